This design comes from an exercise in tuning for a short achievable clock period and few clock cycles per item on the open sky130 flow, not from production work. Where RTL was checked, it was by simulation tests only, not by an equivalence proof against the original. Order is by start time. A run may have started before the one above it ended, and the first run may already hold edits. The series may have gaps, and a smaller design here may also do less where the tests do not look. For runs 3 to 7, only the layout was checked, not whether the RTL still works. No activity file was given, so power comes from the tool's default toggle rates.

`flow/run.sh`:
```
#!/bin/bash
# synth_recipe.tcl (not shown) runs the flow's synth.tcl, then flattens the netlist and writes it again
# the make line also repeats each setting of config.mk as NAME=value (left out here)
make -C /OpenROAD-flow-scripts/flow DESIGN_CONFIG=/design/flow/config.mk WORK_HOME=/design/flow/orfs CLKGATE_MAP_FILE= SYNTH_SCRIPT=/design/flow/synth_recipe.tcl finish
```
`flow/config.mk`:
```
export PLATFORM = sky130hd
export DESIGN_NAME = dmem_responder
export DESIGN_NICKNAME = dmem_responder
export VERILOG_FILES = /design/flow/design.v
export SDC_FILE = /design/flow/constraint.sdc
export NUM_CORES = 4
export LEC_CHECK = 0
export CAP_MARGIN = 20
export CORE_MARGIN = 2
export CORE_UTILIZATION = 40
export SLEW_MARGIN = 20
```
`flow/constraint.sdc`:
```
create_clock -name core_clock -period 5.0 [get_ports {clk}]
set_input_delay 1.0000 -clock core_clock [delete_from_list [all_inputs] [get_ports {clk}]]
set_output_delay 1.0000 -clock core_clock [all_outputs]
set_load 0.01 [all_outputs]
```
`flow/design.v`:
```
package dmem_responder_pkg;
  localparam int DEPTH_DEF   = 64;
  localparam int LATENCY_DEF = 2;
  localparam int CNT_W       = 4;
  localparam logic [1:0] ALIGN_OK  = 2'b00;
  localparam int         WORD_BYTES = 4;
  typedef enum logic [1:0] {
    IDLE = 2'd0,
    BUSY = 2'd1,
    RESP = 2'd2
  } state_t;
  function automatic logic addrErr(
    input logic [31:0] addr,
    input int          depth
  );
    addrErr = (addr[1:0] != ALIGN_OK) ||
              (addr >= 32'(WORD_BYTES * depth));
  endfunction
endpackage
import dmem_responder_pkg::*;
module dmem_array
#(
  parameter  int DEPTH = DEPTH_DEF,
  localparam int AW    = $clog2(DEPTH)
) (
  input  logic          clk,
  input  logic          rst_n,
  input  logic          we,
  input  logic [AW-1:0] addr,
  input  logic [31:0]   wdata,
  output logic [31:0]   rdata
);
  logic [31:0] mem [DEPTH];
  always_ff @(posedge clk or negedge rst_n) begin
    if (!rst_n) begin
      for (int i = 0; i < DEPTH; i++) begin
        mem[i] <= '0;
      end
    end else if (we) begin
      mem[addr] <= wdata;
    end
  end
  assign rdata = mem[addr];
endmodule
import dmem_responder_pkg::*;
module dmem_responder
#(
  parameter int DEPTH   = DEPTH_DEF,
  parameter int LATENCY = LATENCY_DEF
) (
  input  logic        clk,
  input  logic        rst_n,
  input  logic        req_valid,
  output logic        req_ready,
  input  logic        req_write,
  input  logic [31:0] req_addr,
  input  logic [31:0] req_wdata,
  output logic        rsp_valid,
  input  logic        rsp_ready,
  output logic [31:0] rsp_rdata,
  output logic        rsp_err
);
  localparam int AW = $clog2(DEPTH);
  localparam logic [CNT_W-1:0] CNT_INIT =
    CNT_W'(LATENCY - 1);
  dmem_responder_pkg::state_t state;
  dmem_responder_pkg::state_t nextState;
  logic [CNT_W-1:0] cnt;
  logic [31:0]      capAddr;
  logic [31:0]      capWdata;
  logic             capWrite;
  logic [31:0]      rdataQ;
  logic             errQ;
  logic [31:0]      memRdata;
  logic             accept;
  logic             enterResp;
  logic             capErr;
  logic             memWe;
  assign accept    = (state == dmem_responder_pkg::IDLE) && req_valid;
  assign enterResp = (state == dmem_responder_pkg::BUSY) && (cnt == '0);
  assign capErr    = dmem_responder_pkg::addrErr(capAddr, DEPTH);
  assign memWe     = enterResp && capWrite && !capErr;
  dmem_array #(.DEPTH(DEPTH)) u_array (
    .clk   (clk),
    .rst_n (rst_n),
    .we    (memWe),
    .addr  (capAddr[AW+1:2]),
    .wdata (capWdata),
    .rdata (memRdata)
  );
  always_ff @(posedge clk or negedge rst_n) begin
    if (!rst_n) begin
      state <= dmem_responder_pkg::IDLE;
    end else begin
      state <= nextState;
    end
  end
  always_comb begin
    nextState = state;
    unique case (state)
      dmem_responder_pkg::IDLE: if (req_valid) nextState = dmem_responder_pkg::BUSY;
      dmem_responder_pkg::BUSY: if (cnt == '0) nextState = dmem_responder_pkg::RESP;
      dmem_responder_pkg::RESP: if (rsp_ready) nextState = dmem_responder_pkg::IDLE;
      default: nextState = dmem_responder_pkg::IDLE;
    endcase
  end
  always_comb begin
    req_ready = 1'b0;
    rsp_valid = 1'b0;
    unique case (1'b1)
      (state == dmem_responder_pkg::IDLE): req_ready = 1'b1;
      (state == dmem_responder_pkg::RESP): rsp_valid = 1'b1;
      default: ;
    endcase
  end
  always_ff @(posedge clk or negedge rst_n) begin
    if (!rst_n) begin
      cnt      <= '0;
      capAddr  <= '0;
      capWdata <= '0;
      capWrite <= 1'b0;
      rdataQ   <= '0;
      errQ     <= 1'b0;
    end else begin
      if (accept) begin
        cnt      <= CNT_INIT;
        capAddr  <= req_addr;
        capWdata <= req_wdata;
        capWrite <= req_write;
      end else if (state == dmem_responder_pkg::BUSY && cnt != '0) begin
        cnt <= cnt - 1'b1;
      end
      if (enterResp) begin
        rdataQ <= (capErr || capWrite) ? '0 : memRdata;
        errQ   <= capErr;
      end
    end
  end
  assign rsp_rdata = rdataQ;
  assign rsp_err   = errQ;
endmodule
```
==> impl_results.md, run 1 <==
* Status: finished clean
* Detail-routed net length per standard cell at about 40 µm
* Core Area at 0.2356 mm²
* Gp weighted congestion at about 0.9
* Sw Ratio at 32.75%
* Post-Synthesis Cells at 7078
* Final Net Count at 7021
* Min cycle time layout at 4.639 ns
* Final ANT Viol Nets at 0
* Share of cells above drive strength 1 at 16.10%
* Critical Path Fanout Max at 32
* First-pass GRT wire length at 560.3 mm
* Post-CTS Hold Buffers at 0
* Post-synthesis adder-cell area fraction at 0.01318%
* Area Overhead vs Synth at 12.32%
* Leading cell type in the layout, fill and taps excluded: dfrtp_1
* Tcrit/Tclk final at 92.79%
* Hold Crit Class: in2async
* Most frequent cells in the layout: 2125 x dfrtp_1, 1763 x mux2_1, 862 x a22oi_1, 410 x nand2_1, 286 x mux2_2
* Final hold viol count at 0
* Buffers on Ports at 103
* Max-slew violations at 0
* Initial antenna violation count at 25
* Number of synthesized register bits at 2152
* Worst EP arrival at 5.39 ns
* Area fraction in and, or, nand and nor cells after synthesis at 5.606%
* CTS Buffer Depth at 3
* Die width at a little under 500 µm
* Crit end category: flop
* DPL Wire Length at 239.5 mm
* Vias per cell at around 6.7
* Compound-Gate Fraction of Synth Area at 8.464%
* Largest family of logic cells by synthesized area: multiplexers
* Mean Syn Cell Area at 13.41 µm²
* PostCTS Resize Cnt at 0
* Post-synth top flop: dfrtp_1
* Setup total negative slack at 0 ns
* Crit-path slowest cell: and4b_1
* Clk slew on worst S/H paths at 0.06 ns
* Critical path type: reg2reg
* Core Rows at 178
* Worst rel slew slack at between 10% and 20%
* Startpoint Class: flop
* Largest net degree at the start of global routing at between 150 and 200
* Post-CTS setup buffer count at 0
* PwrDens at 396.6 mW/mm²
* Iteration count of the initial detailed-routing pass at 6
* Reg power frac at 43.5%
* 1st-iter DRT viols at 10820
* CTS H-tree depth at 4
* XOR/XNOR Fraction of Synth Area at 0.01846%
* Hold slack final at 0.06356 ns
* Slew at the pin closest to its max-slew limit at ~1.2 ns
* Top Family by Delay on Critical Path: simple AND/OR/NAND/NOR gates
* Residual DRC count at 0
* Net Count, Synth at 7148
* Number of synthesized flops with an enable pin at 0
* Async SR Flop Fraction at 100.0%
* Initial Util at 40.28%
* Die area at between 0.2 and 0.25 mm²
* Leakage at 54.66 nW
* Root Driver: clkbuf_16
* Gr usage total at 33.45%
* RSZ-0062 raised after global routing: no
* Global route overflow at 0
* CTS sink count at 2152
* Die Y at ~490 µm
* Worst Skew at ~0.04 ns
* I/O Pins at 104
* CP cell instances: and4b_1 > and2_2 > and3_4 > mux2_1
* CTS tree: built
* Distinct cells, synth at 49
* Final WL at slightly above 400 mm
* Switch Pwr at about 14 mW
* Combinational Power Share at 16.1%
* P_int at 28.43 mW
* Max Clk Rate at roughly 0.22 GHz
* Clock Latency Late Sink at 0.91 ns
* Post-synthesis mux area share at 24.31%
* Worst Path Required at 5.75 ns
* YS warnings at 3
* Layout fillers at roughly 21000
* Number of global-route vias before repair at 66140
* Peak supply drop at ~0.58 mV
* Vias at 68650
* CP peak stage delay at 1.07 ns
* CP Buf/Inv Count at 0
* Post-Syn Area at 0.09490 mm²
* Max Cap Violations at 0
* Clock Power Share at 40.4%
* Total CTS buffers at between 200 and 250
* Sequential cell area fraction in the yosys report at 56.74%
* Final setup viols at 0
synthesized netlist by cell type, types with 2 or more instances:
master / n / share of area (%)
and2_1: 53 / 0.35
nor4b_2: 4 / 0.063
nor4_2: 2 / 0.026
a2111oi_0: 56 / 0.52
a2111oi_2: 3 / 0.047
nand4_2: 2 / 0.026
buf_4: 91 / 0.72
nor3_1: 17 / 0.090
a21oi_1: 38 / 0.20
mux2_2: 286 / 3.4
nand2_1: 412 / 1.6
inv_1: 5 / 0.020
a32oi_1: 18 / 0.17
clkbuf_1: 414 / 1.6
nor2_1: 11 / 0.044
nor2b_1: 5 / 0.033
buf_6: 157 / 1.9
nor4_1: 81 / 0.53
o21a_1: 14 / 0.11
a22o_1: 37 / 0.34
o211ai_1: 3 / 0.024
a31oi_1: 15 / 0.099
nand2b_1: 3 / 0.020
and4b_1: 4 / 0.042
mux2_1: 1763 / 21
dfrtp_1: 2152 / 57
nand3_1: 67 / 0.35
nand4_1: 103 / 0.68
o21ai_0: 21 / 0.11
and4bb_2: 4 / 0.053
and3_1: 230 / 1.5
buf_2: 97 / 0.51
and2_0: 12 / 0.079
a22oi_1: 862 / 6.8
buf_1: 22 / 0.087
final cells by class:
cell class                      count  area (µm²)  share of cell area [%]
Clock buffer                      344        6658                   6.246
Multi-Input combinational cell   4139       36810                   34.53
Sequential cell                  2152       53890                   50.56
Antenna cell                       20       50.05                 0.04695
Timing Repair Buffer              431        4439                   4.165
Clock inverter                     70       784.5                  0.7360
Inverter                            5       18.77                 0.01761
Tap cell                         3150        3941                   3.697
logic make-up after synthesis:
group	after synthesis
AO/OA/AOI/OAI	1070
XOR/XNOR	2
adder cells (fa/ha/maj)	1
buffers and inverters	787
flip-flops	2152
multiplexers	2049
AND/OR/NAND/NOR	1017
per-layer routing:
| metal | global-route usage, % | up-vias | wire length, µm |
|---|---|---|---|
| met5 | 0.4762 | - | 208 |
| met4 | 20.06 | 12 | 28610 |
| met3 | 10.65 | 1322 | 51200 |
| met2 | 47.80 | 5112 | 174500 |
| met1 | 44.23 | 36440 | 157600 |
| li1 | - | 25770 | - |
power groups by stage:
| stage | clock (mW) | sequential (mW) | combinational, mW |
|---|---|---|---|
| 2_1_floorplan | 0 | 18.1 | 3.27 |
| 4_1_cts | 17.1 | 18.4 | 6.45 |
| 3_3_place_gp | 0 | 18.7 | 6.35 |
| 5_1_grt | 17.9 | 18.4 | 6.80 |
| 3_5_place_dp | 0 | 18.7 | 6.44 |
| 6_report | 17.1 | 18.4 | 6.80 |
worst register-to-register path: stages, from the launching register on:
cell     delay [ns]
dfrtp_1        0.84
and4b_1        1.08
and2_2         1.08
and3_4         1.04
mux2_1         0.45
path summary, 6_finish.rpt:
path	endpoint	start	cells past startpoint	slack [ns]
min in group core_clock	capAddr[12]	capAddr[12]	2	0.47
setup reg to reg	u_array.mem[29][3]	capAddr[2]	4	0.36
hold / removal	u_array.mem[8][2]	rst_n	1	0.06
setup / recovery	u_array.mem[29][3]	capAddr[2]	4	0.36
max in group asynchronous	u_array.mem[50][24]	rst_n	2	3.38
hold reg to reg	capAddr[12]	capAddr[12]	2	0.47
sequential cells by signal, summed over array words and instances (netlist names):
name,flops
capWdata,32
capAddr,32
rdataQ,32
capWrite,1
cnt,4
errQ,1
u_array.mem,2048
state,2
metrics by stage:
| step | cells | util (%) | power [mW] | setup slack [ns] | area [µm²] |
|---|---|---|---|---|---|
| floorplan | 7078 | - | 21.39 | 2.474 | 94900 |
| global placement | 9876 | 42.04 | 25.01 | 0.6226 | 99070 |
| detailed placement | 9877 | 42.06 | 25.13 | 0.6394 | 99100 |
| CTS | 10290 | 45.21 | 41.93 | 0.5940 | 106500 |
| global route | 10290 | 45.22 | 43.12 | 0.4931 | 106500 |
| finish | 10310 | 45.24 | 42.27 | 0.3606 | 106600 |
Testbench counts, summed over its fixed seeds: cycles 12,800, items 3,200.
==> inputs of run 2 (changes only) <==
==> flow/design.v (replaced) <==
package dmem_responder_pkg;
  localparam int DEPTH_DEF   = 64;
  localparam int LATENCY_DEF = 2;
endpackage
import dmem_responder_pkg::*;
module dmem_array
#(
  parameter int DEPTH = DEPTH_DEF
) (
  input  logic             clk,
  input  logic [DEPTH-1:0] we,      
  input  logic [31:0]      wdata,
  input  logic [DEPTH-1:0] rsel,    
  output logic [31:0]      rdata
);
  logic [DEPTH-1:0][31:0] mem;
  always_ff @(posedge clk) begin
    for (int i = 0; i < DEPTH; i++) begin
      if (we[i]) mem[i] <= wdata;
    end
  end
  always_comb begin
    rdata = '0;
    for (int i = 0; i < DEPTH; i++) begin
      rdata = rdata | ({32{rsel[i]}} & mem[i]);
    end
  end
endmodule
import dmem_responder_pkg::*;
module dmem_responder
#(
  parameter int DEPTH   = DEPTH_DEF,
  parameter int LATENCY = LATENCY_DEF
) (
  input  logic        clk,
  input  logic        rst_n,
  input  logic        req_valid,
  output logic        req_ready,
  input  logic        req_write,
  input  logic [31:0] req_addr,
  input  logic [31:0] req_wdata,
  output logic        rsp_valid,
  input  logic        rsp_ready,
  output logic [31:0] rsp_rdata,
  output logic        rsp_err
);
  localparam int AW = $clog2(DEPTH);
  logic             accept;
  logic             reqErr;
  logic [DEPTH-1:0] dec;
  assign accept = req_valid && req_ready;
  assign reqErr = (req_addr[1:0] != 2'b00) || (req_addr[31:AW+2] != '0);
  always_comb begin
    for (int i = 0; i < DEPTH; i++) begin
      dec[i] = (req_addr[AW+1:2] == AW'(i));
    end
  end
  logic             v1;       
  logic             err1;
  logic [DEPTH-1:0] weQ;
  logic [DEPTH-1:0] rselQ;
  logic [31:0]      wdataQ;
  logic [DEPTH-1:0] wvalid;   
  always_ff @(posedge clk or negedge rst_n) begin
    if (!rst_n) begin
      v1     <= 1'b0;
      weQ    <= '0;
      wvalid <= '0;
    end else begin
      v1     <= accept;
      weQ    <= (accept && req_write && !reqErr) ? dec : '0;
      wvalid <= wvalid | weQ;
    end
  end
  always_ff @(posedge clk) begin
    err1   <= reqErr;
    wdataQ <= req_wdata;
    rselQ  <= (!req_write && !reqErr) ? (dec & (wvalid | weQ)) : '0;
  end
  logic [31:0] resData;
  dmem_array #(.DEPTH(DEPTH)) u_array (
    .clk   (clk),
    .we    (weQ),
    .wdata (wdataQ),
    .rsel  (rselQ),
    .rdata (resData)
  );
  logic        hv;
  logic [31:0] hData;
  logic        hErr;
  logic [31:0] qData [2];
  logic        qErr  [2];
  logic [1:0]  qCnt;
  logic        qRp;
  logic        qWp;
  logic [1:0]  nOut;      
  logic        rdyQ;
  logic hold;
  logic pop;
  logic qNe;
  logic hTake;            
  logic resToH;
  logic resToQ;
  logic qToH;
  assign hold   = hv && !rsp_ready;
  assign pop    = hv && rsp_ready;
  assign qNe    = (qCnt != 2'd0);
  assign hTake  = !hold;
  assign qToH   = hTake && qNe;
  assign resToH = hTake && !qNe && v1;
  assign resToQ = v1 && !resToH;
  always_ff @(posedge clk or negedge rst_n) begin
    if (!rst_n) begin
      hv   <= 1'b0;
      qCnt <= 2'd0;
      qRp  <= 1'b0;
      qWp  <= 1'b0;
    end else begin
      if (hTake) hv <= qNe || v1;
      if (qToH) qRp <= !qRp;
      if (resToQ) qWp <= !qWp;
      qCnt <= qCnt + {1'b0, resToQ} - {1'b0, qToH};
    end
  end
  always_ff @(posedge clk) begin
    if (hTake) begin
      hData <= qNe ? qData[qRp] : resData;
      hErr  <= qNe ? qErr[qRp]  : err1;
    end
    if (v1) begin
      qData[qWp] <= resData;
      qErr[qWp]  <= err1;
    end
  end
  logic [1:0] nNext;
  assign nNext = nOut + {1'b0, accept} - {1'b0, pop};
  always_ff @(posedge clk or negedge rst_n) begin
    if (!rst_n) begin
      nOut <= 2'd0;
      rdyQ <= 1'b1;
    end else begin
      nOut <= nNext;
      rdyQ <= (nNext != 2'd3);
    end
  end
  assign req_ready = rdyQ;
  assign rsp_valid = hv;
  assign rsp_rdata = hData;
  assign rsp_err   = hErr;
endmodule
==> run 2 against run 1 <==
- still clean
- clock power hardly changed
- non-clock buffer count is 172 lower
- via count is 35% lower
- routed wire length is 43% lower
- total power is 4.2% lower
- critical endpoint is now hData[3]
- largest power group unchanged
==> impl_results.md, run 2 <==
* Status: finished clean
* Startpoint Class: flop
* Place WS at 1.234 ns (+0.5942 ns)
* Detail-routed net length per standard cell at 31.37 µm (-22%)
* Die width at 460.4 µm (-6.2%)
* RSZ-0062 raised after global routing: no
* Total CTS buffers at 230 (+3.6%)
* Share of cells above drive strength 1 at 13.69% (-2.4 points)
* CTS Buffer Depth at 3 (unchanged)
* PostCTS Resize Cnt at 0 (unchanged)
* Sequential cell area fraction in the yosys report at 83.82% (+27 points)
* Final Net Count at 4589 (-35%)
* Non-Filler Instances at 7508 (-27%)
* Clk slew on worst S/H paths at 0.06 ns (about the same)
* Worst rel slew slack at 19.89% (+4.8 points)
* Max-slew violations at 0 (unchanged)
* Post-Synthesis Cells at 4236 (-40%)
* Worst EP arrival at 3.96 ns (-1.43 ns)
* Slew at the pin closest to its max-slew limit at 1.202 ns (-0.03997 ns)
* Final setup viols at 0 (unchanged)
* 1st-iter DRT viols at 5935 (-45%)
* Worst-case reg-to-reg path depth at 6 (+2)
* Initial Util at 40.24% (about the same)
* Cells after DPL at 7072 (-28%)
* PwrDens at 423.9 mW/mm² (+6.9%)
* Global route overflow at 0 (unchanged)
* Number of synthesized flops with an enable pin at 2147 (+2147)
* Pwr Total at 40.49 mW (-4.2%)
* Number of global-route vias before repair at 43390 (-34%)
* Largest net degree at the start of global routing at 110 (-30%)
* Hold slack final at 0.2676 ns (+0.2040 ns)
* Worst Path Required at 5.63 ns (-0.12 ns)
* Vias per cell at 5.949 (-11%)
* CTS H-tree depth at 4 (unchanged)
* Final ANT Viol Nets at 0 (unchanged)
* Clock Latency Late Sink at 0.87 ns (-0.04 ns)
* Iteration count of the initial detailed-routing pass at 6 (unchanged)
* Net Count, Synth at 4309 (-40%)
* Initial antenna violation count at 23 (-8.0%)
* DP Area at 0.08816 mm² (-11%)
* Synth cell count leaders: 2147 x edfxtp_1, 384 x a221oi_1, 384 x a22o_1
* Layout fillers at 17280 (-18%)
* Buffers on Ports at 103 (unchanged)
* Min cycle time layout at 3.333 ns (-1.306 ns)
* Finished Cell Area at 0.09551 mm² (-10%)
* CP Buf/Inv Count at 1 (+1)
* Critical Path Fanout Max at 18 (-44%)
* Max Cap Violations at 0 (unchanged)
* CP peak stage delay at 0.71 ns (-0.36 ns)
* Largest Register: u_array.mem
* Most frequent cells in the layout: 2147 x edfxtp_1, 384 x a22o_1, 384 x a221oi_1, 246 x a22oi_1, 233 x clkbuf_16
* Setup total negative slack at 0 ns (unchanged)
* Synth area leaders: edfxtp_1 77%, dfrtp_1 4.1%, a221oi_1 4.0%
* Core Area at 0.2071 mm² (-12%)
* Tcrit/Tclk final at 66.66% (-26 points)
* Residual DRC count at 0 (unchanged)
* Async SR Flop Fraction at 5.754% (-94 points)
* Distinct cells, synth at 33 (-33%)
* Leading cell type in the layout, fill and taps excluded: edfxtp_1
* Most frequent cell after synthesis: edfxtp_1
* Final WS setup at 1.667 ns (+1.306 ns)
* Number of synthesized register bits at 2381 (+11%)
* Final hold viol count at 0 (unchanged)
* Crit end category: flop
* CTS sink count at 2381 (+11%)
* Largest register FFs at 2048 (unchanged)
* Die area at 0.2120 mm² (-12%)
* Gp weighted congestion at 0.8138 (-11%)
* Hold Crit Class: in2async
* Peak supply drop at 0.3878 mV (-33%)
* DPL Wire Length at 126.6 mm (-47%)
* First-pass GRT wire length at 328.5 mm (-41%)
* Yosys top cell area share at 77.37% (+21 points)
* Crit-path slowest cell: or4_4
* Top Family by Delay on Critical Path: simple AND/OR/NAND/NOR gates
* CP Depth at 6 (+2)
* CTS tree: built
* Worst Skew at 0.07144 ns (+0.03057 ns)
* Max Clk Rate at 0.3000 GHz (+39%)
* Gr usage total at 21.85% (-12 points)
* Final WL at 235.5 mm (-43%)
* Mean Syn Cell Area at 19.67 µm² (+47%)
* YS warnings at 2 (-1)
* Post-CTS setup buffer count at 0 (unchanged)
* Vias at 44670 (-35%)
* Post-Syn Area at 0.08333 mm² (-12%)
* CP cell instances: buf_4 > a22o_1 > a221oi_1 > nand4_1 > or4_4 > a21o_1
* Synth area leader: edfxtp_1
* Die Y at 460.4 µm (-6.2%)
* Area Overhead vs Synth at 14.62%
* Leakage at 31.25 nW (-43%)
* I/O Pins at 104 (unchanged)
* Layout Utilization at 46.12% (+0.89 points)
* Post-CTS Hold Buffers at 0 (unchanged)
* Critical path type: reg2reg
* Root Driver: clkbuf_16
* Core Rows at 167 (-6.2%)
* Post-synth top flop: edfxtp_1
-- run 2: cell types whose count changed after synthesis, moves of 229 or more --
cell,change
dfrtp_1,-2016
edfxtp_1,+2147
a22o_1,+347
clkbuf_1,-251
mux2_2,-286
and3_1,-229
nand2_1,-328
a22oi_1,-616
mux2_1,-1763
a221oi_1,+384
-- run 2: where the power goes --
part	switching (mW)	internal [mW]
registers	0.120	22.0
logic	0.987	0.549
clock network	7.39	9.39
-- run 2: layer usage --
layer	vias up	part of all wire (%)	wire length (µm)	global-route usage [%]
met4	6	2.5	5839	5.956
met5	-	0.017	41	0
met2	2267	46	109100	34.08
met1	23600	42	97820	31.01
li1	18470	-	-	-
met3	324	9.6	22700	4.742
-- run 2: final cells by class --
class | instances | area (µm²) | share of cell area [%]
inverter | 5 | 20.02 | 0.02096
multi-input combinational | 1639 | 12520 | 13.11
timing repair buffer | 259 | 2206 | 2.310
sequential | 2381 | 69930 | 73.22
antenna | 10 | 25.02 | 0.02620
clock inverter | 129 | 1176 | 1.231
tap | 2788 | 3488 | 3.652
clock buffer | 297 | 6141 | 6.430
-- run 2: cell families (layout without fill, tap and decap cells) --
family	count (synthesis)	in the layout	synth area share, %
AND/OR/NAND/NOR	538	538	3.748
flip-flops	2381	2381	83.82
multiplexers	33	33	0.3964
XOR/XNOR	6	6	0.06307
buffers and inverters	216	690	1.174
AO/OA/AOI/OAI	1058	1058	10.74
other	0	10	0
adder cells (fa/ha/maj)	4	4	0.06007
-- run 2: path summary, 6_finish.rpt --
kind	startpoint	endpoint	slack (ns)
max in group asynchronous	rst_n	weQ[14]	3.68
min	rst_n	wvalid[16]	0.27
min reg2reg	wvalid[45]	wvalid[45]	0.44
max reg2reg	rselQ[44]	hData[3]	1.67
max	rselQ[44]	hData[3]	1.67
min in group core_clock	wvalid[45]	wvalid[45]	0.44
Testbench counts for the RTL of run 2, summed over its fixed seeds: cycles 3,216, items 3,200.
==> inputs of run 3 (changes only) <==
--- a/flow/design.v
+++ b/flow/design.v
@@ -137,7 +137,7 @@
   always_ff @(posedge clk or negedge rst_n) begin
     if (!rst_n) begin
       nOut <= 2'd0;
-      rdyQ <= 1'b1;
+      rdyQ <= 1'b0;
     end else begin
       nOut <= nNext;
       rdyQ <= (nNext != 2'd3);
--- a/flow/config.mk
+++ b/flow/config.mk
@@ -5,7 +5,9 @@
 export SDC_FILE = /design/flow/constraint.sdc
 export NUM_CORES = 4
 export LEC_CHECK = 0
+export ABC_CLOCK_PERIOD_IN_PS = 1700
 export CAP_MARGIN = 20
 export CORE_MARGIN = 2
 export CORE_UTILIZATION = 40
+export SETUP_SLACK_MARGIN = 3.3
 export SLEW_MARGIN = 20
==> run 3 against run 2 <==
- die area about the same
- sequential share of layout area down 3.5 points
- sequential cell count unchanged
- utilization up 2.4 points
- fmax up 16%
- hold slack worse by 0.072 ns
- critical path depth up 2
- count of clock-buffer cells in the layout up 9
- critical path type unchanged
- global-route usage up 1.2 points
==> impl_results.md, run 3 <==
* Final hold viol count at 0 (unchanged)
* Leakage at 33.15 nW (+6.1%)
* Global route overflow at 0 (unchanged)
* CTS H-tree depth at 4 (unchanged)
* Post-synth top flop: edfxtp_1
* Sequential cell area fraction in the yosys report at 83.82% (about the same)
* Slew at the pin closest to its max-slew limit at 1.198 ns (-0.004015 ns)
* Area Overhead vs Synth at 20.71%
* Layout fillers at 16720 (-3.3%)
* Gp weighted congestion at 0.8228 (+1.1%)
* Final setup viols at 0 (unchanged)
* Met1 Usage GRT at 31.99% (+0.99 points)
* Total CTS buffers at 230 (unchanged)
* Place WS at 1.367 ns (+0.1336 ns)
* Min cycle time layout at 2.885 ns (-0.4483 ns)
* Peak supply drop at 0.2660 mV (-31%)
* Residual DRC count at 0 (unchanged)
* Number of synthesized flops with an enable pin at 2147 (unchanged)
* Clk slew on worst S/H paths at 0.06 ns (about the same)
* Die width at 460.4 µm (about the same)
* Final WL at 248.7 mm (+5.6%)
* Post-Syn Area at 0.08332 mm² (about the same)
* Initial Util at 40.24% (about the same)
* Share of cells above drive strength 1 at 28.66% (+15 points)
* PwrDens at 404.3 mW/mm² (-4.6%)
* Core Area at 0.2071 mm² (unchanged)
* Most frequent cell after synthesis: edfxtp_1
* Number of synthesized register bits at 2381 (unchanged)
* Hold Crit Class: in2async
* Final Net Count at 4696 (+2.3%)
* Synth area leaders: edfxtp_1 77%, dfrtp_1 4.1%, a221oi_1 4.0%
* Max Clk Rate at 0.3466 GHz (+16%)
* Detail-routed net length per standard cell at 32.61 µm (+4.0%)
* Async SR Flop Fraction at 5.754% (unchanged)
* Met3 Use GR at 4.450% (-0.29 points)
* Busiest grt layer: met2
* Net Count, Synth at 4309 (unchanged)
* Iteration count of the initial detailed-routing pass at 6 (unchanged)
* Largest register FFs at 2048 (unchanged)
* Post-CTS Hold Buffers at 0 (unchanged)
* Critical path type: reg2reg
* Max Cap Violations at 0 (unchanged)
* Most frequent cells in the layout: 2147 x edfxtp_1, 384 x a22o_1, 330 x a221oi_2, 244 x a22oi_1, 236 x clkbuf_16
* CTS Buffer Depth at 3 (unchanged)
* Vias per cell at 5.961 (+0.21%)
* Yosys top cell area share at 77.37% (about the same)
* Largest net degree at the start of global routing at 69 (-37%)
* Pwr Total at 40.67 mW (+0.44%)
* Initial antenna violation count at 32 (+39%)
* Worst Path Required at 5.61 ns (-0.02 ns)
* 1st-iter DRT viols at 5659 (-4.7%)
* Largest Register: u_array.mem
* Area of the multi-input gates at 0.01592 mm² (+27%)
* Met2 Resource Use GR at 36.44% (+2.4 points)
* Seq. cell area at 0.07011 mm² (+0.25%)
* Status: finished clean
* Leading cell type in the layout, fill and taps excluded: edfxtp_1
* Post-Synthesis Cells at 4236 (unchanged)
* DPL Wire Length at 125.5 mm (-0.89%)
* CTS sink count at 2381 (unchanged)
* Cells after DPL at 7040 (-0.45%)
* Worst EP arrival at 3.50 ns (-0.46 ns)
* Die Y at 460.4 µm (about the same)
* Startpoint Class: flop
* First-pass GRT wire length at 342.5 mm (+4.3%)
* Vias at 45470 (+1.8%)
* Number of global-route vias before repair at 43620 (+0.54%)
* Final ANT Viol Nets at 0 (unchanged)
* Clock Latency Late Sink at 0.86 ns (about the same)
* Worst rel slew slack at 20.16% (+0.27 points)
* Setup total negative slack at 0 ns (unchanged)
* Critical Path Fanout Max at 8 (-10)
* Die area at 0.2120 mm² (about the same)
* Non-Filler Instances at 7627 (+1.6%)
* Tcrit/Tclk final at 57.70% (-9.0 points)
* Core Rows at 167 (unchanged)
* Gr usage total at 23.04% (+1.2 points)
* YS warnings at 2 (unchanged)
* Distinct cells, synth at 32 (-3.0%)
* I/O Pins at 104 (unchanged)
* Crit end category: flop
* Synth area leader: edfxtp_1
* Worst Skew at 0.04276 ns (-0.02868 ns)
* Buffers on Ports at 103 (unchanged)
* Mean Syn Cell Area at 19.67 µm² (about the same)
* CTS tree: built
* Hold slack final at 0.1956 ns (-0.07199 ns)
* Synth cell count leaders: 2147 x edfxtp_1, 384 x a221oi_1, 384 x a22o_1
* RSZ-0062 raised after global routing: yes
* Root Driver: clkbuf_16
* Final WS setup at 2.115 ns (+0.4483 ns)
* Max-slew violations at 0 (unchanged)
[run 3: changes by cell type after synthesis]
| cell | delta |
|---|---|
| dfrtp_1 | +1 |
| dfstp_2 | -1 |
[run 3: path summary, 6_finish.rpt]
| kind | from | end | slack (ns) | cells past startpoint |
|---|---|---|---|---|
| worst max-delay path | rselQ[10] | hData[24] | 2.12 | 8 |
| worst min-delay path | rst_n | wvalid[55] | 0.20 | 1 |
| worst max register to register | rselQ[10] | hData[24] | 2.12 | 8 |
| worst min register to register | wvalid[24] | wvalid[24] | 0.44 | 1 |
| max in group asynchronous | rst_n | weQ[31] | 3.73 | 2 |
| min in group core_clock | wvalid[24] | wvalid[24] | 0.44 | 1 |
[run 3: power breakdown]
group | total (mW) | leakage (nW) | internal, mW | switching, mW
Clock | 16.9 | 3.58 | 9.52 | 7.33
Combinational | 1.62 | 7.56 | 0.551 | 1.07
Sequential | 22.2 | 22.0 | 22.0 | 0.161
[run 3: final cells by class]
class / count / share of cell area (%)
Sequential cell: 2381 / 69.70
Multi-Input combinational cell: 1648 / 15.83
Clock buffer: 306 / 6.249
Timing Repair Buffer: 356 / 3.657
Tap cell: 2788 / 3.468
Clock inverter: 128 / 1.028
Antenna cell: 14 / 0.03483
Inverter: 5 / 0.02239
Timing Repair inverter: 1 / 0.007464
[run 3: kinds of logic after synthesis]
kind of cell / Yosys count / share of synthesized area (%)
fa+ha+maj: 4 / 0.06007
compound gates: 1058 / 10.74
simple gates: 538 / 3.748
flops: 2381 / 83.82
buf+inv: 216 / 1.174
xor+xnor: 6 / 0.06307
mux: 33 / 0.3964
[run 3: timing repair]
item / CTS / global route
endpoints found under the setup margin: 474 / 274
pin swaps: 96 / 106
endpoints found under the hold margin: 0 / 0
cloned: 15 / 3
gates resized for setup: 570 / 184
setup buffers: 94 / 26
[run 3: worst max-delay path: stages, from the launching register on]
cell and delay (ns):
dfxtp_4 0.38, buf_12 0.14, buf_16 0.15, buf_12 0.13, a22o_1 0.21, a221oi_2 0.16, nand4_1 0.58, or4_4 0.72
a21o_1 0.17
[run 3: per-layer routing]
| layer | up-vias | share of wire [%] |
|---|---|---|
| met4 | 16 | 3.3 |
| li1 | 18790 | - |
| met1 | 24070 | 41 |
| met2 | 2213 | 47 |
| met5 | - | 0.043 |
| met3 | 380 | 8.7 |
[run 3: through the flow]
stage / util (%) / area, µm²
3_3_place_gp: 43.28 / 89630
4_1_cts: 48.00 / 99390
5_1_grt: 48.56 / 100600
3_5_place_dp: 43.29 / 89630
2_1_floorplan: - / 85750
6_report: 48.57 / 100600
==> inputs of run 4 (changes only) <==
--- a/flow/config.mk
+++ b/flow/config.mk
@@ -8,6 +8,9 @@
 export ABC_CLOCK_PERIOD_IN_PS = 1700
 export CAP_MARGIN = 20
 export CORE_MARGIN = 2
-export CORE_UTILIZATION = 40
+export CORE_UTILIZATION = 65
+export CTS_CLUSTER_DIAMETER = 50
+export CTS_CLUSTER_SIZE = 30
+export PLACE_DENSITY = 0.7
 export SETUP_SLACK_MARGIN = 3.3
 export SLEW_MARGIN = 20
==> run 4 against run 3 <==
- still clean on timing, DRC and antenna
- area after synthesis unchanged
- routed wire length is 7.0% lower
- die area shrank 38%
- synthesized cell count is the same
- utilization up 27 points
- register-to-register slack lost 0.04 ns
- hold slack better by 0.13 ns
- sequential power is essentially flat
- fmax decreased by 1.5%
- sequential cell count is the same
- sequential share of layout area grew 2.7 points
- largest cell class unchanged
==> impl_results.md, run 4 <==
* Status: finished clean
* Core Rows at 131 (-22%)
* Final WL at 231.2 mm (-7.0%)
* Startpoint Class: flop
* Final hold viol count at 0 (unchanged)
* Max Clk Rate at 0.3414 GHz (-1.5%)
* I/O Pins at 104 (unchanged)
* Die width at 362.0 µm (-21%)
* Sequential cell area fraction in the yosys report at 83.82% (unchanged)
* Root Driver: clkbuf_16
* Clock Latency Late Sink at 0.83 ns (-0.03 ns)
* Post-synth top flop: edfxtp_1
* Clk slew on worst S/H paths at 0.09 ns (+0.03 ns)
* 1st-iter DRT viols at 6720 (+19%)
* Final Net Count at 4596 (-2.1%)
* Most frequent cell after synthesis: edfxtp_1
* Worst Path Required at 5.54 ns (-0.07 ns)
* Async SR Flop Fraction at 5.754% (unchanged)
* Worst-case reg-to-reg path depth at 7 (-1)
* Tcrit/Tclk final at 58.58% (+0.88 points)
* RSZ-0062 raised after global routing: yes
* Yosys top cell area share at 77.37% (unchanged)
* Final ANT Viol Nets at 0 (unchanged)
* Worst EP arrival at 3.47 ns (-0.03 ns)
* CTS sink count at 2381 (unchanged)
* Gp weighted congestion at 0.8701 (+5.7%)
* Crit end category: flop
* Number of synthesized register bits at 2381 (unchanged)
* Synth area leader: edfxtp_1
* Net Count, Synth at 4309 (unchanged)
* Peak supply drop at 0.4144 mV (+56%)
* Mean Syn Cell Area at 19.67 µm² (unchanged)
* Setup total negative slack at 0 ns (unchanged)
* YS warnings at 2 (unchanged)
* Detail-routed net length per standard cell at 36.54 µm (+12%)
* Hold Crit Class: in2async
* Initial antenna violation count at 19 (-41%)
* Vias per cell at 7.164 (+20%)
* Iteration count of the initial detailed-routing pass at 8 (+2)
* R2r setup slk at 2.07 ns (-0.04 ns)
* Global route overflow at 0 (unchanged)
* Largest register FFs at 2048 (unchanged)
* Most frequent cells in the layout: 2147 x edfxtp_1, 384 x a22o_1, 304 x a221oi_2, 246 x a22oi_1, 176 x clkbuf_16
* Final setup viols at 0 (unchanged)
* Largest Register: u_array.mem
* Initial Util at 65.43% (+25 points)
* CTS tree: built
* Die area at 0.1311 mm² (-38%)
* Largest net degree at the start of global routing at 109 (+58%)
* Gr usage total at 34.69% (+12 points)
* Critical path type: reg2reg
* Die Y at 362.0 µm (-21%)
* Area Overhead vs Synth at 16.11%
* Vias at 45330 (-0.30%)
* Leakage at 32.04 nW (-3.3%)
* Max-slew violations at 0 (unchanged)
* RR Startpoint: rselQ[20]
* Reg-to-Reg End: hData[27]
* Worst Skew at 0.04388 ns (+0.001124 ns)
* Total CTS buffers at 163 (-29%)
* PwrDens at 391.4 mW/mm² (-3.2%)
* Distinct cells, synth at 32 (unchanged)
* Max Cap Violations at 0 (unchanged)
* CP Launch Point: rselQ[20]
* Post-CTS Hold Buffers at 0 (unchanged)
* Share of cells above drive strength 1 at 27.29% (-1.4 points)
* Non-Filler Instances at 6328 (-17%)
* Post-Syn Area at 0.08332 mm² (unchanged)
* Critical Path Fanout Max at 7 (-1)
* Min cycle time layout at 2.929 ns (+0.04395 ns)
* Worst rel slew slack at 20.97% (+0.82 points)
* CTS Buffer Depth at 3 (unchanged)
* Number of global-route vias before repair at 42460 (-2.7%)
* Cells after DPL at 5912 (-16%)
* Leading cell type in the layout, fill and taps excluded: edfxtp_1
* Number of synthesized flops with an enable pin at 2147 (unchanged)
* Synth area leaders: edfxtp_1 77%, dfrtp_1 4.1%, a221oi_1 4.0%
* Slew at the pin closest to its max-slew limit at 1.185 ns (-0.01225 ns)
* Post-Synthesis Cells at 4236 (unchanged)
* CTS H-tree depth at 4 (unchanged)
* Synth cell count leaders: 2147 x edfxtp_1, 384 x a221oi_1, 384 x a22o_1
* Residual DRC count at 0 (unchanged)
* DPL Wire Length at 117.5 mm (-6.3%)
* Core Area at 0.1274 mm² (-38%)
* First-pass GRT wire length at 315.8 mm (-7.8%)
* Layout fillers at 6916 (-59%)
* End of the critical path: hData[27]
* Buffers on Ports at 103 (unchanged)
==> run 4: cell counts after synthesis <==
No cell type changed its count.
==> run 4: area by class of cell <==
cell class	count	area, µm²	area share [%]
Clock inverter	121	1355	1.401
Sequential cell	2381	70050	72.40
Inverter	5	22.52	0.02328
Clock buffer	179	4339	4.485
Antenna cell	8	20.02	0.02069
Timing Repair inverter	1	7.507	0.007759
Tap cell	1662	2079	2.149
Multi-Input combinational cell	1648	15730	16.26
Timing Repair Buffer	323	3153	3.259
==> run 4: cells by family after synthesis <==
| family | synth area share (%) |
|---|---|
| simple gates | 3.748 |
| xor+xnor | 0.06307 |
| mux | 0.3964 |
| flops | 83.82 |
| buf+inv | 1.174 |
| fa+ha+maj | 0.06007 |
| compound gates | 10.74 |
==> run 4: what timing repair did <==
action,in CTS,in global routing
gates resized for setup,455,203
endpoints found under the hold margin,0,0
cloned,5,12
pin swaps,50,70
setup buffers,54,35
setup endpoints to repair,418,295
==> run 4: how the worst min path moves through the flow <==
stage	cells past startpoint	to	slack (ns)
floorplan	1	wvalid[10]	0.42
global placement	1	wvalid[19]	0.43
detailed placement	1	wvalid[11]	0.43
CTS	1	wvalid[20]	0.36
global route	1	wvalid[24]	0.38
finish	1	wvalid[24]	0.33
==> run 4: routing by layer <==
metal	up-vias	wire length, µm	share of wire, %	global-route usage, %
li1	18520	-	-	-
met1	23400	86850	38	50.39
met2	2997	107500	46	52.86
met3	394	29140	13	8.357
met4	20	7598	3.3	11.36
met5	-	129	0.056	0
==> run 4: report_power, final <==
part | switching, mW | internal (mW) | total [mW]
logic | 0.898 | 0.522 | 1.42
clock network | 7.18 | 7.04 | 14.2
registers | 0.237 | 22.0 | 22.2
total | 8.31 | 29.6 | 37.9
==> run 4: critical path, stage by stage (launching register included) <==
cell and delay, ns:
dfxtp_4 0.43, buf_8 0.17, buf_4 0.14, a22o_1 0.20, a221oi_1 0.24, nand4_1 0.55, or4_4 0.69, a21o_1 0.20
==> run 4: stage by stage <==
step	util, %	worst slack (ns)	hold slack (ns)	instance area (µm²)	total power [mW]
floorplan	-	2.724	0.4175	85750	23.33
CTS	74.81	2.227	0.3561	95270	37.87
finish	75.97	2.071	0.3259	96750	37.87
detailed placement	69.24	1.307	0.4284	88190	24.07
global placement	69.24	1.395	0.4284	88190	24.01
global route	75.96	2.038	0.3819	96730	38.81
==> inputs of run 5 (changes only) <==
==> flow/design.v (replaced) <==
package dmem_responder_pkg;
  localparam int DEPTH_DEF   = 64;
  localparam int LATENCY_DEF = 2;
endpackage
import dmem_responder_pkg::*;
module dmem_array
#(
  parameter  int DEPTH = DEPTH_DEF,
  parameter  int GW    = 8,
  localparam int NG    = DEPTH / GW
) (
  input  logic             clk,
  input  logic [DEPTH-1:0] we,      
  input  logic [31:0]      wdata,
  input  logic [DEPTH-1:0] rsel,    
  output logic [NG-1:0][31:0] part   
);
  logic [DEPTH-1:0][31:0] mem;
  always_ff @(posedge clk) begin
    for (int i = 0; i < DEPTH; i++) begin
      if (we[i]) mem[i] <= wdata;
    end
  end
  always_ff @(posedge clk) begin
    for (int g = 0; g < NG; g++) begin
      logic [31:0] acc;
      acc = '0;
      for (int k = 0; k < GW; k++) begin
        acc = acc | ({32{rsel[g*GW+k]}} & mem[g*GW+k]);
      end
      part[g] <= acc;
    end
  end
endmodule
import dmem_responder_pkg::*;
module dmem_responder
#(
  parameter int DEPTH   = DEPTH_DEF,
  parameter int LATENCY = LATENCY_DEF
) (
  input  logic        clk,
  input  logic        rst_n,
  input  logic        req_valid,
  output logic        req_ready,
  input  logic        req_write,
  input  logic [31:0] req_addr,
  input  logic [31:0] req_wdata,
  output logic        rsp_valid,
  input  logic        rsp_ready,
  output logic [31:0] rsp_rdata,
  output logic        rsp_err
);
  localparam int AW = $clog2(DEPTH);
  localparam int GW = 8;
  localparam int NG = DEPTH / GW;
  localparam int QD = 4;            
  localparam int CAP = QD + 1;      
  logic             accept;
  logic             reqErr;
  logic [DEPTH-1:0] dec;
  assign accept = req_valid && req_ready;
  assign reqErr = (req_addr[1:0] != 2'b00) || (req_addr[31:AW+2] != '0);
  always_comb begin
    for (int i = 0; i < DEPTH; i++) begin
      dec[i] = (req_addr[AW+1:2] == AW'(i));
    end
  end
  logic             v1;       
  logic             v2;       
  logic             err1;
  logic             err2;
  logic [DEPTH-1:0] weQ;
  logic [DEPTH-1:0] rselQ;
  logic [31:0]      wdataQ;
  logic [DEPTH-1:0] wvalid;   
  always_ff @(posedge clk or negedge rst_n) begin
    if (!rst_n) begin
      v1     <= 1'b0;
      v2     <= 1'b0;
      weQ    <= '0;
      wvalid <= '0;
    end else begin
      v1     <= accept;
      v2     <= v1;
      weQ    <= (accept && req_write && !reqErr) ? dec : '0;
      wvalid <= wvalid | weQ;
    end
  end
  always_ff @(posedge clk) begin
    err1   <= reqErr;
    err2   <= err1;
    wdataQ <= req_wdata;
    rselQ  <= (!req_write && !reqErr) ? (dec & (wvalid | weQ)) : '0;
  end
  logic [NG-1:0][31:0] part;
  logic [31:0] resData;
  dmem_array #(.DEPTH(DEPTH), .GW(GW)) u_array (
    .clk   (clk),
    .we    (weQ),
    .wdata (wdataQ),
    .rsel  (rselQ),
    .part  (part)
  );
  always_comb begin
    resData = '0;
    for (int g = 0; g < NG; g++) resData = resData | part[g];
  end
  logic        hv;
  logic [31:0] hData;
  logic        hErr;
  logic [31:0] qData [QD];
  logic        qErr  [QD];
  logic [2:0]  qCnt;
  logic [1:0]  qRp;
  logic [1:0]  qWp;
  logic [2:0]  nOut;      
  logic        rdyQ;
  logic hold;
  logic pop;
  logic qNe;
  logic hTake;            
  logic resToH;
  logic resToQ;
  logic qToH;
  assign hold   = hv && !rsp_ready;
  assign pop    = hv && rsp_ready;
  assign qNe    = (qCnt != 3'd0);
  assign hTake  = !hold;
  assign qToH   = hTake && qNe;
  assign resToH = hTake && !qNe && v2;
  assign resToQ = v2 && !resToH;
  always_ff @(posedge clk or negedge rst_n) begin
    if (!rst_n) begin
      hv   <= 1'b0;
      qCnt <= 3'd0;
      qRp  <= 2'd0;
      qWp  <= 2'd0;
    end else begin
      if (hTake) hv <= qNe || v2;
      if (qToH) qRp <= qRp + 2'd1;
      if (resToQ) qWp <= qWp + 2'd1;
      qCnt <= qCnt + {2'b0, resToQ} - {2'b0, qToH};
    end
  end
  always_ff @(posedge clk) begin
    if (hTake) begin
      hData <= qNe ? qData[qRp] : resData;
      hErr  <= qNe ? qErr[qRp]  : err2;
    end
    if (v2) begin
      qData[qWp] <= resData;
      qErr[qWp]  <= err2;
    end
  end
  logic [2:0] nNext;
  assign nNext = nOut + {2'b0, accept} - {2'b0, pop};
  always_ff @(posedge clk or negedge rst_n) begin
    if (!rst_n) begin
      nOut <= 3'd0;
      rdyQ <= 1'b0;
    end else begin
      nOut <= nNext;
      rdyQ <= (nNext < 3'(CAP));
    end
  end
  assign req_ready = rdyQ;
  assign rsp_valid = hv;
  assign rsp_rdata = hData;
  assign rsp_err   = hErr;
endmodule
--- a/flow/config.mk
+++ b/flow/config.mk
@@ -8,9 +8,6 @@
 export ABC_CLOCK_PERIOD_IN_PS = 1700
 export CAP_MARGIN = 20
 export CORE_MARGIN = 2
-export CORE_UTILIZATION = 65
-export CTS_CLUSTER_DIAMETER = 50
-export CTS_CLUSTER_SIZE = 30
-export PLACE_DENSITY = 0.7
-export SETUP_SLACK_MARGIN = 3.3
+export CORE_UTILIZATION = 40
+export SETUP_SLACK_MARGIN = 3.0
 export SLEW_MARGIN = 20
==> run 5 against run 4 <==
- worst setup slack improved by 0.41 ns
- clock power rose by 48%
- combinational power rose by 43%
- area after synthesis rose by 9.1%
- via count rose by 6.5%
- non-clock buffer count fell by 28
- synthesized cell count rose by 11%
- sequential power rose by 13%
- critical path type is now reg2out
==> impl_results.md, run 5 <==
* Status: finished clean
* Die width at 480.7 µm (+33%)
* Largest register FFs at 2048 (unchanged)
* Worst EP arrival at 1.52 ns (-1.95 ns)
* Clock Latency Late Sink at 0.93 ns (+0.10 ns)
* Clk slew on worst S/H paths at 0.06 ns (-0.03 ns)
* Core Area at 0.2253 mm² (+77%)
* Distinct cells, synth at 31 (-3.1%)
* Number of global-route vias before repair at 46910 (+10%)
* Critical Path Fanout Max at 1 (-6)
* Gr usage total at 21.72% (-13 points)
* Non-Filler Instances at 8242 (+30%)
* Initial Util at 40.34% (-25 points)
* Post-synth top flop: edfxtp_1
* Post-Syn Area at 0.09090 mm² (+9.1%)
* Gp weighted congestion at 0.8194 (-5.8%)
* Iteration count of the initial detailed-routing pass at 6 (-2)
* Area of the multi-input gates at 0.01401 mm² (-11%)
* Place WS at 1.582 ns (+0.2757 ns)
* Biggest registers after layout: u_array.mem (2048), u_array.part (256), qData (128)
* CTS H-tree depth at 5 (+1)
* DP Area at 0.09692 mm² (+9.9%)
* Hold Crit Class: in2async
* Vias at 48260 (+6.5%)
* Largest net degree at the start of global routing at 130 (+19%)
* Net Count, Synth at 4764 (+11%)
* Final WS setup at 2.479 ns (+0.4077 ns)
* Final Net Count at 5111 (+11%)
* Leakage at 34.20 nW (+6.7%)
* Critical path type: reg2out
* 1st-iter DRT viols at 6059 (-9.8%)
* Share of cells above drive strength 1 at 18.88% (-8.4 points)
* Number of synthesized flops with an enable pin at 2213 (+3.1%)
* PwrDens at 451.0 mW/mm² (+15%)
* Synth area leaders: edfxtp_1 73%, a22oi_1 8.5%, dfxtp_1 7.8%
* Synth cell count leaders: 2213 x edfxtp_1, 1024 x a22oi_1, 354 x dfxtp_1
* Post-CTS Hold Buffers at 0 (unchanged)
* Setup total negative slack at 0 ns (unchanged)
* Finished Cell Area at 0.1066 mm² (+10%)
* Global route overflow at 0 (unchanged)
* Crit end category: primary output
* CP Buf/Inv Count at 1 (-1)
* Number of synthesized register bits at 2709 (+14%)
* Slew at the pin closest to its max-slew limit at 1.173 ns (-0.01229 ns)
* Largest Register: u_array.mem
* Pwr Total at 48.08 mW (+27%)
* Final ANT Viol Nets at 0 (unchanged)
* Switch Pwr at 9.692 mW (+17%)
* Tcrit/Tclk final at 50.42% (-8.2 points)
* Root Driver: clkbuf_16
* Most frequent cells in the layout: 2213 x edfxtp_1, 1024 x a22oi_1, 320 x dfxtp_1, 296 x clkbuf_16, 272 x nand4_1
* Sequential cell area fraction in the yosys report at 84.81% (+0.99 points)
* Seq. cell area at 0.07720 mm² (+10%)
* Core Rows at 174 (+33%)
* CP peak stage delay at 0.44 ns (-0.25 ns)
* Residual DRC count at 0 (unchanged)
* Crit-path slowest cell: edfxtp_1
* Vias per cell at 5.855 (-18%)
* Cells after DPL at 7712 (+30%)
* Reg power frac at 52.0% (-6.7 points)
* DPL Wire Length at 134.8 mm (+15%)
* Top Family by Delay on Critical Path: flip-flops
* Detail-routed net length per standard cell at 31.14 µm (-15%)
* RSZ-0062 raised after global routing: yes
* Layout fillers at 18560 (+170%)
* CTS sink count at 2709 (+14%)
* Synth area leader: edfxtp_1
* Total CTS buffers at 285 (+75%)
* First-pass GRT wire length at 357.4 mm (+13%)
* Most frequent cell after synthesis: edfxtp_1
* Leading cell type in the layout, fill and taps excluded: edfxtp_1
* Clock Power Share at 43.7% (+6.2 points)
* I/O Pins at 104 (unchanged)
* Max Cap Violations at 0 (unchanged)
* YS warnings at 2 (unchanged)
* Initial antenna violation count at 16 (-3)
* Mean Syn Cell Area at 19.40 µm² (-1.4%)
* Post-Synthesis Cells at 4685 (+11%)
* Area Overhead vs Synth at 17.30%
* Final hold viol count at 0 (unchanged)
* Async SR Flop Fraction at 5.242% (-0.51 points)
* Die Y at 480.7 µm (+33%)
* Worst Skew at 0.06404 ns (+0.02016 ns)
* Die area at 0.2311 mm² (+76%)
* P_int at 38.39 mW (+30%)
* CTS Buffer Depth at 4 (+1)
* Startpoint Class: flop
* Worst rel slew slack at 21.79% (+0.82 points)
* Worst Path Required at 4.00 ns (-1.54 ns)
* CP cell instances: buf_6
* Sw Ratio at 20.16% (-1.8 points)
* Final setup viols at 0 (unchanged)
* Min cycle time layout at 2.521 ns (-0.4077 ns)
* Yosys top cell area share at 73.11% (-4.3 points)
* CTS tree: built
* Max-slew violations at 0 (unchanged)
* Final WL at 256.7 mm (+11%)
* Peak supply drop at 0.4264 mV (+2.9%)
* Buffers on Ports at 103 (unchanged)
* Combinational Power Share at 4.2% (+0.4 points)
* Max Clk Rate at 0.3967 GHz (+16%)
-- run 5: cell types whose count changed after synthesis, moves of 43 or more --
cell      delta
a22oi_1    +778
a221oi_1   -384
a22o_1     -384
dfxtp_1    +257
nand4_1    +142
nor2_1      -99
edfxtp_1    +66
nor4b_1     +64
nor3_1      +63
nor3b_1     -62
nor4_1      +61
clkbuf_1    +54
nand2_1     -43
-- run 5: routing by layer --
metal / global-route usage [%] / wire [µm]
met1: 29.53 / 103400
met3: 3.719 / 20100
met4: 7.075 / 8413
met2: 35.56 / 124700
met5: 0 / 30
-- run 5: kinds of logic after synthesis --
family / after synthesis / synth area share [%]
buffers and inverters: 246 / 1.025
flip-flops: 2709 / 84.81
multiplexers: 67 / 1.239
adder cells (fa/ha/maj): 10 / 0.1542
AO/OA/AOI/OAI: 1026 / 8.468
XOR/XNOR: 7 / 0.06745
AND/OR/NAND/NOR: 620 / 4.235
-- run 5: cell type report --
| cell class | instances | area share, % |
|---|---|---|
| timing repair buffer | 295 | 2.218 |
| tap | 2992 | 3.511 |
| sequential | 2709 | 72.40 |
| clock inverter | 115 | 1.233 |
| multi-input combinational | 1731 | 13.14 |
| antenna | 6 | 0.01408 |
| clock buffer | 384 | 7.437 |
| inverter | 10 | 0.04342 |
-- run 5: repair_timing --
| item | in CTS | in global routing |
|---|---|---|
| endpoints found under the setup margin | 217 | 78 |
| resized for setup | 195 | 32 |
| cloned | 1 | 1 |
| pin swaps | 7 | 15 |
| setup buffers | 16 | 7 |
-- run 5: worst paths after layout --
check | startpoint | endpoint | slack (ns) | depth (start not counted)
worst min-delay path | rst_n | qRp[1] | 0.12 | 1
min in group core_clock | v1 | v2 | 0.36 | 0
max in group asynchronous | rst_n | weQ[14] | 3.71 | 2
worst min register to register | v1 | v2 | 0.36 | 0
worst max register to register | qCnt[2] | qCnt[2] | 2.82 | 9
worst max-delay path | hData[12] | rsp_rdata[12] | 2.48 | 1
-- run 5: power by group through the flow --
stage          registers (mW)  clock network [mW]  logic (mW)
4_1_cts                  25.0                21.3        1.97
6_report                 25.0                21.0        2.03
2_1_floorplan            25.6                   0       0.952
3_5_place_dp             25.5                   0        1.92
3_3_place_gp             25.5                   0        1.88
5_1_grt                  25.0                22.2        2.20
-- run 5: metrics by stage --
stage	utilization [%]	hold WS, ns
detailed placement	43.01	0.3536
global placement	43.01	0.3546
global route	47.31	0.1349
floorplan	-	0.3096
CTS	47.23	0.09387
finish	47.32	0.1152
==> inputs of run 6 (changes only) <==
--- a/flow/design.v
+++ b/flow/design.v
@@ -54,7 +54,6 @@
   localparam int GW = 8;
   localparam int NG = DEPTH / GW;
   localparam int QD = 4;            
-  localparam int CAP = QD + 1;      
   logic             accept;
   logic             reqErr;
   logic [DEPTH-1:0] dec;
@@ -69,10 +68,12 @@
   logic             v2;       
   logic             err1;
   logic             err2;
-  logic [DEPTH-1:0] weQ;
+  logic [DEPTH-1:0] weQ;      
+  logic [DEPTH-1:0] weEff;    
   logic [DEPTH-1:0] rselQ;
   logic [31:0]      wdataQ;
   logic [DEPTH-1:0] wvalid;   
+  assign weEff = err1 ? '0 : weQ;
   always_ff @(posedge clk or negedge rst_n) begin
     if (!rst_n) begin
       v1     <= 1'b0;
@@ -82,21 +83,21 @@
     end else begin
       v1     <= accept;
       v2     <= v1;
-      weQ    <= (accept && req_write && !reqErr) ? dec : '0;
-      wvalid <= wvalid | weQ;
+      weQ    <= (accept && req_write) ? dec : '0;
+      wvalid <= wvalid | weEff;
     end
   end
   always_ff @(posedge clk) begin
     err1   <= reqErr;
     err2   <= err1;
     wdataQ <= req_wdata;
-    rselQ  <= (!req_write && !reqErr) ? (dec & (wvalid | weQ)) : '0;
+    rselQ  <= req_write ? '0 : (dec & (wvalid | weEff));
   end
   logic [NG-1:0][31:0] part;
-  logic [31:0] resData;
+  logic [31:0]         resData;
   dmem_array #(.DEPTH(DEPTH), .GW(GW)) u_array (
     .clk   (clk),
-    .we    (weQ),
+    .we    (weEff),
     .wdata (wdataQ),
     .rsel  (rselQ),
     .part  (part)
@@ -104,53 +105,62 @@
   always_comb begin
     resData = '0;
     for (int g = 0; g < NG; g++) resData = resData | part[g];
+    if (err2) resData = '0;
   end
-  logic        hv;
-  logic [31:0] hData;
-  logic        hErr;
   logic [31:0] qData [QD];
   logic        qErr  [QD];
   logic [2:0]  qCnt;
   logic [1:0]  qRp;
   logic [1:0]  qWp;
+  logic        hv;        
+  logic [31:0] hData;     
+  logic        hErr;
+  logic        rdyQ;
   logic [2:0]  nOut;      
-  logic        rdyQ;
-  logic hold;
-  logic pop;
-  logic qNe;
-  logic hTake;            
-  logic resToH;
-  logic resToQ;
-  logic qToH;
-  assign hold   = hv && !rsp_ready;
-  assign pop    = hv && rsp_ready;
-  assign qNe    = (qCnt != 3'd0);
-  assign hTake  = !hold;
-  assign qToH   = hTake && qNe;
-  assign resToH = hTake && !qNe && v2;
-  assign resToQ = v2 && !resToH;
+  logic        pop;
+  logic [1:0]  qRp1;
+  logic [31:0] keepData;  
+  logic        keepErr;
+  logic [31:0] nextData;  
+  logic        nextErr;
+  assign pop  = hv && rsp_ready;
+  assign qRp1 = qRp + 2'd1;
+  always_comb begin
+    keepData = hv ? qData[qRp] : resData;
+    keepErr  = hv ? qErr[qRp]  : err2;
+    if (qCnt >= 3'd2) begin
+      nextData = qData[qRp1];
+      nextErr  = qErr[qRp1];
+    end else if (hv) begin
+      nextData = resData;
+      nextErr  = err2;
+    end else begin
+      nextData = keepData;
+      nextErr  = keepErr;
+    end
+  end
+  logic [2:0] qCntNext;
+  assign qCntNext = qCnt + {2'b0, v2} - {2'b0, pop};
   always_ff @(posedge clk or negedge rst_n) begin
     if (!rst_n) begin
+      qCnt <= 3'd0;
       hv   <= 1'b0;
-      qCnt <= 3'd0;
       qRp  <= 2'd0;
       qWp  <= 2'd0;
     end else begin
-      if (hTake) hv <= qNe || v2;
-      if (qToH) qRp <= qRp + 2'd1;
-      if (resToQ) qWp <= qWp + 2'd1;
-      qCnt <= qCnt + {2'b0, resToQ} - {2'b0, qToH};
+      qCnt <= qCntNext;
+      hv   <= (qCntNext != 3'd0);
+      if (pop) qRp <= qRp1;
+      if (v2) qWp <= qWp + 2'd1;
     end
   end
   always_ff @(posedge clk) begin
-    if (hTake) begin
-      hData <= qNe ? qData[qRp] : resData;
-      hErr  <= qNe ? qErr[qRp]  : err2;
-    end
     if (v2) begin
       qData[qWp] <= resData;
       qErr[qWp]  <= err2;
     end
+    hData <= rsp_ready ? nextData : keepData;
+    hErr  <= rsp_ready ? nextErr  : keepErr;
   end
   logic [2:0] nNext;
   assign nNext = nOut + {2'b0, accept} - {2'b0, pop};
@@ -160,7 +170,7 @@
       rdyQ <= 1'b0;
     end else begin
       nOut <= nNext;
-      rdyQ <= (nNext < 3'(CAP));
+      rdyQ <= (nNext < 3'(QD));
     end
   end
   assign req_ready = rdyQ;
--- a/flow/config.mk
+++ b/flow/config.mk
@@ -8,6 +8,7 @@
 export ABC_CLOCK_PERIOD_IN_PS = 1700
 export CAP_MARGIN = 20
 export CORE_MARGIN = 2
-export CORE_UTILIZATION = 40
+export CORE_UTILIZATION = 65
+export PLACE_DENSITY = 0.7
 export SETUP_SLACK_MARGIN = 3.0
 export SLEW_MARGIN = 20
==> run 6 against run 5 <==
- utilization increased by 28 points
- sequential cell count unchanged
- fmax decreased by 0.46%
- final area decreased by 0.53%
- clock power decreased by 8%
- global-route usage increased by 12 points
- largest cell class unchanged
- largest power group unchanged
==> impl_results.md, run 6 <==
* Status: finished clean
* Worst rel slew slack at 22.49% (+0.70 points)
* Number of synthesized flops with an enable pin at 2180 (-1.5%)
* Clock Latency Late Sink at 0.91 ns (-0.02 ns)
* Worst-case reg-to-reg path depth at 9 (unchanged)
* Final WS setup at 2.467 ns (-0.01155 ns)
* Clk slew on worst S/H paths at 0.06 ns (about the same)
* RSZ-0062 raised after global routing: yes
* Gr usage total at 34.16% (+12 points)
* Worst Path Required at 4.00 ns (about the same)
* Max Clk Rate at 0.3948 GHz (-0.46%)
* Mean Syn Cell Area at 18.60 µm² (-4.1%)
* DP Area at 0.09687 mm² (about the same)
* Yosys top cell area share at 70.65% (-2.5 points)
* Largest family of logic cells by synthesized area: compound AO/OA/AOI/OAI gates
* Leading cell type in the layout, fill and taps excluded: edfxtp_1
* Tcrit/Tclk final at 50.65% (+0.23 points)
* Hold slack final at 0.07479 ns (-0.04042 ns)
* Peak supply drop at 0.3806 mV (-11%)
* Distinct cells, synth at 46 (+48%)
* Slew at the pin closest to its max-slew limit at 1.152 ns (-0.02108 ns)
* CTS Buffer Depth at 4 (unchanged)
* Residual DRC count at 0 (unchanged)
* Initial Util at 65.44% (+25 points)
* Finished Cell Area at 0.1061 mm² (-0.53%)
* YS warnings at 2 (unchanged)
* Largest Register: u_array.mem
* Post-CTS Hold Buffers at 0 (unchanged)
* Die width at 381.6 µm (-21%)
* Vias per cell at 6.948 (+19%)
* First-pass GRT wire length at 351.6 mm (-1.6%)
* Synth area leader: edfxtp_1
* Share of cells above drive strength 1 at 15.92% (-3.0 points)
* Async SR Flop Fraction at 5.242% (unchanged)
* End of the critical path: rsp_valid
* Area fraction in and, or, nand and nor cells after synthesis at 4.274% (+0.039 points)
* Min cycle time layout at 2.533 ns (+0.01155 ns)
* Critical Path Fanout Max at 2 (+1)
* Total CTS buffers at 278 (-2.5%)
* Detail-routed net length per standard cell at 33.64 µm (+8.0%)
* Final hold viol count at 0 (unchanged)
* Max Cap Violations at 0 (unchanged)
* Most frequent cell after synthesis: edfxtp_1
* Net Count, Synth at 5062 (+6.3%)
* Area Overhead vs Synth at 14.47%
* Final Net Count at 5407 (+5.8%)
* Leakage at 34.75 nW (+1.6%)
* Post-synth top flop: edfxtp_1
* Reg-to-Reg End: hv
* Core Area at 0.1416 mm² (-37%)
* CTS H-tree depth at 5 (unchanged)
* XOR/XNOR Fraction of Synth Area at 0.05671% (-0.011 points)
* CTS tree: built
* Root Driver: clkbuf_16
* Gp weighted congestion at 0.8174 (-0.24%)
* CP Launch Point: hv
* Buffers on Ports at 103 (unchanged)
* Number of global-route vias before repair at 49590 (+5.7%)
* Post-Syn Area at 0.09266 mm² (+1.9%)
* Startpoint Class: flop
* Core Rows at 138 (-21%)
* Post-synthesis mux area share at 1.448% (+0.21 points)
* Seq. cell area at 0.07686 mm² (-0.43%)
* Final setup viols at 0 (unchanged)
* RR Startpoint: hv
* Critical path type: reg2out
* Post-Synthesis Cells at 4982 (+6.3%)
* Crit end category: primary output
* Layout fillers at 8155 (-56%)
* Worst EP arrival at 1.53 ns (about the same)
* Iteration count of the initial detailed-routing pass at 5 (-1)
* R2r setup slk at 2.72 ns (-0.10 ns)
* Final WL at 249.8 mm (-2.7%)
* Vias at 51600 (+6.9%)
* Sequential cell area fraction in the yosys report at 82.85% (-2.0 points)
* Number of synthesized register bits at 2709 (unchanged)
* CTS sink count at 2709 (unchanged)
* Area of the multi-input gates at 0.01533 mm² (+9.4%)
* Die area at 0.1456 mm² (-37%)
* Worst Skew at 0.05647 ns (-0.007572 ns)
* Place WS at 1.627 ns (+0.04489 ns)
* Die Y at 381.6 µm (-21%)
* DPL Wire Length at 131.6 mm (-2.3%)
* Final ANT Viol Nets at 0 (unchanged)
* Synth cell count leaders: 2180 x edfxtp_1, 1056 x a22oi_1, 387 x dfxtp_1
* Global route overflow at 0 (unchanged)
* PwrDens at 447.1 mW/mm² (-0.87%)
* Synth area leaders: edfxtp_1 71%, a22oi_1 8.6%, dfxtp_1 8.4%
* Max-slew violations at 0 (unchanged)
* Largest net degree at the start of global routing at 93 (-28%)
* Initial antenna violation count at 17 (+1)
* Compound-Gate Fraction of Synth Area at 9.875% (+1.4 points)
* 1st-iter DRT viols at 7582 (+25%)
* Setup total negative slack at 0 ns (unchanged)
* Post-synthesis adder-cell area fraction at 0.1647% (+0.011 points)
* Hold Crit Class: in2async
* Most frequent cells in the layout: 2180 x edfxtp_1, 1056 x a22oi_1, 322 x dfxtp_1, 288 x clkbuf_16, 258 x nand4_1
* I/O Pins at 104 (unchanged)
* Largest register FFs at 2048 (unchanged)
* Biggest registers after layout: u_array.mem (2048), u_array.part (256), qData (128)
* Pwr Total at 47.42 mW (-1.4%)
run 6: changes by cell type in the layout (fill, tap and decap cells not counted), moves of 33 or more:
cell      before   now
edfxtp_1    2213  2180
nor4b_2       44     0
nor3_2        44     0
dfrtp_2       40     2
nor2_1         2    68
mux2_2        34     0
nor3b_1        2    63
dfrtp_1       99   138
nor2b_4        4    66
mux2i_1        0   125
clkbuf_1      67   101
a221oi_2       0    54
run 6: cell families after synthesis:
logic type               Yosys count
flip-flops                      2709
AND/OR/NAND/NOR                  665
adder cells (fa/ha/maj)           11
XOR/XNOR                           6
AO/OA/AOI/OAI                   1185
multiplexers                     130
buffers and inverters            276
run 6: worst min path at each step:
stage	endpoint	cells past startpoint
after floorplan	err2	0
after global placement	v2	0
after detailed placement	v2	0
after CTS	nOut[1]	1
after global routing	qWp[0]	1
final	qWp[0]	1
run 6: layout make-up:
class	instances	share of cell area [%]
clock inverter	63	0.4483
antenna	3	0.007078
timing repair buffer	321	2.749
multi-input combinational	2001	14.45
inverter	16	0.06606
sequential	2709	72.47
tap	1890	2.230
clock buffer	423	7.577
run 6: repair_timing:
action	CTS	global route
resized for setup	222	26
pin swaps	2	4
setup endpoints to repair	1375	261
setup buffers	31	7
cloned	3	2
run 6: worst max-delay path: stages, from the launching register on:
cell,delay [ns]
dfrtp_2,0.43
buf_6,0.13
buf_6,0.11
run 6: per-layer routing:
layer  up-vias  part of all wire (%)  track usage (%)
met5         -                 0.018                0
met4         8                   2.8            10.29
met3       367                    14            10.06
met2      3603                    44            48.84
met1     26490                    39            51.64
li1      21130                     -                -
run 6: stage by stage:
stage / instances / util, %
finish: 7426 / 74.91
floorplan: 4982 / -
detailed placement: 6894 / 68.42
CTS: 7414 / 74.79
global placement: 6890 / 68.37
global route: 7423 / 74.91
run 6: report_power, final:
part / switching [mW] / internal, mW / total (mW) / leakage, nW
clock: 8.04 / 11.4 / 19.4 / 4.17
sequential: 0.283 / 24.7 / 25.0 / 24.9
combinational: 1.83 / 1.18 / 3.01 / 5.73
==> inputs of run 7 (changes only) <==
==> flow/config.mk (replaced) <==
export PLATFORM = sky130hd
export DESIGN_NAME = dmem_responder
export DESIGN_NICKNAME = dmem_responder
export VERILOG_FILES = /design/flow/design.v
export SDC_FILE = /design/flow/constraint.sdc
export NUM_CORES = 4
export LEC_CHECK = 0
export ABC_CLOCK_PERIOD_IN_PS = 1500
export CAP_MARGIN = 20
export CORE_MARGIN = 2
export CORE_UTILIZATION = 50
export CTS_BUF_LIST = sky130_fd_sc_hd__clkbuf_16
export CTS_CLUSTER_DIAMETER = 60
export CTS_CLUSTER_SIZE = 30
export SETUP_SLACK_MARGIN = 3.0
export SLEW_MARGIN = 20
==> run 7 against run 6 <==
- clock skew fell by 0.012 ns
- highest routed layer unchanged
- total power fell by 10%
- synthesized cell count did not move
- via count fell by 4.3%
- fmax rose by 3.6%
- routed wire length rose by 2.4%
- count of clock-buffer cells in the layout fell by 265
- largest cell class unchanged
- global-route usage fell by 7.3 points
==> impl_results.md, run 7 <==
* Buffers on Ports at 103 (unchanged)
* Worst Path Required at 4.00 ns (about the same)
* Final Net Count at 5288 (-2.2%)
* Share of cells above drive strength 1 at 15.18% (-0.75 points)
* Worst EP arrival at 1.44 ns (-0.09 ns)
* Distinct cells, synth at 46 (unchanged)
* CP peak stage delay at 0.46 ns (+0.03 ns)
* Net Count, Synth at 5062 (unchanged)
* YS warnings at 2 (unchanged)
* Gr usage total at 26.89% (-7.3 points)
* Most frequent cells in the layout: 2180 x edfxtp_1, 1056 x a22oi_1, 319 x dfxtp_1, 258 x nand4_1, 182 x buf_4
* Min cycle time layout at 2.444 ns (-0.08854 ns)
* Post-Synthesis Cells at 4982 (unchanged)
* Final hold viol count at 0 (unchanged)
* Tcrit/Tclk final at 48.88% (-1.8 points)
* Crit-path slowest cell: dfrtp_2
* Most frequent cell after synthesis: edfxtp_1
* Setup total negative slack at 0 ns (unchanged)
* Crit end category: primary output
* Vias per cell at 6.308 (-9.2%)
* Initial Util at 50.13% (-15 points)
* CTS Buffer Depth at 3 (-1)
* Layout fillers at 13980 (+71%)
* Worst Skew at 0.04438 ns (-0.01209 ns)
* Post-Syn Area at 0.09266 mm² (unchanged)
* 1st-iter DRT viols at 6359 (-16%)
* Final WL at 255.8 mm (+2.4%)
* Gp weighted congestion at 0.7937 (-2.9%)
* Max Cap Violations at 0 (unchanged)
* Largest register FFs at 2048 (unchanged)
* CP Buf/Inv Count at 1 (-1)
* Startpoint Class: flop
* Core Area at 0.1848 mm² (+31%)
* Top Family by Delay on Critical Path: flip-flops
* Final setup viols at 0 (unchanged)
* Number of synthesized register bits at 2709 (unchanged)
* Initial antenna violation count at 40 (+23)
* Max Clk Rate at 0.4091 GHz (+3.6%)
* Finished Cell Area at 0.1043 mm² (-1.7%)
* Die area at 0.1888 mm² (+30%)
* Worst rel slew slack at 27.71% (+5.2 points)
* Residual DRC count at 0 (unchanged)
* Number of global-route vias before repair at 47240 (-4.7%)
* First-pass GRT wire length at 356.5 mm (+1.4%)
* PwrDens at 409.4 mW/mm² (-8.4%)
* Status: finished clean
* Global route overflow at 0 (unchanged)
* CP cell instances: buf_6
* Biggest registers after layout: u_array.mem (2048), u_array.part (256), qData (128)
* Mean Syn Cell Area at 18.60 µm² (unchanged)
* Critical path type: reg2out
* Synth cell count leaders: 2180 x edfxtp_1, 1056 x a22oi_1, 387 x dfxtp_1
* Async SR Flop Fraction at 5.242% (unchanged)
* Synth area leaders: edfxtp_1 71%, a22oi_1 8.6%, dfxtp_1 8.4%
* Die Y at 434.5 µm (+14%)
* Iteration count of the initial detailed-routing pass at 5 (unchanged)
* I/O Pins at 104 (unchanged)
* Hold Crit Class: in2async
* Synth area leader: edfxtp_1
* Core Rows at 158 (+14%)
* Final ANT Viol Nets at 0 (unchanged)
* Leakage at 33.38 nW (-3.9%)
* Critical Path Fanout Max at 2 (unchanged)
* Vias at 49390 (-4.3%)
* Total CTS buffers at 149 (-46%)
* Number of synthesized flops with an enable pin at 2180 (unchanged)
* Peak supply drop at 0.5368 mV (+41%)
* Leading cell type in the layout, fill and taps excluded: edfxtp_1
* DP Area at 0.09789 mm² (+1.0%)
* Largest net degree at the start of global routing at 67 (-28%)
* Clock Latency Late Sink at 0.84 ns (-0.07 ns)
* Post-synth top flop: edfxtp_1
* CTS H-tree depth at 4 (-1)
* Area Overhead vs Synth at 12.54%
* Max-slew violations at 0 (unchanged)
* Clk slew on worst S/H paths at 0.10 ns (+0.04 ns)
* RSZ-0062 raised after global routing: yes
* Sequential cell area fraction in the yosys report at 82.85% (unchanged)
* Largest Register: u_array.mem
* CTS sink count at 2709 (unchanged)
* DPL Wire Length at 138.6 mm (+5.3%)
* Slew at the pin closest to its max-slew limit at 1.083 ns (-0.06908 ns)
* Root Driver: clkbuf_16
* CTS tree: built
* Die width at 434.5 µm (+14%)
* Yosys top cell area share at 70.65% (unchanged)
* Detail-routed net length per standard cell at 32.67 µm (-2.9%)
## run 7: cell counts after synthesis
No cell type changed its count.
## run 7: worst paths after layout
check                                    end  cells past startpoint        startpoint  slack [ns]
min in group core_clock    u_array.part[123]                      2  u_array.mem[827]        0.45
hold / removal                            hv                      1             rst_n        0.12
max in group asynchronous            weQ[53]                      2             rst_n        3.71
setup reg to reg                          hv                      9                hv        2.68
setup / recovery                   req_ready                      1              rdyQ        2.56
hold reg to reg            u_array.part[123]                      2  u_array.mem[827]        0.45
## run 7: per-stage QoR
step / power, mW / hold slack, ns / instances / utilization, % / setup slack [ns]
2_1_floorplan: 27.23 / 0.3258 / 4982 / - / 2.364
3_3_place_gp: 28.09 / 0.4009 / 7472 / 52.76 / 1.821
3_5_place_dp: 28.15 / 0.4129 / 7486 / 52.96 / 1.877
4_1_cts: 42.69 / 0.1305 / 7793 / 56.17 / 2.495
5_1_grt: 43.92 / 0.1597 / 7821 / 56.40 / 2.498
6_report: 42.69 / 0.1244 / 7830 / 56.42 / 2.556
## run 7: repair_timing
item	CTS	global route
setup endpoints to repair	1381	195
cloned	7	1
hold buffers	0	0
resized for setup	232	38
setup buffers	20	23
pin swaps	2	1
## run 7: cells by family (layout without fill, tap and decap cells)
kind of cell | Yosys count | in the layout | synth area share (%)
AO/OA/AOI/OAI | 1185 | 1185 | 9.875
adder cells (fa/ha/maj) | 11 | 11 | 0.1647
multiplexers | 130 | 130 | 1.448
other | 0 | 13 | 0
buffers and inverters | 276 | 624 | 1.335
flip-flops | 2709 | 2709 | 82.85
AND/OR/NAND/NOR | 665 | 672 | 4.274
XOR/XNOR | 6 | 6 | 0.05672
## run 7: layer usage
| layer | vias to the layer above | share of wire, % | track usage, % |
|---|---|---|---|
| met2 | 2218 | 46 | 41.07 |
| met4 | 8 | 3.0 | 8.208 |
| met5 | - | 0.016 | 0 |
| li1 | 20870 | - | - |
| met3 | 303 | 9.4 | 6.311 |
| met1 | 25990 | 42 | 38.62 |
## run 7: report_power, final
part	switching (mW)	internal (mW)
Sequential	0.258	24.6
Combinational	1.88	1.29
Clock	7.93	6.69
## run 7: final cells by class
| type | instances | area, µm² | share of cell area, % |
|---|---|---|---|
| Multi-Input combinational cell | 2004 | 15480 | 14.85 |
| Timing Repair Buffer | 328 | 3264 | 3.130 |
| Inverter | 16 | 60.06 | 0.05759 |
| Antenna cell | 13 | 32.53 | 0.03120 |
| Clock buffer | 158 | 3954 | 3.792 |
| Clock inverter | 122 | 1518 | 1.455 |
| Tap cell | 2480 | 3103 | 2.976 |
| Sequential cell | 2709 | 76860 | 73.71 |

[afterwards: timing with drivers on the ports]
In the flow no input, the clock included, has a driving cell. The finished layouts below were timed again as built, in two steps.
Step 1: set_driving_cell puts a clkbuf_16 on clk and a buf_2 on each other input, an assumption about the parent block.
Step 2 moves the port delays by t, midway between the first and last clock arrival at a register: inputs arrive t later, outputs are due t later. That takes back most of the time a late clock gives input paths.
Three values: ideal, step 1, step 2; two values: the first two.
| run | t (ns) | setup slack, ns | hold slack, ns | worst setup path after step 2 |
|---|---|---|---|---|
| run 1 | 0.984 | 0.361 / 0.361 / 0.361 | 0.064 / 0.085 / 0.474 | register to register |
| run 2 | 0.930 | 1.667 / 1.667 / 1.266 | 0.268 / 0.410 / 0.441 | input to register |
| run 3 | 0.920 | 2.115 / 2.115 / 2.105 | 0.196 / 0.152 / 0.442 | input to register |
| run 4 | 0.886 | 2.071 / 2.071 / 2.025 | 0.326 / 0.362 / 0.448 | input to register |
| run 5 | 0.982 | 2.479 / 2.394 / 1.956 | 0.115 / 0.069 / 0.357 | input to register |
| run 6 | 0.955 | 2.467 / 2.392 / 1.911 | 0.075 / 0.040 / 0.379 | input to register |
| run 7 | 0.919 | 2.556 / 2.459 / 1.854 | 0.124 / 0.099 / 0.448 | input to register |
After both steps setup and hold are still met in every run listed. The setup slack of run 7, which loses most, moves by -0.097 ns with the drivers and by -0.702 ns with both steps.
